Context: an optimization exercise on an open-source flow, tuned for small area. The choices shown serve that exercise and are no tape-out recipe.
At most, simulation tests tie the RTL to the original design; equivalence was not proved.
Runs are listed by start time; runs that overlapped did not see each other's results, and the first one shown may already differ from the original design.
Not every run is shown, and edits may drop behaviour that the tests do not exercise.
No functional check of the RTL was part of runs 2 to 4.
Power figures rest on the tool's default switching activity, not on a simulated workload.

## flow/run.sh

```bash
#!/bin/bash
# synth_recipe.tcl (not shown) runs the flow's synth.tcl, then flattens the netlist and writes it again
# the make line also repeats each setting of config.mk as NAME=value (left out here)
make -C /OpenROAD-flow-scripts/flow DESIGN_CONFIG=/design/flow/config.mk WORK_HOME=/design/flow/orfs CLKGATE_MAP_FILE= SYNTH_SCRIPT=/design/flow/synth_recipe.tcl finish
```

## flow/config.mk

```make
export PLATFORM = sky130hd
export DESIGN_NAME = viterbi_four_state_tagger_top
export DESIGN_NICKNAME = viterbi_four_state_tagger_top
export VERILOG_FILES = /design/flow/design.v
export SDC_FILE = /design/flow/constraint.sdc
export NUM_CORES = 4
export LEC_CHECK = 0
export CAP_MARGIN = 20
export CORE_MARGIN = 2
export CORE_UTILIZATION = 40
export PLACE_DENSITY = 0.6
export SLEW_MARGIN = 20
```

## flow/constraint.sdc

```tcl
create_clock -name core_clock -period 15.0 [get_ports {clk}]
set_input_delay 3.0000 -clock core_clock [delete_from_list [all_inputs] [get_ports {clk}]]
set_output_delay 3.0000 -clock core_clock [all_outputs]
set_load 0.01 [all_outputs]
```

## flow/design.v

```verilog
package vft_pkg;
	localparam logic [31:0] SCORE_FLOOR32 = 32'hFE796100;
	localparam logic [2:0] P_INIT  = 3'd0;
	localparam logic [2:0] P_CMP1  = 3'd1;
	localparam logic [2:0] P_CMP2  = 3'd2;
	localparam logic [2:0] P_CMP3  = 3'd3;
	localparam logic [2:0] P_CAND  = 3'd4;
	localparam logic [2:0] P_WRITE = 3'd5;
	localparam logic [2:0] S_IDLE = 3'd0;
	localparam logic [2:0] S_RUN  = 3'd1;
	localparam logic [2:0] S_BPW  = 3'd2;
	localparam logic [2:0] S_PRE  = 3'd3;
	localparam logic [2:0] S_OTR  = 3'd4;
	localparam logic [2:0] S_OV   = 3'd5;
endpackage
module vft_ram (
	input  logic       clk,
	input  logic       we,
	input  logic [7:0] wdata,
	output logic [7:0] tap
);
	logic [7:0] ring [64];
	always_ff @(posedge clk) begin
		ring[0] <= we ? wdata : ring[63];
		for (int s = 1; s < 64; s++) begin
			ring[s] <= ring[s-1];
		end
	end
	assign tap = ring[62];
endmodule
module vft_regs (
	input  logic          clk,
	input  logic          arst_n,
	input  logic          psel,
	input  logic          penable,
	input  logic          pwrite,
	input  logic [5:0]    paddr,
	input  logic [63:0]   pwdata,
	output logic [63:0]   prdata,
	output logic          pready,
	output logic [255:0]  trans,    
	output logic [63:0]   start,    
	output logic [7:0]    vld       
);
	logic [2:0] idx;
	logic       wr_en;
	logic [15:0] start_q [4];
	logic [63:0] trans_q [4];
	assign pready = 1'b1;
	assign idx    = paddr[5:3];
	assign wr_en  = psel & penable & pwrite;
	always_ff @(posedge clk) begin
		for (int i = 0; i < 4; i++) begin
			if (wr_en && idx == 3'(i)) begin
				start_q[i] <= pwdata[15:0];
			end
			if (wr_en && idx == 3'(i + 4)) begin
				trans_q[i] <= pwdata;
			end
		end
	end
	always_ff @(posedge clk or negedge arst_n) begin
		if (!arst_n) begin
			vld <= '0;
		end else if (wr_en) begin
			vld[idx] <= 1'b1;
		end
	end
	always_comb begin
		for (int i = 0; i < 4; i++) begin
			start[16*i +: 16] = start_q[i];
			trans[64*i +: 64] = trans_q[i];
		end
	end
	always_comb begin
		if (!idx[2]) begin
			prdata = {48'b0, start_q[idx[1:0]]};
		end else begin
			prdata = trans_q[idx[1:0]];
		end
		if (!vld[idx]) begin
			prdata = '0;
		end
	end
endmodule
module vft_dp (
	input  logic          clk,
	input  logic          arst_n,
	input  logic          s_tvalid,
	output logic          s_tready,
	input  logic [63:0]   s_tdata,
	input  logic          s_tuser,
	input  logic          s_tlast,
	output logic          m_tvalid,
	input  logic          m_tready,
	output logic [39:0]   m_tdata,
	output logic          m_tuser,
	output logic          m_tlast,
	input  logic [255:0]  trans,
	input  logic [63:0]   start,
	input  logic [7:0]    vld
);
	localparam logic [31:0] FL = vft_pkg::SCORE_FLOOR32;
	logic [5:0] t_q;
	logic [4:0] b;
	logic       b_first, b_last;
	logic [3:0] bsel;
	logic [5:0] r_tap;
	always_ff @(posedge clk or negedge arst_n) begin
		if (!arst_n) begin
			t_q <= '0;
		end else begin
			t_q <= t_q + 6'd1;
		end
	end
	assign b       = t_q[4:0];
	assign b_first = (b == 5'd0);
	assign b_last  = (b == 5'd31);
	assign bsel    = b[4] ? 4'hF : b[3:0];    
	assign r_tap   = ~t_q;
	logic [2:0] st_q, pp_q;
	logic       pk_q, open_q, trunc_q, stp_q;
	logic [5:0] cnt_q, i_q;
	logic [1:0] cur_q;
	logic [1:0] best_q [4];
	logic       mf_q [4], ms_q [4];
	logic       run, wr_pass, cmp_pass, cand_pass, init_pass;
	assign run       = (st_q == vft_pkg::S_RUN);
	assign init_pass = run && (pp_q == vft_pkg::P_INIT);
	assign cmp_pass  = run && (pp_q == vft_pkg::P_CMP1 || pp_q == vft_pkg::P_CMP2 ||
	                           pp_q == vft_pkg::P_CMP3);
	assign cand_pass = run && (pp_q == vft_pkg::P_CAND);
	assign wr_pass   = run && (pp_q == vft_pkg::P_WRITE || pp_q == vft_pkg::P_INIT);
	logic [31:0] pr_q [4];
	logic [3:0]  h;
	logic [3:0]  nbit;
	always_comb begin
		for (int k = 0; k < 4; k++) begin
			h[k] = pr_q[k][0];
		end
	end
	logic [3:0] tb [4];       
	logic [3:0] cs_q [4];
	logic [3:0] ss [4], sco [4], s32 [4];
	logic [3:0] tmask;
	always_comb begin
		for (int k = 0; k < 4; k++) begin
			tmask[k] = vld[4+k] & ~pk_q;
			for (int j = 0; j < 4; j++) begin
				tb[k][j]  = trans[64*k + 16*j + bsel] & tmask[k];
				ss[k][j]  = h[k] ^ tb[k][j] ^ cs_q[k][j];
				sco[k][j] = (h[k] & tb[k][j]) | (cs_q[k][j] & (h[k] ^ tb[k][j]));
				s32[k][j] = h[k] ^ tb[k][j] ^ sco[k][j];
			end
		end
	end
	always_ff @(posedge clk) begin
		for (int k = 0; k < 4; k++) begin
			for (int j = 0; j < 4; j++) begin
				cs_q[k][j] <= sco[k][j] & ~b_last;
			end
		end
	end
	logic [3:0] sa, sa32, sb, sb32;
	logic [3:0] g_q, fl_q, cd_q;
	logic [3:0] opa, ope, cb, cdo, c32;
	logic [3:0] gfin, ffin, fgt, sat;
	logic       fb;
	assign fb = FL[b];
	always_comb begin
		for (int j = 0; j < 4; j++) begin
			sa[j]   = ss[pp_q[1:0]][j];
			sa32[j] = s32[pp_q[1:0]][j];
			sb[j]   = ss[best_q[j]][j];
			sb32[j] = s32[best_q[j]][j];
			gfin[j] = (sa[j] ^ sb[j]) ? sa[j] : (g_q[j] & ~b_first);
			if (b_last && (sa32[j] ^ sb32[j])) begin
				gfin[j] = sb32[j];
			end
			opa[j] = init_pass ? (start[16*j + bsel] & vld[j]) : sb[j];
			ope[j] = s_tdata[16*j + bsel] & ~pk_q;
			cb[j]  = opa[j] ^ ope[j] ^ cd_q[j];
			cdo[j] = (opa[j] & ope[j]) | (cd_q[j] & (opa[j] ^ ope[j]));
			c32[j] = sb32[j] ^ ope[j] ^ cdo[j];
			ffin[j] = (cb[j] ^ fb) ? cb[j] : (fl_q[j] & ~b_first);
			fgt[j]  = c32[j] ? ffin[j] : 1'b1;
			sat[j]  = ~c32[j] & cb[j];
			if (init_pass) begin
				nbit[j] = cb[j];
			end else if (mf_q[j]) begin
				nbit[j] = fb;
			end else if (ms_q[j]) begin
				nbit[j] = ~b_last;
			end else begin
				nbit[j] = cb[j];
			end
		end
	end
	always_ff @(posedge clk) begin
		for (int j = 0; j < 4; j++) begin
			g_q[j]  <= gfin[j];
			fl_q[j] <= ffin[j];
			cd_q[j] <= cdo[j] & ~b_last;
		end
	end
	always_ff @(posedge clk) begin
		for (int k = 1; k < 4; k++) begin
			pr_q[k] <= {(wr_pass ? nbit[k] : h[k]), pr_q[k][31:1]};
		end
		if (run) begin
			pr_q[0] <= {(wr_pass ? nbit[0] : h[0]), pr_q[0][31:1]};
		end
	end
	logic [7:0] bp_tap;
	logic       bp_we;
	logic [1:0] bt_next;
	vft_ram u_bp (
		.clk   (clk),
		.we    (bp_we),
		.wdata ({best_q[3], best_q[2], best_q[1], best_q[0]}),
		.tap   (bp_tap)
	);
	assign bt_next = bp_tap[2*cur_q +: 2];
	logic newsent, at_cnt, at_i, acc;
	assign newsent = s_tuser | ~open_q;
	assign at_cnt  = (r_tap == cnt_q);
	assign at_i    = (r_tap == i_q);
	assign bp_we   = (st_q == vft_pkg::S_BPW) && at_cnt;
	always_comb begin
		s_tready = 1'b0;
		case (st_q)
			vft_pkg::S_IDLE: s_tready = open_q & ~s_tuser & (cnt_q == 6'd63);
			vft_pkg::S_RUN:  s_tready = (pp_q == vft_pkg::P_INIT) & b_last;
			vft_pkg::S_BPW:  s_tready = at_cnt;
			default:         s_tready = 1'b0;
		endcase
	end
	assign acc = s_tvalid & s_tready;
	always_ff @(posedge clk or negedge arst_n) begin
		if (!arst_n) begin
			st_q   <= vft_pkg::S_IDLE;
			pp_q   <= vft_pkg::P_INIT;
			pk_q   <= 1'b0;
			open_q <= 1'b0;
		end else begin
			case (st_q)
				vft_pkg::S_IDLE: begin
					if (s_tvalid && b_last && newsent) begin
						st_q <= vft_pkg::S_RUN;
						pp_q <= vft_pkg::P_INIT;
					end else if (s_tvalid && b_last && !s_tready) begin
						st_q <= vft_pkg::S_RUN;
						pp_q <= vft_pkg::P_CMP1;
					end
				end
				vft_pkg::S_RUN: begin
					if (b_last) begin
						if (pp_q == vft_pkg::P_INIT) begin
							open_q <= 1'b1;
							st_q   <= vft_pkg::S_IDLE;
						end else if (pp_q == vft_pkg::P_WRITE) begin
							st_q <= pk_q ? vft_pkg::S_OTR : vft_pkg::S_BPW;
							pk_q <= 1'b0;
						end else begin
							pp_q <= pp_q + 3'd1;
						end
					end
				end
				vft_pkg::S_BPW: begin
					if (at_cnt) begin
						st_q <= vft_pkg::S_IDLE;
					end
				end
				vft_pkg::S_PRE: begin
					if (b_last) begin
						st_q <= vft_pkg::S_RUN;
						pp_q <= vft_pkg::P_CMP1;
					end
				end
				vft_pkg::S_OTR: begin
					if ((stp_q || at_cnt) && at_i) begin
						st_q <= vft_pkg::S_OV;
					end
				end
				vft_pkg::S_OV: begin
					if (m_tready && i_q == cnt_q) begin
						st_q <= vft_pkg::S_IDLE;
					end else if (m_tready) begin
						st_q <= vft_pkg::S_OTR;
					end
				end
				default: st_q <= vft_pkg::S_IDLE;
			endcase
			if (acc && s_tlast) begin
				st_q   <= vft_pkg::S_PRE;
				pk_q   <= 1'b1;
				open_q <= 1'b0;
			end
		end
	end
	always_ff @(posedge clk) begin
		if (acc) begin
			if (st_q == vft_pkg::S_IDLE) begin
				trunc_q <= 1'b1;
			end
			if (st_q == vft_pkg::S_RUN) begin
				trunc_q <= 1'b0;
				cnt_q   <= '0;
			end
			if (st_q == vft_pkg::S_BPW) begin
				cnt_q <= cnt_q + 6'd1;
			end
		end
		for (int j = 0; j < 4; j++) begin
			if (cmp_pass && b_last && gfin[j]) begin
				best_q[j] <= pp_q[1:0];
			end
			if (cand_pass && b_last) begin
				mf_q[j] <= ~fgt[j];
				ms_q[j] <= fgt[j] & sat[j];
				if (!fgt[j]) begin
					best_q[j] <= 2'd0;
				end
			end
		end
		if ((st_q == vft_pkg::S_IDLE && s_tvalid && b_last && !newsent && !s_tready) ||
		    (acc && s_tlast)) begin
			for (int j = 0; j < 4; j++) begin
				best_q[j] <= 2'd0;
			end
		end
		if (run && pp_q == vft_pkg::P_WRITE && b_last) begin
			i_q   <= '0;
			cur_q <= best_q[0];
			stp_q <= 1'b0;
		end
		if (st_q == vft_pkg::S_OTR && (stp_q || at_cnt) && !at_i) begin
			cur_q <= bt_next;
			stp_q <= 1'b1;
		end
		if (st_q == vft_pkg::S_OV && m_tready) begin
			i_q   <= i_q + 6'd1;
			cur_q <= best_q[0];
			stp_q <= 1'b0;
		end
	end
	assign m_tvalid = (st_q == vft_pkg::S_OV);
	assign m_tdata  = {pr_q[0], i_q, cur_q};
	assign m_tuser  = trunc_q;
	assign m_tlast  = (i_q == cnt_q);
endmodule
module viterbi_four_state_tagger_top (
	input  logic        clk,
	input  logic        arst_n,
	input  logic        s_tvalid,
	output logic        s_tready,
	input  logic [63:0] s_tdata,    
	input  logic        s_tuser,    
	input  logic        s_tlast,    
	output logic        m_tvalid,
	input  logic        m_tready,
	output logic [39:0] m_tdata,    
	output logic        m_tuser,    
	output logic        m_tlast,    
	input  logic        psel,
	input  logic        penable,
	input  logic        pwrite,
	input  logic [5:0]  paddr,
	input  logic [63:0] pwdata,
	output logic [63:0] prdata,
	output logic        pready
);
	logic [255:0] trans;
	logic [63:0]  start;
	logic [7:0]   vld;
	vft_regs u_regs (
		.clk     (clk),
		.arst_n  (arst_n),
		.psel    (psel),
		.penable (penable),
		.pwrite  (pwrite),
		.paddr   (paddr),
		.pwdata  (pwdata),
		.prdata  (prdata),
		.pready  (pready),
		.trans   (trans),
		.start   (start),
		.vld     (vld)
	);
	vft_dp u_dp (
		.clk      (clk),
		.arst_n   (arst_n),
		.s_tvalid (s_tvalid),
		.s_tready (s_tready),
		.s_tdata  (s_tdata),
		.s_tuser  (s_tuser),
		.s_tlast  (s_tlast),
		.m_tvalid (m_tvalid),
		.m_tready (m_tready),
		.m_tdata  (m_tdata),
		.m_tuser  (m_tuser),
		.m_tlast  (m_tlast),
		.trans    (trans),
		.start    (start),
		.vld      (vld)
	);
endmodule
```

==> results.ini, run 1 <==
[outcome]
status=finished clean

[clock_network]
ctsResizeCount=0
cts_setup_buffers=0
root_buffer=clkbuf_16
tritoncts=built
cts_buffers=98
cts_htree_levels=3
cts_sinks=1042
clockBufferDepth=3
hold_buffers=0
clk_pin_slew_worst_paths_ns=0.06
clock_latency_ns=0.68

[setup_path]
end_kind=output port
critPathMaxStageDelay_ns=0.75
cp_max_fo=63
critPathMostFrequentCell=clkdlybuf4s50_1
r2r_cells=14
cp.depth=8
critical_path_arrival_ns=6.64
critPathKind=in -> out
path_buf_inv=4
critical_path.top_delay_family=buffers and inverters
crit_slowest_cell=buf_4
rrSetupSlack_ns=8.54
worstSetupStartpointType=primary input
cp.required_ns=12.00
crit_chain=clkdlybuf4s50_1 -> inv_1 -> ha_2 -> buf_4 -> a222oi_1 -> mux4_2 -> nor2_1 -> clkdlybuf4s50_1

[timing]
tightest_slew_ns=1.24
fmax_ghz=0.104
finalCritPeriodShare=0.643
rsz0062_at_grt=false
setup_tns_ns=0
final_max_slew_viol_count=0
clock_skew_ns=0.0552
setup_viol=0
post-route-min-period_ns=9.64
hold_violations=0
relSlewSlack=0.169

[min_path]
hold_class=reg -> reg
hold_depth=0

[synthesis]
yosysTopAreaCell=dfxtp_1
synth_top_area_frac=0.377
synth_cell_types=79
ys_ff_latch=1042
synth_nets=2512
synth_top_cells_by_count=dfxtp_1 (645), edfxtp_1 (375), nor2_1 (183), nand2_1 (92)
synth_compound_area_frac=0.0870
synth-simple-area-share=0.0564
avgSynthCellArea_um2=14.8
yosysMostFrequentCell=dfxtp_1
synth_comb_area_leader=compound AO/OA/AOI/OAI gates
synth_area_leaders=dfxtp_1 (38%), edfxtp_1 (33%), mux4_2 (4.6%)
synthFlopType=dfxtp_1
synthXorXnorAreaFrac=0.00973
syn-instance-count=2316
yosysWarnings=15
synth.area.mux_share=0.0694
synth_fa_ha_area_frac=0.0291
synth_edf_count=375
synth_area_um2=34200
seq_area_frac_synth=0.723
async_flop_share=0.0211

[drt]
dr.pass1.iters=9
drtAntennaViolNets=0
drt-total-wl_um=78300
num_vias=19700
first_iter_violations=1907
wl_per_cell_um=20.6
via_per_inst=5.20
drc=0

[power_and_ir_drop]
total_power_w=0.00611
irDropWorstVdd_v=0.000116
p_leak_nw=14.9
power_density_nw_per_um2=148

[grt]
grt_pass1_vias=20300
antenna_found_initial=9
grt.total_usage=0.179
grt_first_pass_wirelength_um=120000
overflow=0
grt_max_degree=104

[floorplan]
die_area_um2=87900
die_y_um=296
start_util=0.402
rows=107
coreArea_um2=85000
die_width_um=296
ios=252

[placed_design]
io_buffers=247
gp_congestion=0.840
dpl_cell_area_um2=37800
hpwl_um=50700

[layout]
regArea_um2=24700
fillCellCount=7221
nets=2762
stdcell_area_um2=41200
multi_input_area_um2=8670
diodes=0
syn_to_final_growth_pct=20.5
drive_above_1_share=0.122

[run]
cap_violations=0

## power by group
group / internal [W] / total, W / switching (W)
logic: 0.000230 / 0.000521 / 0.000291
clock network: 0.00141 / 0.00248 / 0.00107
registers: 0.00305 / 0.00311 / 0.0000640
total: 0.00469 / 0.00611 / 0.00142
## per-layer routing
metal	part of all wire	wire [um]	vias up	global-route usage
li1	-	-	8986	-
met1	0.44	34400	9761	0.247
met2	0.45	35600	805	0.280
met3	0.079	6180	150	0.0393
met4	0.026	2000	18	0.0599
met5	0.0016	126	-	0
## area by class of cell
cell class,count,share of cell area
well taps,1144,0.0347
repair buffers,272,0.0649
flip-flops and latches,1042,0.600
clock buffers,126,0.0665
inverters,93,0.00847
clock inverters,56,0.0146
multi-input cells,1059,0.210
## worst paths after layout
path / start / to
worst max register to register: u_dp.t_q[0]$_DFF_PN0_ / u_dp.best_q[2][1]$_SDFF_PP0_
min in group asynchronous: arst_n / u_dp.open_q$_DFFE_PN0P_
worst max-delay path: paddr[4] / prdata[6]
max in group asynchronous: arst_n / u_dp.t_q[2]$_DFF_PN0_
worst min-delay path: u_dp.u_bp.ring[31][4]$_DFF_P_ / u_dp.u_bp.ring[32][4]$_DFF_P_
worst min register to register: u_dp.u_bp.ring[31][4]$_DFF_P_ / u_dp.u_bp.ring[32][4]$_DFF_P_
## logic make-up after synthesis
group | Yosys count
adder cells (fa/ha/maj) | 59
XOR/XNOR | 38
flip-flops | 1042
AO/OA/AOI/OAI | 393
buffers and inverters | 215
AND/OR/NAND/NOR | 422
other | 1
multiplexers | 146
## worst reg2reg max path: cells and delay by family, from the launching register on
family / cells / cell delay, ns
muxes: 2 / 1.05
DFF: 1 / 0.86
AOI/OAI and AO/OA: 4 / 1.66
adders and majority gates: 3 / 1.32
buffers and inverters: 3 / 1.28
and+or+nand+nor: 2 / 0.19
## sequential cells by signal, indices dropped and copies added, names as in the netlist
| name | cells |
|---|---|
| u_dp.t_q | 6 |
| u_dp.pr_q | 128 |
| u_dp.trunc_q | 1 |
| u_regs.start_q | 64 |
| u_dp.best_q | 8 |
| u_dp.pk_q | 1 |
| u_dp.fl_q | 4 |
| u_dp.cur_q | 2 |
| u_dp.cnt_q | 6 |
| u_dp.cd_q | 4 |
| u_dp.pp_q | 3 |
| u_dp.mf_q | 4 |
| u_dp.cs_q | 16 |
| u_regs.trans_q | 256 |
| u_regs.vld | 8 |
| u_dp.open_q | 1 |
| u_dp.ms_q | 4 |
| u_dp.stp_q | 1 |
| u_dp.u_bp.ring | 512 |
| u_dp.i_q | 6 |
| u_dp.g_q | 4 |
| u_dp.st_q | 3 |
## per-stage QoR
| stage | setup WS (ns) | cells | utilization | hold slack (ns) |
|---|---|---|---|---|
| 2_1_floorplan | 7.48 | 2316 | - | 0.310 |
| 3_3_place_gp | 5.23 | 3609 | 0.445 | 0.311 |
| 3_5_place_dp | 5.37 | 3609 | 0.445 | 0.312 |
| 4_1_cts | 5.37 | 3791 | 0.484 | 0.277 |
| 5_1_grt | 5.21 | 3792 | 0.485 | 0.293 |
| 6_report | 5.36 | 3792 | 0.485 | 0.287 |
## layout by cell type, fill, tap and decap left out, drive strengths merged, types with 19 or more instances in the layout
cell type / Yosys / layout
xnor2: 19 / 19
nand2: 92 / 92
mux2: 28 / 28
mux4: 70 / 70
nand2b: 19 / 19
o21ai: 47 / 47
buf: 50 / 26
clkbuf: 72 / 126
a211oi: 34 / 34
fa: 36 / 36
a21oi: 89 / 89
dfrtp: 22 / 22
mux2i: 48 / 48
nor2b: 27 / 27
inv: 91 / 92
edfxtp: 375 / 375
a222oi: 80 / 80
nand3: 31 / 31
clkinv: 2 / 47
clkdlybuf4s50: 0 / 246
dfxtp: 645 / 645
xor2: 19 / 19
nor2: 184 / 184
==> run 2, diff against run 1 <==
--- a/flow/design.v
+++ b/flow/design.v
@@ -74,10 +74,11 @@
 	end
+	logic [7:0] rsel;
 	always_comb begin
-		if (!idx[2]) begin
-			prdata = {48'b0, start_q[idx[1:0]]};
-		end else begin
-			prdata = trans_q[idx[1:0]];
+		for (int i = 0; i < 8; i++) begin
+			rsel[i] = (idx == 3'(i)) & vld[i];
 		end
-		if (!vld[idx]) begin
-			prdata = '0;
+		prdata = '0;
+		for (int i = 0; i < 4; i++) begin
+			prdata[15:0] = prdata[15:0] | (start_q[i] & {16{rsel[i]}});
+			prdata       = prdata | (trans_q[i] & {64{rsel[i+4]}});
 		end
@@ -119,2 +120,8 @@
 	assign bsel    = b[4] ? 4'hF : b[3:0];    
+	logic [15:0] boh;
+	always_comb begin
+		for (int i = 0; i < 16; i++) begin
+			boh[i] = (bsel == 4'(i));
+		end
+	end
 	assign r_tap   = ~t_q;
@@ -149,3 +156,3 @@
 			for (int j = 0; j < 4; j++) begin
-				tb[k][j]  = trans[64*k + 16*j + bsel] & tmask[k];
+				tb[k][j]  = (|(trans[64*k + 16*j +: 16] & boh)) & tmask[k];
 				ss[k][j]  = h[k] ^ tb[k][j] ^ cs_q[k][j];
@@ -179,4 +186,4 @@
 			end
-			opa[j] = init_pass ? (start[16*j + bsel] & vld[j]) : sb[j];
-			ope[j] = s_tdata[16*j + bsel] & ~pk_q;
+			opa[j] = init_pass ? ((|(start[16*j +: 16] & boh)) & vld[j]) : sb[j];
+			ope[j] = (|(s_tdata[16*j +: 16] & boh)) & ~pk_q;
 			cb[j]  = opa[j] ^ ope[j] ^ cd_q[j];
==> flow/flow/run.sh (new file) <==
#!/bin/bash
# Standard ORFS layout with two changes: port buffers use the smallest buffer cell, and the
# clock tree uses small clock buffers and no dummy loads. Full make output goes to
# flow_make.log here; each ORFS step keeps its own log under orfs/logs/.
set -euo pipefail
bash standard.sh \
	"BUFFER_PORTS_ARGS=-buffer_cell sky130_fd_sc_hd__buf_1" \
	"CTS_ARGS=-sink_clustering_enable -repair_clock_nets -dont_use_dummy_load -buf_list {sky130_fd_sc_hd__clkbuf_4 sky130_fd_sc_hd__clkbuf_8}" \
	finish > flow_make.log 2>&1
==> flow/standard.sh (new file) <==
#!/bin/bash
# synth_recipe.tcl (not shown) runs the flow's synth.tcl, then flattens the netlist and writes it again
# the make line also repeats each setting of config.mk as NAME=value (left out here)
make -C /OpenROAD-flow-scripts/flow DESIGN_CONFIG=/design/flow/config.mk WORK_HOME=/design/flow/orfs CLKGATE_MAP_FILE= SYNTH_SCRIPT=/design/flow/synth_recipe.tcl "${@:-finish}"
removed: flow/run.sh
==> run 2 against run 1 <==
  * Critical endpoint is now prdata[33]
  * Synthesized area decreased by 4.9%
  * Sequential power increased by 4%
  * Non-clock buffer count unchanged
  * Critical path depth unchanged
  * Largest cell class unchanged
  * Synthesized cell count decreased by 7.8%
==> results.ini, run 2 <==
[clock_network]
cts_htree_levels=4
cts_sinks=1042
tritoncts=built
ctsResizeCount=0
cts_setup_buffers=0
clock_latency_ns=0.78
root_buffer=clkbuf_8
clk_pin_slew_worst_paths_ns=0.06
clockBufferDepth=3
hold_buffers=0
cts_buffers=157

[synthesis]
yosysWarnings=15
synth_nets=2331
synth_top_area_frac=0.397
synth_edf_count=375
avgSynthCellArea_um2=15.2
async_flop_share=0.0211
syn-instance-count=2135
ys_ff_latch=1042
yosysTopAreaCell=dfxtp_1
synthFlopType=dfxtp_1
yosysMostFrequentCell=dfxtp_1
synth_area_leaders=dfxtp_1 (40%), edfxtp_1 (35%), a22oi_1 (5.2%)
seq_area_frac_synth=0.760
synth_area_um2=32500
synth_top_cells_by_count=dfxtp_1 (645), edfxtp_1 (375), a22oi_1 (227), nand2_1 (124), nor2_1 (73)
synth_cell_types=90

[placed_design]
gp_congestion=0.874
dpl_worst_slack_ns=6.89
io_buffers=247
dp_cells=3368
hpwl_um=52000

[grt]
grt_max_degree=65
antenna_found_initial=10
grt_first_pass_wirelength_um=119000
grt.total_usage=0.192
overflow=0
grt_pass1_vias=19400

[power_and_ir_drop]
clkPwrFrac=0.324
internal-power_w=0.00427
p_sw_frac=0.246
p_leak_nw=13.1
irDropWorstVdd_v=0.0000730
power_density_nw_per_um2=154
p_comb_frac=0.104
p_seq_frac=0.571
p_switching_w=0.00139

[timing]
setup_tns_ns=0
clock_skew_ns=0.0788
setup_viol=0
final_max_slew_viol_count=0
setup_ws_ns=6.82
finalCritPeriodShare=0.546
relSlewSlack=0.233
fmax_ghz=0.122
rsz0062_at_grt=false
post-route-min-period_ns=8.18
hold_violations=0
tightest_slew_ns=1.15

[min_path]
hold_depth=0
hold_class=reg -> reg

[setup_path]
rrSetupSlack_ns=9.03
end_kind=output port
cp_max_fo=64
worstSetupStartpointType=primary input
r2r_cells=15
critPathKind=in -> out
cp.required_ns=12.00
critical_path_arrival_ns=5.18

[layout]
largest_reg_flops=512
final_cell_mix=dfxtp_1 (645), edfxtp_1 (375), buf_1 (247)
final_common_cell=dfxtp_1
biggestRegsByFlops=u_dp.u_bp.ring: 512 flops, u_regs.trans_q: 256 flops, u_dp.pr_q: 128 flops
fillCellCount=7043
largest_register=u_dp.u_bp.ring
syn_to_final_growth_pct=12.9
fin_util=0.456
drive_above_1_share=0.101
nets=2663
stdcell_count=3527

[drt]
via_per_inst=5.46
num_vias=19300
dr.pass1.iters=9
drtAntennaViolNets=0
drc=0
drt-total-wl_um=81000
wl_per_cell_um=23.0
first_iter_violations=2299

[floorplan]
die_area_um2=83600
start_util=0.404
die_y_um=289
ios=252
rows=104
coreArea_um2=80500
die_width_um=289

[run]
cap_violations=0

[outcome]
status=finished clean

-- run 2: metrics by stage --
| step | power, W | hold WS [ns] | instance area [um^2] |
|---|---|---|---|
| CTS | 0.00572 | 0.260 | 36700 |
| finish | 0.00566 | 0.269 | 36700 |
| floorplan | 0.00364 | 0.310 | 32500 |
| global placement | 0.00385 | 0.312 | 34600 |
| detailed placement | 0.00387 | 0.312 | 34600 |
| global route | 0.00591 | 0.267 | 36700 |
-- run 2: cells by family after synthesis --
family,Yosys count,share of synthesized area
muxes,52,0.0202
other,1,0.000115
AOI/OAI and AO/OA,427,0.103
DFF,1042,0.760
and+or+nand+nor,360,0.0558
buffers and inverters,157,0.0207
adders and majority gates,60,0.0308
xor gates and xnor gates,36,0.00969
-- run 2: per-layer routing --
metal	vias to the layer above	track usage	wire length, um
met1	9457	0.265	34800
met4	16	0.0831	2530
li1	8452	-	-
met3	197	0.0594	8820
met5	-	0	105
met2	1134	0.279	34800
-- run 2: path summary, 6_finish.rpt --
kind / from / to
setup / recovery: paddr[3] / prdata[33]
hold / removal: u_dp.u_bp.ring[28][5]$_DFF_P_ / u_dp.u_bp.ring[29][5]$_DFF_P_
setup reg to reg: u_dp.t_q[3]$_DFF_PN0_ / u_dp.best_q[3][1]$_SDFF_PP0_
hold reg to reg: u_dp.u_bp.ring[28][5]$_DFF_P_ / u_dp.u_bp.ring[29][5]$_DFF_P_
max in group asynchronous: arst_n / u_dp.pp_q[1]$_DFFE_PN0P_
min in group asynchronous: arst_n / u_regs.vld[1]$_DFFE_PN0P_
-- run 2: cell type report --
type | instances | area [um^2] | share of cell area
tap | 1060 | 1330 | 0.0361
multi-input combinational | 936 | 7180 | 0.196
inverter | 58 | 218 | 0.00593
sequential | 1042 | 24700 | 0.673
clock buffer | 157 | 2160 | 0.0588
timing repair buffer | 272 | 1110 | 0.0304
antenna | 2 | 5.00 | 0.000136
-- run 2: power by group through the flow --
stage / Clock [W] / Combinational [W] / Sequential [W]
CTS: 0.00189 / 0.000587 / 0.00324
detailed placement: 0 / 0.000582 / 0.00329
global placement: 0 / 0.000570 / 0.00328
floorplan: 0 / 0.000381 / 0.00326
global route: 0.00201 / 0.000647 / 0.00325
finish: 0.00184 / 0.000590 / 0.00323
-- run 2: critical path: stages --
cell and delay, ns:
buf_1 0.15, inv_1 0.11, ha_1 0.20, ha_1 0.17, and2_4 0.80, a22oi_1 0.22, nand2_1 0.26, buf_1 0.19
==> run 3, diff against run 2 <==
--- a/flow/design.v
+++ b/flow/design.v
@@ -1,15 +1,11 @@
 package vft_pkg;
-	localparam logic [31:0] SCORE_FLOOR32 = 32'hFE796100;
-	localparam logic [2:0] P_INIT  = 3'd0;
-	localparam logic [2:0] P_CMP1  = 3'd1;
-	localparam logic [2:0] P_CMP2  = 3'd2;
-	localparam logic [2:0] P_CMP3  = 3'd3;
-	localparam logic [2:0] P_CAND  = 3'd4;
-	localparam logic [2:0] P_WRITE = 3'd5;
+	localparam int PW = 23;
 	localparam logic [2:0] S_IDLE = 3'd0;
-	localparam logic [2:0] S_RUN  = 3'd1;
-	localparam logic [2:0] S_BPW  = 3'd2;
-	localparam logic [2:0] S_PRE  = 3'd3;
-	localparam logic [2:0] S_OTR  = 3'd4;
-	localparam logic [2:0] S_OV   = 3'd5;
+	localparam logic [2:0] S_RUN  = 3'd1;    
+	localparam logic [2:0] S_BPW  = 3'd2;    
+	localparam logic [2:0] S_PRE  = 3'd3;    
+	localparam logic [2:0] S_OTR  = 3'd4;    
+	localparam logic [2:0] S_OV   = 3'd5;    
+	localparam logic [2:0] S_OTS  = 3'd6;    
+	localparam logic [2:0] S_INIT = 3'd7;    
 endpackage
@@ -103,5 +99,5 @@
 );
-	localparam logic [31:0] FL = vft_pkg::SCORE_FLOOR32;
+	localparam int PW = vft_pkg::PW;
+	logic [4:0] b_q;
 	logic [5:0] t_q;
-	logic [4:0] b;
 	logic       b_first, b_last;
@@ -109,6 +105,10 @@
 	logic [5:0] r_tap;
+	assign b_first = (b_q == 5'd0);
+	assign b_last  = (b_q == 5'(PW - 1));
 	always_ff @(posedge clk or negedge arst_n) begin
 		if (!arst_n) begin
+			b_q <= '0;
 			t_q <= '0;
 		end else begin
+			b_q <= b_last ? 5'd0 : b_q + 5'd1;
 			t_q <= t_q + 6'd1;
@@ -116,6 +116,4 @@
 	end
-	assign b       = t_q[4:0];
-	assign b_first = (b == 5'd0);
-	assign b_last  = (b == 5'd31);
-	assign bsel    = b[4] ? 4'hF : b[3:0];    
+	assign bsel  = b_q[4] ? 4'hF : b_q[3:0];    
+	assign r_tap = ~t_q;                         
 	logic [15:0] boh;
@@ -126,19 +124,16 @@
 	end
-	assign r_tap   = ~t_q;
-	logic [2:0] st_q, pp_q;
-	logic       pk_q, open_q, trunc_q, stp_q;
-	logic [5:0] cnt_q, i_q;
+	logic [2:0] st_q;
+	logic [1:0] pp_q;         
+	logic       pk_q, open_q, trunc_q;
+	logic [5:0] cnt_q, i_q;   
 	logic [1:0] cur_q;
 	logic [1:0] best_q [4];
-	logic       mf_q [4], ms_q [4];
-	logic       run, wr_pass, cmp_pass, cand_pass, init_pass;
+	logic       run, init_pass, cmp_pass, wr_pass;
 	assign run       = (st_q == vft_pkg::S_RUN);
-	assign init_pass = run && (pp_q == vft_pkg::P_INIT);
-	assign cmp_pass  = run && (pp_q == vft_pkg::P_CMP1 || pp_q == vft_pkg::P_CMP2 ||
-	                           pp_q == vft_pkg::P_CMP3);
-	assign cand_pass = run && (pp_q == vft_pkg::P_CAND);
-	assign wr_pass   = run && (pp_q == vft_pkg::P_WRITE || pp_q == vft_pkg::P_INIT);
-	logic [31:0] pr_q [4];
-	logic [3:0]  h;
-	logic [3:0]  nbit;
+	assign init_pass = (st_q == vft_pkg::S_INIT);
+	assign cmp_pass  = run && (pp_q != 2'd0);
+	assign wr_pass   = (run && (pp_q == 2'd0)) || init_pass;
+	logic [PW-1:0] pr_q [4];
+	logic [3:0]    h;
+	logic [3:0]    nbit;
 	always_comb begin
@@ -150,3 +145,3 @@
 	logic [3:0] cs_q [4];
-	logic [3:0] ss [4], sco [4], s32 [4];
+	logic [3:0] ss [4], sco [4], sx [4];
 	logic [3:0] tmask;
@@ -159,3 +154,3 @@
 				sco[k][j] = (h[k] & tb[k][j]) | (cs_q[k][j] & (h[k] ^ tb[k][j]));
-				s32[k][j] = h[k] ^ tb[k][j] ^ sco[k][j];
+				sx[k][j]  = h[k] ^ tb[k][j] ^ sco[k][j];
 			end
@@ -170,35 +165,20 @@
 	end
-	logic [3:0] sa, sa32, sb, sb32;
-	logic [3:0] g_q, fl_q, cd_q;
-	logic [3:0] opa, ope, cb, cdo, c32;
-	logic [3:0] gfin, ffin, fgt, sat;
-	logic       fb;
-	assign fb = FL[b];
+	logic [3:0] sa, sax, sb, sbx;
+	logic [3:0] g_q, cd_q;
+	logic [3:0] opa, ope, cdo;
+	logic [3:0] gfin;
 	always_comb begin
 		for (int j = 0; j < 4; j++) begin
-			sa[j]   = ss[pp_q[1:0]][j];
-			sa32[j] = s32[pp_q[1:0]][j];
-			sb[j]   = ss[best_q[j]][j];
-			sb32[j] = s32[best_q[j]][j];
+			sa[j]  = ss[pp_q][j];
+			sax[j] = sx[pp_q][j];
+			sb[j]  = ss[best_q[j]][j];
+			sbx[j] = sx[best_q[j]][j];
 			gfin[j] = (sa[j] ^ sb[j]) ? sa[j] : (g_q[j] & ~b_first);
-			if (b_last && (sa32[j] ^ sb32[j])) begin
-				gfin[j] = sb32[j];
-			end
-			opa[j] = init_pass ? ((|(start[16*j +: 16] & boh)) & vld[j]) : sb[j];
-			ope[j] = (|(s_tdata[16*j +: 16] & boh)) & ~pk_q;
-			cb[j]  = opa[j] ^ ope[j] ^ cd_q[j];
-			cdo[j] = (opa[j] & ope[j]) | (cd_q[j] & (opa[j] ^ ope[j]));
-			c32[j] = sb32[j] ^ ope[j] ^ cdo[j];
-			ffin[j] = (cb[j] ^ fb) ? cb[j] : (fl_q[j] & ~b_first);
-			fgt[j]  = c32[j] ? ffin[j] : 1'b1;
-			sat[j]  = ~c32[j] & cb[j];
-			if (init_pass) begin
-				nbit[j] = cb[j];
-			end else if (mf_q[j]) begin
-				nbit[j] = fb;
-			end else if (ms_q[j]) begin
-				nbit[j] = ~b_last;
-			end else begin
-				nbit[j] = cb[j];
+			if (b_last && (sax[j] ^ sbx[j])) begin
+				gfin[j] = sbx[j];
 			end
+			opa[j]  = init_pass ? ((|(start[16*j +: 16] & boh)) & vld[j]) : sb[j];
+			ope[j]  = (|(s_tdata[16*j +: 16] & boh)) & ~pk_q;
+			nbit[j] = opa[j] ^ ope[j] ^ cd_q[j];
+			cdo[j]  = (opa[j] & ope[j]) | (cd_q[j] & (opa[j] ^ ope[j]));
 		end
@@ -208,3 +188,2 @@
 			g_q[j]  <= gfin[j];
-			fl_q[j] <= ffin[j];
 			cd_q[j] <= cdo[j] & ~b_last;
@@ -214,6 +193,6 @@
 		for (int k = 1; k < 4; k++) begin
-			pr_q[k] <= {(wr_pass ? nbit[k] : h[k]), pr_q[k][31:1]};
+			pr_q[k] <= {(wr_pass ? nbit[k] : h[k]), pr_q[k][PW-1:1]};
 		end
-		if (run) begin
-			pr_q[0] <= {(wr_pass ? nbit[0] : h[0]), pr_q[0][31:1]};
+		if (run || init_pass) begin
+			pr_q[0] <= {(wr_pass ? nbit[0] : h[0]), pr_q[0][PW-1:1]};
 		end
@@ -230,3 +209,3 @@
 	assign bt_next = bp_tap[2*cur_q +: 2];
-	logic newsent, at_cnt, at_i, acc;
+	logic newsent, at_cnt, at_i, acc, acs_go;
 	assign newsent = s_tuser | ~open_q;
@@ -235,7 +214,7 @@
 	assign bp_we   = (st_q == vft_pkg::S_BPW) && at_cnt;
+	assign acs_go  = (st_q == vft_pkg::S_IDLE) && s_tvalid && b_last && !newsent && !s_tready;
 	always_comb begin
-		s_tready = 1'b0;
 		case (st_q)
 			vft_pkg::S_IDLE: s_tready = open_q & ~s_tuser & (cnt_q == 6'd63);
-			vft_pkg::S_RUN:  s_tready = (pp_q == vft_pkg::P_INIT) & b_last;
+			vft_pkg::S_INIT: s_tready = b_last;
 			vft_pkg::S_BPW:  s_tready = at_cnt;
@@ -248,3 +227,3 @@
 			st_q   <= vft_pkg::S_IDLE;
-			pp_q   <= vft_pkg::P_INIT;
+			pp_q   <= 2'd1;
 			pk_q   <= 1'b0;
@@ -255,7 +234,11 @@
 					if (s_tvalid && b_last && newsent) begin
+						st_q <= vft_pkg::S_INIT;
+					end else if (acs_go) begin
 						st_q <= vft_pkg::S_RUN;
-						pp_q <= vft_pkg::P_INIT;
-					end else if (s_tvalid && b_last && !s_tready) begin
-						st_q <= vft_pkg::S_RUN;
-						pp_q <= vft_pkg::P_CMP1;
+					end
+				end
+				vft_pkg::S_INIT: begin
+					if (b_last) begin
+						open_q <= 1'b1;
+						st_q   <= vft_pkg::S_IDLE;
 					end
@@ -264,10 +247,6 @@
 					if (b_last) begin
-						if (pp_q == vft_pkg::P_INIT) begin
-							open_q <= 1'b1;
-							st_q   <= vft_pkg::S_IDLE;
-						end else if (pp_q == vft_pkg::P_WRITE) begin
+						pp_q <= pp_q + 2'd1;
+						if (pp_q == 2'd0) begin
 							st_q <= pk_q ? vft_pkg::S_OTR : vft_pkg::S_BPW;
 							pk_q <= 1'b0;
-						end else begin
-							pp_q <= pp_q + 3'd1;
 						end
@@ -283,3 +262,2 @@
 						st_q <= vft_pkg::S_RUN;
-						pp_q <= vft_pkg::P_CMP1;
 					end
@@ -287,3 +265,8 @@
 				vft_pkg::S_OTR: begin
-					if ((stp_q || at_cnt) && at_i) begin
+					if (at_cnt) begin
+						st_q <= at_i ? vft_pkg::S_OV : vft_pkg::S_OTS;
+					end
+				end
+				vft_pkg::S_OTS: begin
+					if (at_i) begin
 						st_q <= vft_pkg::S_OV;
@@ -312,3 +295,3 @@
 			end
-			if (st_q == vft_pkg::S_RUN) begin
+			if (st_q == vft_pkg::S_INIT) begin
 				trunc_q <= 1'b0;
@@ -322,14 +305,6 @@
 			if (cmp_pass && b_last && gfin[j]) begin
-				best_q[j] <= pp_q[1:0];
-			end
-			if (cand_pass && b_last) begin
-				mf_q[j] <= ~fgt[j];
-				ms_q[j] <= fgt[j] & sat[j];
-				if (!fgt[j]) begin
-					best_q[j] <= 2'd0;
-				end
+				best_q[j] <= pp_q;
 			end
 		end
-		if ((st_q == vft_pkg::S_IDLE && s_tvalid && b_last && !newsent && !s_tready) ||
-		    (acc && s_tlast)) begin
+		if (acs_go || (acc && s_tlast)) begin
 			for (int j = 0; j < 4; j++) begin
@@ -338,10 +313,8 @@
 		end
-		if (run && pp_q == vft_pkg::P_WRITE && b_last) begin
+		if (run && pp_q == 2'd0 && b_last) begin
 			i_q   <= '0;
 			cur_q <= best_q[0];
-			stp_q <= 1'b0;
 		end
-		if (st_q == vft_pkg::S_OTR && (stp_q || at_cnt) && !at_i) begin
+		if (((st_q == vft_pkg::S_OTR && at_cnt) || st_q == vft_pkg::S_OTS) && !at_i) begin
 			cur_q <= bt_next;
-			stp_q <= 1'b1;
 		end
@@ -350,3 +323,2 @@
 			cur_q <= best_q[0];
-			stp_q <= 1'b0;
 		end
@@ -354,3 +326,3 @@
 	assign m_tvalid = (st_q == vft_pkg::S_OV);
-	assign m_tdata  = {pr_q[0], i_q, cur_q};
+	assign m_tdata  = {{(32 - PW){pr_q[0][PW-1]}}, pr_q[0], i_q, cur_q};
 	assign m_tuser  = trunc_q;
==> flow/flow/run.sh (replaced) <==
#!/bin/bash
# Standard ORFS layout with two changes: port buffers use the smallest buffer cell, and the
# clock tree uses larger sink clusters of mid-size clock buffers and no dummy loads. Full
# make output goes to flow_make.log here; each ORFS step keeps its own log under orfs/logs/.
set -euo pipefail
bash standard.sh \
	"BUFFER_PORTS_ARGS=-buffer_cell sky130_fd_sc_hd__buf_1" \
	"CTS_ARGS=-sink_clustering_enable -repair_clock_nets -dont_use_dummy_load -buf_list {sky130_fd_sc_hd__clkbuf_8 sky130_fd_sc_hd__clkbuf_16} -sink_clustering_size 24 -sink_clustering_max_diameter 60" \
	finish > flow_make.log 2>&1
--- a/flow/config.mk
+++ b/flow/config.mk
@@ -10,3 +10,3 @@
 export CORE_UTILIZATION = 40
-export PLACE_DENSITY = 0.6
+export PLACE_DENSITY = 0.7
 export SLEW_MARGIN = 20
==> run 3 against run 2 <==
  * Still clean on timing, DRC and antenna
  * Synthesized cell count decreased by 4.2%
  * Clock power decreased by 23%
  * Worst hold slack improved by 0.022 ns
  * Maximum frequency decreased by 0.20%
  * Wire length decreased by 4.6%
  * Count of clock-buffer cells in the layout decreased by 104
  * Synthesized area decreased by 4.4%
  * Cell count decreased by 6.2%
  * Setup slack got worse by 0.016 ns
==> results.ini, run 3 <==
[timing]
rsz0062_at_grt=false
relSlewSlack=0.263
finalCritPeriodShare=0.547
clock_skew_ns=0.0450
hold_violations=0
setup_viol=0
final_max_slew_viol_count=0
fmax_ghz=0.122
post-route-min-period_ns=8.20
tightest_slew_ns=1.10
setup_tns_ns=0

[synthesis]
seq_area_frac_synth=0.761
yosysMostFrequentCell=dfxtp_1
synth_cell_types=74
async_flop_share=0.0261
yosysWarnings=13
synth_nets=2241
syn-instance-count=2046
ys_ff_latch=997
synth_top_cells_by_count=dfxtp_1 (613), edfxtp_1 (358), a22oi_1 (283), nand2_1 (139), nor2_1 (67)
yosysTopAreaCell=dfxtp_1
synth_area_um2=31100
avgSynthCellArea_um2=15.2
synth_edf_count=358
synth_top_area_frac=0.395
synthFlopType=dfxtp_1
synth_area_leaders=dfxtp_1 (39%), edfxtp_1 (35%), a22oi_1 (6.8%)

[placed_design]
dpl_cell_area_um2=33100
io_buffers=247
hpwl_um=50400
gp_congestion=0.915

[clock_network]
cts_sinks=997
clk_pin_slew_worst_paths_ns=0.09
root_buffer=clkbuf_16
cts_buffers=53
cts_setup_buffers=0
tritoncts=built
ctsResizeCount=0
cts_htree_levels=2
hold_buffers=0
clock_latency_ns=0.63
clockBufferDepth=3

[setup_path]
r2r-end=u_dp.best_q[3][1]$_SDFFE_PP0P_
worstSetupStartpointType=primary input
cp.required_ns=12.00
reg2reg_from=u_dp.b_q[2]$_DFF_PN0_
r2r_cells=13
cp_max_fo=64
critPathKind=in -> out
critical_path_arrival_ns=5.20
rrSetupSlack_ns=9.23
end_kind=output port
startpoint=paddr[3]

[grt]
grt.total_usage=0.189
overflow=0
antenna_found_initial=14
grt_first_pass_wirelength_um=113000
grt_max_degree=65
grt_pass1_vias=18000

[layout]
drive_above_1_share=0.0641
syn_to_final_growth_pct=10.7
largest_register=u_dp.u_bp.ring
nets=2459
biggestRegsByFlops=u_dp.u_bp.ring: 512 flops, u_regs.trans_q: 256 flops, u_dp.pr_q: 92 flops
largest_reg_flops=512
final_common_cell=dfxtp_1
final_cell_mix=dfxtp_1 (613), edfxtp_1 (358), a22oi_1 (283)
stdcell_area_um2=34400

[power_and_ir_drop]
p_leak_nw=12.3
p_seq_frac=0.609
internal-power_w=0.00381
irDropWorstVdd_v=0.000127
clkPwrFrac=0.279
total_power_w=0.00506
p_comb_frac=0.112
p_switching_w=0.00125
p_sw_frac=0.247
power_density_nw_per_um2=147

[floorplan]
ios=252
start_util=0.403
rows=102
die_y_um=283
coreArea_um2=77200
die_area_um2=80000
die_width_um=283

[drt]
via_per_inst=5.51
first_iter_violations=2242
drt-total-wl_um=77300
drc=0
dr.pass1.iters=9
drtAntennaViolNets=0
wl_per_cell_um=23.4
num_vias=18200

[min_path]
hold_depth=0
hold_class=reg -> reg
min_to=u_dp.u_bp.ring[30][0]$_DFF_P_
hp-start=u_dp.u_bp.ring[29][0]$_DFF_P_

[run]
cap_violations=0

[outcome]
status=finished clean

[run 3: cell count changes in the layout (fill, tap and decap cells not counted), sizes merged, moves of 17 or more]
| cell | before | now |
|---|---|---|
| clkbuf | 157 | 54 |
| a21oi | 29 | 11 |
| a22oi | 227 | 283 |
| inv | 57 | 35 |
| mux2i | 28 | 9 |
| dfxtp | 645 | 613 |
| a211oi | 19 | 0 |
| edfxtp | 375 | 358 |
[run 3: through the flow]
step                      hold WS (ns)  cells   util  setup slack, ns
after detailed placement         0.312   3249  0.429             6.87
final                            0.291   3307  0.446             6.80
after global placement           0.310   3249  0.429             6.90
after CTS                        0.296   3302  0.446             6.86
after floorplan                  0.310   2046      -             7.62
after global routing             0.295   3306  0.446             6.70
[run 3: layout make-up]
cell class,count,area [um^2]
multi-input cells,908,6890
repair buffers,269,1090
fillers,6795,42800
well taps,1040,1300
flip-flops and latches,997,23700
clock buffers,53,1330
diodes,5,12.5
inverters,35,131
[run 3: cells by family after synthesis]
kind of cell	Yosys count	synth area share
other	1	0.000121
AND/OR/NAND/NOR	355	0.0552
adder cells (fa/ha/maj)	53	0.0299
buffers and inverters	141	0.0201
AO/OA/AOI/OAI	430	0.108
XOR/XNOR	34	0.00958
multiplexers	35	0.0159
flip-flops	997	0.761
[run 3: how the worst max path moves through the flow]
stage / endpoint / slack, ns / cells past startpoint
after floorplan: prdata[14] / 7.62 / 8
after global placement: prdata[1] / 6.90 / 7
after detailed placement: prdata[3] / 6.87 / 7
after CTS: prdata[3] / 6.86 / 7
after global routing: prdata[7] / 6.70 / 7
final: prdata[3] / 6.80 / 7
[run 3: routing by layer]
metal  wire length (um)  global-route usage  vias up
li1                   -                   -     7926
met1              31100               0.252     8968
met2              34700               0.294     1122
met3               8180              0.0459      204
met4               3150              0.0799       16
met5                 98                   0        -
[run 3: power by group through the flow]
stage          clock network (W)  registers [W]  logic [W]
3_3_place_gp                   0        0.00314   0.000541
6_report                 0.00141        0.00308   0.000566
4_1_cts                  0.00144        0.00308   0.000564
5_1_grt                  0.00153        0.00310   0.000627
2_1_floorplan                  0        0.00310   0.000387
3_5_place_dp                   0        0.00314   0.000561
[run 3: worst max-delay path, cell delays in order]
cell,delay [ns]
buf_1,0.21
ha_1,0.30
and3_2,0.21
buf_4,0.72
a222oi_1,0.31
nand3_1,0.17
buf_1,0.26
==> run 4, diff against run 3 <==
--- a/flow/design.v
+++ b/flow/design.v
@@ -144,4 +144,2 @@
 	logic [3:0] tb [4];       
-	logic [3:0] cs_q [4];
-	logic [3:0] ss [4], sco [4], sx [4];
 	logic [3:0] tmask;
@@ -151,6 +149,3 @@
 			for (int j = 0; j < 4; j++) begin
-				tb[k][j]  = (|(trans[64*k + 16*j +: 16] & boh)) & tmask[k];
-				ss[k][j]  = h[k] ^ tb[k][j] ^ cs_q[k][j];
-				sco[k][j] = (h[k] & tb[k][j]) | (cs_q[k][j] & (h[k] ^ tb[k][j]));
-				sx[k][j]  = h[k] ^ tb[k][j] ^ sco[k][j];
+				tb[k][j] = (|(trans[64*k + 16*j +: 16] & boh)) & tmask[k];
 			end
@@ -158,19 +153,20 @@
 	end
-	always_ff @(posedge clk) begin
-		for (int k = 0; k < 4; k++) begin
-			for (int j = 0; j < 4; j++) begin
-				cs_q[k][j] <= sco[k][j] & ~b_last;
-			end
-		end
-	end
-	logic [3:0] sa, sax, sb, sbx;
-	logic [3:0] g_q, cd_q;
+	logic       ha;
+	logic [3:0] ya, hb, yb;
+	logic [3:0] ca_q, cb_q, g_q, cd_q;
+	logic [3:0] sa, sax, cao, sb, sbx, cbo;
 	logic [3:0] opa, ope, cdo;
 	logic [3:0] gfin;
+	assign ha = h[pp_q];
 	always_comb begin
 		for (int j = 0; j < 4; j++) begin
-			sa[j]  = ss[pp_q][j];
-			sax[j] = sx[pp_q][j];
-			sb[j]  = ss[best_q[j]][j];
-			sbx[j] = sx[best_q[j]][j];
+			ya[j]  = tb[pp_q][j];
+			hb[j]  = h[best_q[j]];
+			yb[j]  = tb[best_q[j]][j];
+			sa[j]  = ha ^ ya[j] ^ ca_q[j];
+			cao[j] = (ha & ya[j]) | (ca_q[j] & (ha ^ ya[j]));
+			sax[j] = ha ^ ya[j] ^ cao[j];
+			sb[j]  = hb[j] ^ yb[j] ^ cb_q[j];
+			cbo[j] = (hb[j] & yb[j]) | (cb_q[j] & (hb[j] ^ yb[j]));
+			sbx[j] = hb[j] ^ yb[j] ^ cbo[j];
 			gfin[j] = (sa[j] ^ sb[j]) ? sa[j] : (g_q[j] & ~b_first);
@@ -187,2 +183,4 @@
 		for (int j = 0; j < 4; j++) begin
+			ca_q[j] <= cao[j] & ~b_last;
+			cb_q[j] <= cbo[j] & ~b_last;
 			g_q[j]  <= gfin[j];
==> flow/flow/run.sh (replaced) <==
#!/bin/bash
# Standard ORFS layout with two changes: port buffers use the smallest buffer cell, and the
# clock tree uses larger sink clusters and no dummy loads. Full make output goes to
# flow_make.log here; each ORFS step keeps its own log under orfs/logs/.
set -euo pipefail
bash standard.sh \
	"BUFFER_PORTS_ARGS=-buffer_cell sky130_fd_sc_hd__buf_1" \
	"CTS_ARGS=-sink_clustering_enable -repair_clock_nets -dont_use_dummy_load -buf_list {sky130_fd_sc_hd__clkbuf_8} -sink_clustering_size 20 -sink_clustering_max_diameter 50" \
	finish > flow_make.log 2>&1
==> run 4 against run 3 <==
  * Sequential share of layout area rose by 1.1 points
  * Maximum frequency fell by 2.1%
  * Utilization fell by 0.45 points
  * Sequential power barely moved
  * Combinational power rose by 5.1%
  * Largest power group unchanged
  * Wire length rose by 0.83%
  * Synthesized area fell by 0.82%
==> results.ini, run 4 <==
[outcome]
status=finished clean

[setup_path]
crit_path_end=prdata[0]
critical_path_arrival_ns=5.38
reg2reg_from=u_dp.b_q[4]$_DFF_PN0_
crit_slowest_cell=a222oi_1
worstSetupStartpointType=primary input
r2r-end=u_dp.best_q[0][1]$_SDFFE_PP0P_
end_kind=output port
cp_max_fo=16
rrSetupSlack_ns=9.50
r2r_cells=14
critPathMaxStageDelay_ns=0.61
crit_chain=buf_1 -> inv_1 -> ha_1 -> ha_1 -> and2_1 -> a222oi_1 -> nand3_1 -> buf_1
cp.required_ns=12.00
startpoint=paddr[3]
critPathKind=in -> out

[drt]
wl_per_cell_um=23.2
drtAntennaViolNets=0
num_vias=18900
via_per_inst=5.64
drt-total-wl_um=77900
dr.pass1.iters=8
first_iter_violations=2442
drc=0

[grt]
grt.total_usage=0.192
antenna_found_initial=11
grt_first_pass_wirelength_um=115000
grt_max_degree=68
grt_pass1_vias=18300
overflow=0

[layout]
syn_to_final_growth_pct=9.05
nets=2496
regArea_um2=23500
stdcell_count=3351
largest_reg_flops=512
fillCellCount=6697
biggestRegsByFlops=u_dp.u_bp.ring: 512 flops, u_regs.trans_q: 256 flops, u_dp.pr_q: 92 flops
final_cell_mix=dfxtp_1 (605), edfxtp_1 (358), buf_1 (246)
largest_register=u_dp.u_bp.ring
final_common_cell=dfxtp_1
multi_input_area_um2=6680
drive_above_1_share=0.0583

[clock_network]
cts_sinks=989
root_buffer=clkbuf_8
cts_buffers=71
clk_pin_slew_worst_paths_ns=0.11
cts_setup_buffers=0
clockBufferDepth=3
cts_htree_levels=3
clock_latency_ns=0.70
hold_buffers=0
ctsResizeCount=0
tritoncts=built

[synthesis]
seq_area_frac_synth=0.762
yosysWarnings=9
synth_top_area_frac=0.393
syn-instance-count=2113
synth_edf_count=358
synth_top_cells_by_count=dfxtp_1 (605), edfxtp_1 (358), nand3_1 (222), a22oi_1 (162), nand2_1 (93)
yosysMostFrequentCell=dfxtp_1
synthFlopType=dfxtp_1
yosysTopAreaCell=dfxtp_1
synth_area_leaders=dfxtp_1 (39%), edfxtp_1 (35%), a22oi_1 (3.9%)
async_flop_share=0.0263
synth_cell_types=67
avgSynthCellArea_um2=14.6
ys_ff_latch=989
synth_area_um2=30800
synth_nets=2292

[placed_design]
dp_cells=3274
hpwl_um=50400
io_buffers=247
gp_congestion=0.951

[floorplan]
coreArea_um2=76200
die_area_um2=79300
ios=252
rows=101
start_util=0.405
die_y_um=282
die_width_um=282

[timing]
post-route-min-period_ns=8.38
final_max_slew_viol_count=0
tightest_slew_ns=1.13
hold_violations=0
setup_tns_ns=0
fmax_ghz=0.119
setup_viol=0
finalCritPeriodShare=0.559
rsz0062_at_grt=false
clock_skew_ns=0.101
relSlewSlack=0.243

[min_path]
hold_class=reg -> reg
hp-start=u_dp.u_bp.ring[6][1]$_DFF_P_

[run]
cap_violations=0

[power_and_ir_drop]
power_density_nw_per_um2=144
p_leak_nw=12.0
irDropWorstVdd_v=0.0000730

## run 4: changes by cell type after synthesis, sizes merged, moves of 18 or more
cell and change:
nand3 +185, a22oi -121, nor2 -18, nand4 +44, nand2 -46, a32o +18
## run 4: power breakdown
part	internal [W]	switching [W]	total [W]
logic	0.000219	0.000375	0.000595
registers	0.00294	0.000114	0.00306
clock network	0.000427	0.000761	0.00119
total	0.00359	0.00125	0.00484
## run 4: area by class of cell
cell class	instances	share of cell area
Tap cell	1030	0.0383
Sequential cell	989	0.699
Clock buffer	71	0.0291
Antenna cell	6	0.000446
Multi-Input combinational cell	961	0.198
Timing Repair Buffer	263	0.0312
Inverter	31	0.00346
## run 4: worst min path at each step
stage	end	slack, ns	cells past startpoint
5_1_grt	u_dp.u_bp.ring[7][1]$_DFF_P_	0.24	0
4_1_cts	u_dp.u_bp.ring[16][1]$_DFF_P_	0.23	0
3_5_place_dp	u_dp.u_bp.ring[27][3]$_DFF_P_	0.31	0
3_3_place_gp	u_dp.u_bp.ring[43][1]$_DFF_P_	0.31	0
6_report	u_dp.u_bp.ring[7][1]$_DFF_P_	0.23	0
2_1_floorplan	u_dp.pr_q[1][0]$_DFF_P_	0.31	0
## run 4: worst max-delay path, delay by kind of cell
family / cells / cell delay [ns]
buffers and inverters: 3 / 0.54
and+or+nand+nor: 2 / 0.78
AOI/OAI and AO/OA: 1 / 0.61
adders and majority gates: 2 / 0.44
## run 4: kinds of logic (layout without fill, tap and decap cells)
group	after synthesis	in the layout	share of synthesized area
fa+ha+maj	36	36	0.0195
mux	29	29	0.0128
xor+xnor	33	33	0.00937
flops	989	989	0.762
other cells	1	7	0.000122
compound gates	330	330	0.0847
simple gates	532	532	0.0880
buf+inv	163	365	0.0231
## run 4: metrics by stage
| stage | utilization | cell area [um^2] | total power [W] | setup slack [ns] | hold WS, ns |
|---|---|---|---|---|---|
| 2_1_floorplan | - | 30800 | 0.00348 | 7.62 | 0.310 |
| 3_3_place_gp | 0.428 | 32600 | 0.00367 | 6.79 | 0.310 |
| 3_5_place_dp | 0.428 | 32600 | 0.00371 | 6.75 | 0.312 |
| 4_1_cts | 0.441 | 33600 | 0.00486 | 6.74 | 0.227 |
| 5_1_grt | 0.441 | 33600 | 0.00504 | 6.47 | 0.238 |
| 6_report | 0.441 | 33600 | 0.00484 | 6.62 | 0.233 |
## run 4: per-layer routing
metal | routed length, um | up-vias | global-route usage
met4 | 2850 | 8 | 0.0765
met1 | 31600 | 9265 | 0.263
met2 | 34500 | 1242 | 0.289
met5 | 52 | - | 0
li1 | - | 8172 | -
met3 | 8930 | 202 | 0.0529
==> run 5, diff against run 4 <==
--- a/flow/design.v
+++ b/flow/design.v
@@ -17,6 +17,6 @@
 );
-	logic [7:0] ring [64];
+	logic [7:0] ring [63];
 	always_ff @(posedge clk) begin
-		ring[0] <= we ? wdata : ring[63];
-		for (int s = 1; s < 64; s++) begin
+		ring[0] <= we ? wdata : ring[62];
+		for (int s = 1; s < 63; s++) begin
 			ring[s] <= ring[s-1];
@@ -24,3 +24,3 @@
 	end
-	assign tap = ring[62];
+	assign tap = ring[61];
 endmodule
@@ -101,6 +101,5 @@
 	logic [4:0] b_q;
-	logic [5:0] t_q;
+	logic [5:0] u_q;
 	logic       b_first, b_last;
 	logic [3:0] bsel;
-	logic [5:0] r_tap;
 	assign b_first = (b_q == 5'd0);
@@ -110,6 +109,6 @@
 			b_q <= '0;
-			t_q <= '0;
+			u_q <= '0;
 		end else begin
 			b_q <= b_last ? 5'd0 : b_q + 5'd1;
-			t_q <= t_q + 6'd1;
+			u_q <= (u_q == 6'd0) ? 6'd62 : u_q - 6'd1;
 		end
@@ -117,3 +116,2 @@
 	assign bsel  = b_q[4] ? 4'hF : b_q[3:0];    
-	assign r_tap = ~t_q;                         
 	logic [15:0] boh;
@@ -209,4 +207,4 @@
 	assign newsent = s_tuser | ~open_q;
-	assign at_cnt  = (r_tap == cnt_q);
-	assign at_i    = (r_tap == i_q);
+	assign at_cnt  = (u_q == cnt_q) || (cnt_q == 6'd63 && u_q == 6'd0);
+	assign at_i    = (u_q == i_q);    
 	assign bp_we   = (st_q == vft_pkg::S_BPW) && at_cnt;
@@ -264,3 +262,3 @@
 					if (at_cnt) begin
-						st_q <= at_i ? vft_pkg::S_OV : vft_pkg::S_OTS;
+						st_q <= (i_q == cnt_q) ? vft_pkg::S_OV : vft_pkg::S_OTS;
 					end
@@ -315,3 +313,4 @@
 		end
-		if (((st_q == vft_pkg::S_OTR && at_cnt) || st_q == vft_pkg::S_OTS) && !at_i) begin
+		if ((st_q == vft_pkg::S_OTR && at_cnt && i_q != cnt_q) ||
+		    (st_q == vft_pkg::S_OTS && !at_i)) begin
 			cur_q <= bt_next;
--- a/flow/flow/run.sh
+++ b/flow/flow/run.sh
@@ -7,3 +7,3 @@
 	"BUFFER_PORTS_ARGS=-buffer_cell sky130_fd_sc_hd__buf_1" \
-	"CTS_ARGS=-sink_clustering_enable -repair_clock_nets -dont_use_dummy_load -buf_list {sky130_fd_sc_hd__clkbuf_8} -sink_clustering_size 20 -sink_clustering_max_diameter 50" \
+	"CTS_ARGS=-sink_clustering_enable -repair_clock_nets -dont_use_dummy_load -buf_list {sky130_fd_sc_hd__clkbuf_8} -sink_clustering_size 16 -sink_clustering_max_diameter 45" \
 	finish > flow_make.log 2>&1
==> run 5 against run 4 <==
  * Non-clock buffer count is 10 higher
  * Clock power is 11% higher
  * Global-route usage is 1.1 points higher
  * Cell count is 1.4% lower
  * Worst hold slack better by 0.029 ns
  * Still clean on timing, DRC and antenna
  * Largest power group unchanged
  * Maximum frequency is 0.99% higher
  * Largest cell class unchanged
==> results.ini, run 5 <==
[grt]
grt_max_degree=65
grt_first_pass_wirelength_um=119000
grt.total_usage=0.203
overflow=0
antenna_found_initial=12
grt_pass1_vias=18600

[timing]
post-route-min-period_ns=8.30
setup_ws_ns=6.70
finalCritPeriodShare=0.553
setup_tns_ns=0
setup_viol=0
relSlewSlack=0.218
tightest_slew_ns=1.17
hold_violations=0
final_max_slew_viol_count=0
clock_skew_ns=0.101
rsz0062_at_grt=false
fmax_ghz=0.121

[layout]
nets=2449
final_cell_mix=dfxtp_1 (597), edfxtp_1 (358), buf_1 (246)
drive_above_1_share=0.0816
stdcell_count=3305
final_common_cell=dfxtp_1
fillCellCount=6685
multi_input_area_um2=6700
largest_reg_flops=504
syn_to_final_growth_pct=10.4
largest_register=u_dp.u_bp.ring
regArea_um2=23400
biggestRegsByFlops=u_dp.u_bp.ring: 504 flops, u_regs.trans_q: 256 flops, u_dp.pr_q: 92 flops

[clock_network]
cts_setup_buffers=0
hold_buffers=0
cts_sinks=981
ctsResizeCount=0
cts_buffers=91
clk_pin_slew_worst_paths_ns=0.09
clockBufferDepth=3
cts_htree_levels=3
clock_latency_ns=0.73
root_buffer=clkbuf_8
tritoncts=built

[min_path]
hold_class=reg -> reg

[power_and_ir_drop]
p_switching_w=0.00106
irDropWorstVdd_v=0.0000683
power_density_nw_per_um2=135
clkPwrFrac=0.290
p_sw_frac=0.233
p_seq_frac=0.636
p_leak_nw=12.0
internal-power_w=0.00349
p_comb_frac=0.074

[drt]
first_iter_violations=2641
wl_met1_um=31700
drt-total-wl_um=80900
via_per_inst=5.65
drc=0
wl_per_cell_um=24.5
num_vias=18700
top_layer=met5
wl_met3_um=9860
drtAntennaViolNets=0
dr.pass1.iters=7
met2_length_um=35600

[floorplan]
die_y_um=281
die_area_um2=78900
ios=252
start_util=0.404
coreArea_um2=75900
rows=101
die_width_um=281

[setup_path]
critical_path_arrival_ns=5.30
end_kind=output port
worstSetupStartpointType=primary input
cp.required_ns=12.00
critPathKind=in -> out
cp_max_fo=64

[synthesis]
ys_ff_latch=981
synth_edf_count=358
avgSynthCellArea_um2=15.2
syn-instance-count=2014
yosysWarnings=9
yosysMostFrequentCell=dfxtp_1
seq_area_frac_synth=0.762
async_flop_share=0.0265
synth_nets=2193
synth_area_leaders=dfxtp_1 (39%), edfxtp_1 (35%), a22oi_1 (5.1%)
synth_cell_types=82
synth_top_cells_by_count=dfxtp_1 (597), edfxtp_1 (358), a22oi_1 (210), nand2_1 (97), nand3_1 (63)
synth_top_area_frac=0.390
synthFlopType=dfxtp_1
yosysTopAreaCell=dfxtp_1
synth_area_um2=30700

[placed_design]
dpl_worst_slack_ns=6.77
hpwl_um=52900
io_buffers=247
gp_congestion=0.954
dp_cells=3207

[run]
cap_violations=0

[outcome]
status=finished clean

-- run 5: cell count changes in the layout (fill, tap and decap cells not counted), moves of 13 or more --
cell | previous run | this run
a22oi_1 | 162 | 210
a32o_1 | 19 | 6
and2_1 | 30 | 15
and3_1 | 15 | 31
clkbuf_8 | 71 | 91
mux2i_1 | 8 | 23
nand3_1 | 222 | 63
nand4_1 | 52 | 25
-- run 5: final cells by class --
| class | count | share of cell area |
|---|---|---|
| antenna | 7 | 0.000518 |
| inverter | 27 | 0.00300 |
| multi-input combinational | 896 | 0.198 |
| tap | 1030 | 0.0381 |
| sequential | 981 | 0.690 |
| timing repair buffer | 273 | 0.0332 |
| clock buffer | 91 | 0.0370 |
-- run 5: through the flow --
stage,total power [W],hold WS (ns),utilization,instance area (um^2)
final,0.00456,0.262,0.445,33800
after global routing,0.00473,0.273,0.445,33800
after CTS,0.00459,0.286,0.445,33800
after detailed placement,0.00329,0.312,0.429,32600
after global placement,0.00327,0.310,0.429,32600
after floorplan,0.00315,0.310,-,30700
-- run 5: per-layer routing --
layer,track usage,up-vias
li1,-,7970
met2,0.306,1307
met1,0.269,9135
met4,0.0995,6
met5,0,-
met3,0.0561,253
-- run 5: path summary, 6_finish.rpt --
kind / slack (ns) / start / end / cells after the start
max: 6.70 / paddr[3] / prdata[7] / 7
min: 0.26 / u_dp.pr_q[1][20]$_DFF_P_ / u_dp.pr_q[1][19]$_DFF_P_ / 0
min in group asynchronous: 2.39 / arst_n / u_dp.b_q[4]$_DFF_PN0_ / 1
max reg2reg: 9.13 / u_dp.b_q[2]$_DFF_PN0_ / u_dp.pr_q[0][22]$_DFFE_PP_ / 14
min reg2reg: 0.26 / u_dp.pr_q[1][20]$_DFF_P_ / u_dp.pr_q[1][19]$_DFF_P_ / 0
max in group asynchronous: 12.03 / arst_n / u_regs.vld[3]$_DFFE_PN0P_ / 1
-- run 5: power by group through the flow --
stage | Combinational [W] | Sequential, W | Clock (W)
floorplan | 0.000219 | 0.00293 | 0
detailed placement | 0.000333 | 0.00296 | 0
global placement | 0.000322 | 0.00295 | 0
CTS | 0.000335 | 0.00290 | 0.00136
global route | 0.000370 | 0.00291 | 0.00145
finish | 0.000336 | 0.00290 | 0.00132
-- run 5: kinds of logic after synthesis --
group / Yosys count / synth area share
buf+inv: 137 / 0.0206
compound gates: 395 / 0.101
xor+xnor: 33 / 0.00943
fa+ha+maj: 37 / 0.0199
other cells: 1 / 0.000122
flops: 981 / 0.762
simple gates: 374 / 0.0640
mux: 56 / 0.0233
-- run 5: worst max-delay path, cell delays in order --
cell,delay (ns)
buf_1,0.22
ha_1,0.32
and3_2,0.21
buf_4,0.74
a222oi_1,0.35
nand3_1,0.21
buf_1,0.21
==> run 6, diff against run 5 <==
==> flow/flow/run.sh (replaced) <==
#!/bin/bash
# Standard ORFS layout with three changes:
#  - synthesis is the standard flow's script with ABC run on an area-oriented script (same registers);
#  - port buffers use the smallest buffer cell;
#  - the clock tree uses sink clusters of mid-size clock buffers and no dummy loads.
# Full make output goes to flow_make.log here; each ORFS step keeps its own log under
# orfs/logs/.
set -euo pipefail
export VFT_ABC_SCRIPT="$PWD/flow/abc_area.script"
cat flow/abc_override.tcl synth_recipe.tcl > vft_synth.tcl
bash standard.sh \
	"SYNTH_SCRIPT=$PWD/vft_synth.tcl" \
	"BUFFER_PORTS_ARGS=-buffer_cell sky130_fd_sc_hd__buf_1" \
	"CTS_ARGS=-sink_clustering_enable -repair_clock_nets -dont_use_dummy_load -buf_list {sky130_fd_sc_hd__clkbuf_8} -sink_clustering_size 16 -sink_clustering_max_diameter 45" \
	finish > flow_make.log 2>&1
==> flow/flow/abc_area.script (new file) <==
strash
&get -n
&st

&syn3
&dch -f
&nf -a -p -R 1000 -F 8 -A 8
&st
&syn2
&dch -f
&nf -a -p -R 1000 -F 8 -A 8
&put
topo
stime -c
==> flow/flow/abc_override.tcl (new file) <==
# Prepended to the standard flow's synthesis script: the same synthesis, except that ABC maps the
# combinational logic with an area-oriented script (flow/abc_area.script) instead of
# ORFS's speed script. Registers are mapped before ABC runs, so they are unchanged.
proc abc {args} {
  set i [lsearch -exact $args -script]
  if {$i >= 0} { lset args [expr {$i + 1}] $::env(VFT_ABC_SCRIPT) }
  yosys abc {*}$args
}
==> run 6 against run 5 <==
  * Still clean on timing, DRC and antenna
  * Register-to-register slack improved by 0.50 ns
  * Sequential power is 3% higher
  * Count of clock-buffer cells in the layout up 6
  * Worst hold slack worse by 0.0023 ns
  * Setup slack worse by 0.25 ns
  * First-iteration DRC count down 7.3%
  * Die area is 4.1% lower
  * Critical path type unchanged
  * Largest cell class unchanged
==> results.ini, run 6 <==
[synthesis]
synth_top_cells_by_count=dfxtp_1 (597), edfxtp_1 (358), nand2_1 (161), a222oi_1 (150), nor2_1 (63)
seq_area_frac_synth=0.795
async_flop_share=0.0265
synth_area_um2=29400
yosysTopAreaCell=dfxtp_1
ys_ff_latch=981
synth_top_area_frac=0.407
synthFlopType=dfxtp_1
synth_area_leaders=dfxtp_1 (41%), edfxtp_1 (37%), a222oi_1 (5.1%)
avgSynthCellArea_um2=16.1
synth_cell_types=54
synth_nets=2007
yosysMostFrequentCell=dfxtp_1
synth_edf_count=358
syn-instance-count=1828
yosysWarnings=9

[setup_path]
worstSetupStartpointType=primary input
rrSetupSlack_ns=9.63
critPathKind=in -> out
startpoint=paddr[5]
r2r-end=u_dp.best_q[1][1]$_SDFFE_PP0P_
critical_path_arrival_ns=5.54
cp_max_fo=16
crit_path_end=prdata[3]
cp.required_ns=12.00
end_kind=output port
r2r_cells=17
reg2reg_from=u_dp.b_q[4]$_DFF_PN0_

[layout]
syn_to_final_growth_pct=12.6
drive_above_1_share=0.0712
final_common_cell=dfxtp_1
biggestRegsByFlops=u_dp.u_bp.ring: 504 flops, u_regs.trans_q: 256 flops, u_dp.pr_q: 92 flops
fillCellCount=6350
nets=2371
final_cell_mix=dfxtp_1 (597), edfxtp_1 (358), buf_1 (246)
stdcell_area_um2=33100
largest_register=u_dp.u_bp.ring
largest_reg_flops=504

[timing]
hold_violations=0
clock_skew_ns=0.151
setup_viol=0
relSlewSlack=0.288
post-route-min-period_ns=8.54
final_max_slew_viol_count=0
tightest_slew_ns=1.07
setup_tns_ns=0
rsz0062_at_grt=false
finalCritPeriodShare=0.570
fmax_ghz=0.117

[clock_network]
ctsResizeCount=0
clockBufferDepth=3
cts_setup_buffers=0
tritoncts=built
cts_sinks=981
cts_htree_levels=3
clk_pin_slew_worst_paths_ns=0.09
clock_latency_ns=0.75
cts_buffers=97
root_buffer=clkbuf_8
hold_buffers=0

[grt]
gr-usage-met2=0.284
grt_pass1_vias=17800
busiest_layer=met2
grt.total_usage=0.184
grt_use_met1=0.237
overflow=0
grt_first_pass_wirelength_um=106000
antenna_found_initial=11
grt_max_degree=65
use_met3=0.0587

[power_and_ir_drop]
irDropWorstVdd_v=0.000103
p_leak_nw=11.6
total_power_w=0.00478
power_density_nw_per_um2=144

[placed_design]
dpl_cell_area_um2=31700
gp_congestion=0.894
io_buffers=247
hpwl_um=45700

[drt]
drt-total-wl_um=70800
drtAntennaViolNets=0
via_per_inst=5.61
drc=0
dr.pass1.iters=13
wl_per_cell_um=22.4
first_iter_violations=2448
num_vias=17700

[floorplan]
ios=252
die_area_um2=75600
coreArea_um2=72800
die_width_um=275
start_util=0.403
die_y_um=275
rows=99

[outcome]
status=finished clean

[min_path]
hold_class=reg -> reg

[run]
cap_violations=0

-- run 6: cell types whose count changed in the layout (fill, tap and decap cells not counted), sizes merged, moves of 13 or more --
cell / before / now
and3: 37 / 17
a31oi: 5 / 27
nand4: 25 / 11
a22o: 12 / 25
nand2: 97 / 161
a22oi: 210 / 51
a222oi: 44 / 150
inv: 27 / 0
clkinv: 0 / 32
nand3: 63 / 39
-- run 6: final cells by class --
cell class	count	area [um^2]	area share
antenna	4	10.0	0.000302
clock buffer	97	1340	0.0403
inverter	32	120	0.00363
multi-input combinational	804	5930	0.179
sequential	981	23400	0.706
tap	959	1200	0.0363
timing repair buffer	276	1150	0.0346
-- run 6: cells by family (layout without fill, tap and decap cells) --
family | Yosys count | after routing | synth area share
flip-flops | 981 | 981 | 0.795
AND/OR/NAND/NOR | 366 | 366 | 0.0580
AO/OA/AOI/OAI | 339 | 339 | 0.0976
buffers and inverters | 43 | 405 | 0.00690
multiplexers | 38 | 38 | 0.0150
adder cells (fa/ha/maj) | 36 | 36 | 0.0204
XOR/XNOR | 24 | 24 | 0.00715
other | 1 | 5 | 0.000128
-- run 6: where the power goes --
group	internal (W)	switching [W]	leakage (nW)	total (W)
clock	0.000572	0.000783	0.697	0.00136
sequential	0.00289	0.0000980	8.36	0.00299
combinational	0.000154	0.000278	2.51	0.000432
total	0.00362	0.00116	11.6	0.00478
-- run 6: worst min-delay path by stage --
stage                                          endpoint                     startpoint  cells past startpoint  slack, ns
final                      u_dp.u_bp.ring[7][4]$_DFF_P_   u_dp.u_bp.ring[6][4]$_DFF_P_                      0       0.26
after CTS                  u_dp.u_bp.ring[7][4]$_DFF_P_   u_dp.u_bp.ring[6][4]$_DFF_P_                      0       0.25
after floorplan                 u_dp.pr_q[1][0]$_DFF_P_        u_dp.pr_q[1][1]$_DFF_P_                      0       0.31
after detailed placement  u_dp.u_bp.ring[42][5]$_DFF_P_  u_dp.u_bp.ring[41][5]$_DFF_P_                      0       0.31
after global placement         u_dp.pr_q[1][21]$_DFF_P_       u_dp.pr_q[1][22]$_DFF_P_                      0       0.31
after global routing       u_dp.u_bp.ring[7][4]$_DFF_P_   u_dp.u_bp.ring[6][4]$_DFF_P_                      0       0.25
-- run 6: worst max-delay path: stages --
cell and delay (ns):
buf_1 0.31, clkinv_1 0.42, ha_1 0.35, and2_0 0.51, a222oi_1 0.57, nand3_1 0.20, buf_1 0.18
-- run 6: metrics by stage --
stage / instances / worst slack [ns] / utilization / hold slack, ns
global route: 3151 / 6.33 / 0.454 / 0.248
finish: 3153 / 6.46 / 0.454 / 0.260
detailed placement: 3052 / 6.53 / 0.436 / 0.312
floorplan: 1828 / 6.52 / - / 0.310
CTS: 3149 / 6.51 / 0.454 / 0.253
global placement: 3052 / 6.54 / 0.436 / 0.311
-- run 6: routing by layer --
| layer | vias up | share of wire |
|---|---|---|
| met5 | - | 0.0013 |
| met4 | 14 | 0.043 |
| met3 | 230 | 0.11 |
| met2 | 1120 | 0.45 |
| met1 | 8615 | 0.40 |
| li1 | 7721 | - |
==> run 7, diff against run 6 <==
--- a/flow/flow/run.sh
+++ b/flow/flow/run.sh
@@ -13,3 +13,3 @@
 	"BUFFER_PORTS_ARGS=-buffer_cell sky130_fd_sc_hd__buf_1" \
-	"CTS_ARGS=-sink_clustering_enable -repair_clock_nets -dont_use_dummy_load -buf_list {sky130_fd_sc_hd__clkbuf_8} -sink_clustering_size 16 -sink_clustering_max_diameter 45" \
+	"CTS_ARGS=-sink_clustering_enable -repair_clock_nets -dont_use_dummy_load -buf_list {sky130_fd_sc_hd__clkbuf_8} -sink_clustering_size 18 -sink_clustering_max_diameter 50" \
 	finish > flow_make.log 2>&1
--- a/flow/config.mk
+++ b/flow/config.mk
@@ -9,4 +9,4 @@
 export CORE_MARGIN = 2
-export CORE_UTILIZATION = 40
-export PLACE_DENSITY = 0.7
+export CORE_UTILIZATION = 55
+export PLACE_DENSITY = 0.75
 export SLEW_MARGIN = 20
==> run 7 against run 6 <==
  * Combinational power decreased by 1%
  * Utilization increased by 16 points
  * Maximum frequency increased by 0.70%
  * Clock skew decreased by 0.039 ns
  * Synthesized cell count unchanged
  * Power decreased by 3.3%
==> results.ini, run 7 <==
[grt]
grt_max_degree=65
grt.total_usage=0.238
overflow=0
antenna_found_initial=9
grt_pass1_vias=17200
grt_first_pass_wirelength_um=102000

[layout]
fin_util=0.617
stdcell_count=2863
regArea_um2=23400
fillCellCount=3837
nets=2353
multi_input_area_um2=5920
syn_to_final_growth_pct=10.5
largest_reg_flops=504
biggestRegsByFlops=u_dp.u_bp.ring: 504 flops, u_regs.trans_q: 256 flops, u_dp.pr_q: 92 flops
largest_register=u_dp.u_bp.ring
drive_above_1_share=0.0631
final_cell_mix=dfxtp_1 (597), edfxtp_1 (358), buf_1 (247)
final_common_cell=dfxtp_1

[drt]
first_iter_violations=3085
wl_per_cell_um=23.6
drt-total-wl_um=67400
drtAntennaViolNets=0
num_vias=17600
dr.pass1.iters=13
via_per_inst=6.14
drc=0

[placed_design]
io_buffers=247
dpl_worst_slack_ns=6.62
gp_congestion=0.928
dp_cells=2783
hpwl_um=43600

[floorplan]
ios=252
die_width_um=235
start_util=0.558
rows=84
die_area_um2=55300
coreArea_um2=52700
die_y_um=235

[clock_network]
tritoncts=built
cts_htree_levels=3
clock_latency_ns=0.70
root_buffer=clkbuf_8
ctsResizeCount=0
hold_buffers=0
cts_setup_buffers=0
clockBufferDepth=3
cts_buffers=77
clk_pin_slew_worst_paths_ns=0.09
cts_sinks=981

[setup_path]
end_kind=output port
critPathMaxStageDelay_ns=0.56
critical_path_arrival_ns=5.48
r2r-end=u_dp.best_q[3][1]$_SDFFE_PP0P_
crit_slowest_cell=and2_0
cp.required_ns=12.00
reg2reg_from=u_dp.b_q[0]$_DFF_PN0_
cp_max_fo=16
rrSetupSlack_ns=9.19
worstSetupStartpointType=primary input
critPathMostFrequentCell=buf_1
r2r_cells=20
crit_chain=buf_1 -> clkinv_1 -> ha_1 -> and2_0 -> a222oi_1 -> nand3_1 -> buf_1
critPathKind=in -> out

[synthesis]
synth_area_um2=29400
synth_area_leaders=dfxtp_1 (41%), edfxtp_1 (37%), a222oi_1 (5.1%)
ys_ff_latch=981
synth_top_cells_by_count=dfxtp_1 (597), edfxtp_1 (358), nand2_1 (161), a222oi_1 (150), nor2_1 (63)
synth_comb_area_leader=compound AO/OA/AOI/OAI gates
synthXorXnorAreaFrac=0.00715
synth_edf_count=358
async_flop_share=0.0265
synthFlopType=dfxtp_1
synth_compound_area_frac=0.0976
synth-simple-area-share=0.0580
syn-instance-count=1828
yosysWarnings=9
synth_nets=2007
yosysMostFrequentCell=dfxtp_1
synth.area.mux_share=0.0150
synth_top_area_frac=0.407
avgSynthCellArea_um2=16.1
seq_area_frac_synth=0.795
synth_cell_types=54
yosysTopAreaCell=dfxtp_1
synth_fa_ha_area_frac=0.0204

[timing]
post-route-min-period_ns=8.48
clock_skew_ns=0.112
tightest_slew_ns=1.09
setup_viol=0
finalCritPeriodShare=0.566
final_max_slew_viol_count=0
rsz0062_at_grt=false
hold_violations=0
setup_tns_ns=0
relSlewSlack=0.272
fmax_ghz=0.118
setup_ws_ns=6.52

[min_path]
hp-start=u_dp.u_bp.ring[25][5]$_DFF_P_
min_to=u_dp.u_bp.ring[26][5]$_DFF_P_
hold_class=reg -> reg
hold_depth=0

[power_and_ir_drop]
total_power_w=0.00462
power_density_nw_per_um2=142
irDropWorstVdd_v=0.0000984
p_leak_nw=11.4

[outcome]
status=finished clean

[run]
cap_violations=0

[run 7: routing by layer]
| metal | global-route usage | vias up | part of all wire |
|---|---|---|---|
| met1 | 0.328 | 8416 | 0.39 |
| met5 | 0 | - | 0.00099 |
| met2 | 0.345 | 1256 | 0.43 |
| met4 | 0.0999 | 10 | 0.039 |
| met3 | 0.0848 | 223 | 0.14 |
| li1 | - | 7673 | - |
[run 7: cell type report]
cell class                 instances  share of cell area
sequential                       981               0.719
antenna                            3            0.000231
timing repair buffer             278              0.0357
tap                              688              0.0265
inverter                          32             0.00370
clock buffer                      77              0.0326
multi-input combinational        804               0.182
[run 7: how the worst max path moves through the flow]
| stage | startpoint | endpoint | slack [ns] | depth (start not counted) |
|---|---|---|---|---|
| 2_1_floorplan | paddr[4] | prdata[12] | 6.52 | 6 |
| 4_1_cts | paddr[5] | prdata[0] | 6.60 | 7 |
| 5_1_grt | paddr[5] | prdata[0] | 6.44 | 7 |
| 3_3_place_gp | paddr[5] | prdata[0] | 6.71 | 7 |
| 3_5_place_dp | paddr[5] | prdata[0] | 6.62 | 7 |
| 6_report | paddr[5] | prdata[0] | 6.52 | 7 |
[run 7: cells by family (layout without fill, tap and decap cells)]
family,count (synthesis),in the layout
AO/OA/AOI/OAI,339,339
other,1,4
AND/OR/NAND/NOR,366,366
flip-flops,981,981
buffers and inverters,43,387
adder cells (fa/ha/maj),36,36
XOR/XNOR,24,24
multiplexers,38,38
[run 7: through the flow]
| stage | hold slack, ns | area, um^2 |
|---|---|---|
| floorplan | 0.310 | 29400 |
| global placement | 0.311 | 31400 |
| detailed placement | 0.312 | 31400 |
| CTS | 0.260 | 32500 |
| global route | 0.253 | 32500 |
| finish | 0.265 | 32500 |
[run 7: critical path: cells and delay by family]
kind	cells	cell delay [ns]
buf+inv	3	0.89
simple gates	2	0.76
compound gates	1	0.46
fa+ha+maj	1	0.37
[run 7: report_power, final]
group	total [W]	leakage, nW	switching [W]	internal, W
clock network	0.00121	0.554	0.000748	0.000460
logic	0.000426	2.52	0.000275	0.000152
registers	0.00298	8.36	0.0000944	0.00289
total	0.00462	11.4	0.00112	0.00350
==> run 8, diff against run 7 <==
--- a/flow/flow/run.sh
+++ b/flow/flow/run.sh
@@ -13,3 +13,3 @@
 	"BUFFER_PORTS_ARGS=-buffer_cell sky130_fd_sc_hd__buf_1" \
-	"CTS_ARGS=-sink_clustering_enable -repair_clock_nets -dont_use_dummy_load -buf_list {sky130_fd_sc_hd__clkbuf_8} -sink_clustering_size 18 -sink_clustering_max_diameter 50" \
+	"CTS_ARGS=-sink_clustering_enable -repair_clock_nets -dont_use_dummy_load -buf_list {sky130_fd_sc_hd__clkbuf_8} -sink_clustering_size 16 -sink_clustering_max_diameter 100" \
 	finish > flow_make.log 2>&1
--- a/flow/config.mk
+++ b/flow/config.mk
@@ -9,4 +9,4 @@
 export CORE_MARGIN = 2
-export CORE_UTILIZATION = 55
-export PLACE_DENSITY = 0.75
+export CORE_UTILIZATION = 40
+export PLACE_DENSITY = 0.7
 export SLEW_MARGIN = 20
==> run 8 against run 7 <==
  * Critical endpoint is now prdata[3]
  * Sequential cell count unchanged
  * Synthesized area did not move
  * Clock power barely moved
  * Worst hold slack lost 0.034 ns
  * Die area is 37% higher
  * Power decreased by 0.36%
  * Count of clock-buffer cells in the layout down 5
==> results.ini, run 8 <==
[synthesis]
synthFlopType=dfxtp_1
async_flop_share=0.0265
synth_nets=2007
ys_ff_latch=981
yosysMostFrequentCell=dfxtp_1
synth_area_leaders=dfxtp_1 (41%), edfxtp_1 (37%), a222oi_1 (5.1%)
seq_area_frac_synth=0.795
synth_top_cells_by_count=dfxtp_1 (597), edfxtp_1 (358), nand2_1 (161), a222oi_1 (150), nor2_1 (63)
synth_cell_types=54
syn-instance-count=1828
synth_top_area_frac=0.407
yosysWarnings=9
synth_edf_count=358
yosysTopAreaCell=dfxtp_1
synth_area_um2=29400
avgSynthCellArea_um2=16.1

[timing]
final_max_slew_viol_count=0
hold_violations=0
rsz0062_at_grt=false
setup_viol=0
setup_tns_ns=0
fmax_ghz=0.117
relSlewSlack=0.288
post-route-min-period_ns=8.52
hold_ws_ns=0.231
tightest_slew_ns=1.07
finalCritPeriodShare=0.568
clock_skew_ns=0.101

[layout]
biggestRegsByFlops=u_dp.u_bp.ring: 504 flops, u_regs.trans_q: 256 flops, u_dp.pr_q: 92 flops
final_common_cell=dfxtp_1
nets=2346
fin_util=0.450
stdcell_count=3126
drive_above_1_share=0.0605
syn_to_final_growth_pct=11.4
largest_register=u_dp.u_bp.ring
final_cell_mix=dfxtp_1 (597), edfxtp_1 (358), buf_1 (246)
largest_reg_flops=504

[setup_path]
end_kind=output port
r2r_cells=17
r2r-end=u_dp.best_q[1][1]$_SDFFE_PP0P_
reg2reg_from=u_dp.b_q[4]$_DFF_PN0_
worstSetupStartpointType=primary input
critPathKind=in -> out
cp.required_ns=12.00
startpoint=paddr[5]
crit_path_end=prdata[3]
cp_max_fo=16
critical_path_arrival_ns=5.52
rrSetupSlack_ns=9.63

[clock_network]
root_buffer=clkbuf_8
cts_setup_buffers=0
clockBufferDepth=3
tritoncts=built
hold_buffers=0
cts_sinks=981
ctsResizeCount=0
clock_latency_ns=0.69
clk_pin_slew_worst_paths_ns=0.09
cts_buffers=72
cts_htree_levels=3

[floorplan]
ios=252
rows=99
die_area_um2=75600
start_util=0.403
die_y_um=275
coreArea_um2=72800
die_width_um=275

[min_path]
hold_class=reg -> reg

[grt]
antenna_found_initial=10
overflow=0
grt_first_pass_wirelength_um=106000
grt_max_degree=65
grt.total_usage=0.183
grt_pass1_vias=17700

[drt]
num_vias=17500
drt-total-wl_um=70400
via_per_inst=5.59
drc=0
wl_per_cell_um=22.5
dr.pass1.iters=10
first_iter_violations=2480
drtAntennaViolNets=0

[power_and_ir_drop]
p_leak_nw=11.4
irDropWorstVdd_v=0.0000913
total_power_w=0.00460
power_density_nw_per_um2=141

[placed_design]
dp_cells=3052
hpwl_um=45700
io_buffers=247
gp_congestion=0.894

[outcome]
status=finished clean

[run]
cap_violations=0

## run 8: stage by stage
step                      area (um^2)  setup slack, ns
after floorplan                 29400             6.52
after global placement          31700             6.54
after detailed placement        31700             6.53
after CTS                       32700             6.51
after global routing            32700             6.33
final                           32700             6.48
## run 8: critical path: stages
cell,delay (ns)
buf_1,0.30
clkinv_1,0.42
ha_1,0.35
and2_0,0.52
a222oi_1,0.55
nand3_1,0.20
buf_1,0.17
## run 8: area by class of cell
cell class / count / area, um^2
multi-input combinational: 804 / 5930
timing repair buffer: 276 / 1150
sequential: 981 / 23400
inverter: 32 / 120
tap: 959 / 1200
antenna: 2 / 5.00
clock buffer: 72 / 991
fill: 6362 / 40100
## run 8: how the worst min path moves through the flow
stage	cells past startpoint	end	startpoint
final	0	u_dp.u_bp.ring[37][4]$_DFF_P_	u_dp.u_bp.ring[36][4]$_DFF_P_
after CTS	0	u_dp.u_bp.ring[11][5]$_DFF_P_	u_dp.u_bp.ring[10][5]$_DFF_P_
after floorplan	0	u_dp.pr_q[1][0]$_DFF_P_	u_dp.pr_q[1][1]$_DFF_P_
after global routing	0	u_dp.u_bp.ring[11][5]$_DFF_P_	u_dp.u_bp.ring[10][5]$_DFF_P_
after global placement	0	u_dp.pr_q[1][21]$_DFF_P_	u_dp.pr_q[1][22]$_DFF_P_
after detailed placement	0	u_dp.u_bp.ring[42][5]$_DFF_P_	u_dp.u_bp.ring[41][5]$_DFF_P_
## run 8: where the power goes
group / internal [W] / total [W] / switching, W
sequential: 0.00289 / 0.00299 / 0.0000987
clock: 0.000432 / 0.00118 / 0.000750
combinational: 0.000154 / 0.000433 / 0.000279
## run 8: routing by layer
metal	GRT usage	vias up	share of wire
met3	0.0568	228	0.12
met5	0	-	0.0016
met1	0.237	8459	0.39
li1	-	7663	-
met2	0.281	1110	0.45
met4	0.0861	16	0.045
## run 8: logic make-up after synthesis
kind of cell	count (synthesis)	synth area share
adders and majority gates	36	0.0204
other	1	0.000128
xor gates and xnor gates	24	0.00715
muxes	38	0.0150
buffers and inverters	43	0.00690
DFF	981	0.795
AOI/OAI and AO/OA	339	0.0976
and+or+nand+nor	366	0.0580
==> run 9, diff against run 8 <==
--- a/flow/design.v
+++ b/flow/design.v
@@ -102,5 +102,4 @@
 	logic [5:0] u_q;
-	logic       b_first, b_last;
+	logic       b_last;
 	logic [3:0] bsel;
-	assign b_first = (b_q == 5'd0);
 	assign b_last  = (b_q == 5'(PW - 1));
@@ -153,3 +152,3 @@
 	logic [3:0] ya, hb, yb;
-	logic [3:0] ca_q, cb_q, g_q, cd_q;
+	logic [3:0] ca_q, cb_q, g_q;    
 	logic [3:0] sa, sax, cao, sb, sbx, cbo;
@@ -169,3 +168,3 @@
 			sbx[j] = hb[j] ^ yb[j] ^ cbo[j];
-			gfin[j] = (sa[j] ^ sb[j]) ? sa[j] : (g_q[j] & ~b_first);
+			gfin[j] = (sa[j] ^ sb[j]) ? sa[j] : g_q[j];
 			if (b_last && (sax[j] ^ sbx[j])) begin
@@ -175,4 +174,4 @@
 			ope[j]  = (|(s_tdata[16*j +: 16] & boh)) & ~pk_q;
-			nbit[j] = opa[j] ^ ope[j] ^ cd_q[j];
-			cdo[j]  = (opa[j] & ope[j]) | (cd_q[j] & (opa[j] ^ ope[j]));
+			nbit[j] = opa[j] ^ ope[j] ^ ca_q[j];
+			cdo[j]  = (opa[j] & ope[j]) | (ca_q[j] & (opa[j] ^ ope[j]));
 		end
@@ -181,6 +180,5 @@
 		for (int j = 0; j < 4; j++) begin
-			ca_q[j] <= cao[j] & ~b_last;
+			ca_q[j] <= (cmp_pass ? cao[j] : cdo[j]) & ~b_last;
 			cb_q[j] <= cbo[j] & ~b_last;
-			g_q[j]  <= gfin[j];
-			cd_q[j] <= cdo[j] & ~b_last;
+			g_q[j]  <= gfin[j] & ~b_last;    
 		end
==> run 9 against run 8 <==
  * Still clean on timing, DRC and antenna
  * Count of clock-buffer cells in the layout decreased by 1
  * Non-clock buffer count is 2 higher
  * Clock power is essentially flat
  * Die area down 0.30%
  * Power is 4.6% lower
  * Via count up 0.74%
  * Largest power group unchanged
  * Critical path depth did not move
  * Combinational power is 25% lower
  * Largest cell class unchanged
  * Utilization about the same
  * Register-to-register slack improved by 0.04 ns
  * Wire length grew 4.8%
  * Cell count is 0.32% higher
==> results.ini, run 9 <==
[setup_path]
crit_chain=buf_1 -> clkinv_1 -> ha_1 -> and2_1 -> a222oi_1 -> nand3_1 -> buf_1
critPathKind=in -> out
critPathMostFrequentCell=buf_1
worstSetupStartpointType=primary input
end_kind=output port
cp.required_ns=12.00
critPathMaxStageDelay_ns=0.58
path_buf_inv=3
r2r_cells=15
crit_slowest_cell=a222oi_1
cp_max_fo=16
critical_path.top_delay_family=buffers and inverters
critical_path_arrival_ns=5.67
cp.depth=7

[outcome]
status=finished clean

[grt]
grt_pass1_vias=17500
grt_first_pass_wirelength_um=109000
grt.total_usage=0.192
antenna_found_initial=10
grt_max_degree=65
overflow=0

[floorplan]
ios=252
die_area_um2=75400
die_y_um=275
rows=99
coreArea_um2=72700
die_width_um=275
start_util=0.403

[layout]
syn_to_final_growth_pct=11.6
biggestRegsByFlops=u_dp.u_bp.ring: 504 flops, u_regs.trans_q: 256 flops, u_dp.pr_q: 92 flops
fillCellCount=6276
drive_above_1_share=0.0618
largest_register=u_dp.u_bp.ring
final_common_cell=dfxtp_1
fin_util=0.450
final_cell_mix=dfxtp_1 (593), edfxtp_1 (358), buf_1 (246)
stdcell_count=3136
nets=2349
largest_reg_flops=504

[synthesis]
synth_top_cells_by_count=dfxtp_1 (593), edfxtp_1 (358), nand2_1 (174), a222oi_1 (150), nor2_1 (73)
syn-instance-count=1830
yosysWarnings=9
avgSynthCellArea_um2=16.0
synth_area_leaders=dfxtp_1 (41%), edfxtp_1 (37%), a222oi_1 (5.1%)
synth_cell_types=53
synth_top_area_frac=0.405
yosysMostFrequentCell=dfxtp_1
ys_ff_latch=977
synth_area_um2=29300
synthFlopType=dfxtp_1
synth_nets=2009
yosysTopAreaCell=dfxtp_1
synth_edf_count=358
async_flop_share=0.0266
seq_area_frac_synth=0.794

[clock_network]
cts_htree_levels=3
cts_buffers=71
clk_pin_slew_worst_paths_ns=0.10
root_buffer=clkbuf_8
cts_sinks=977
clockBufferDepth=3
clock_latency_ns=0.71
ctsResizeCount=0
cts_setup_buffers=0
hold_buffers=0
tritoncts=built

[min_path]
hold_class=reg -> reg
hold_depth=0

[drt]
num_vias=17600
via_per_inst=5.61
drc=0
drtAntennaViolNets=0
wl_per_cell_um=23.5
first_iter_violations=3156
dr.pass1.iters=8
drt-total-wl_um=73800

[timing]
rsz0062_at_grt=false
setup_ws_ns=6.33
clock_skew_ns=0.0751
setup_viol=0
relSlewSlack=0.224
tightest_slew_ns=1.16
final_max_slew_viol_count=0
hold_ws_ns=0.303
post-route-min-period_ns=8.67
setup_tns_ns=0
fmax_ghz=0.115
hold_violations=0
finalCritPeriodShare=0.578

[placed_design]
dp_cells=3056
gp_congestion=0.910
dpl_worst_slack_ns=6.30
io_buffers=247
hpwl_um=48100

[run]
cap_violations=0

[power_and_ir_drop]
irDropWorstVdd_v=0.0000624
power_density_nw_per_um2=134
p_leak_nw=11.4

-- run 9: changes by cell type after synthesis, sizes merged, moves of 7 or more --
cell   previous run  this run
nor2             63        73
nor3             18        10
and3             17        24
nand2           161       174
a22oi            51        44
and4             12         4
a31oi            27        17
-- run 9: logic make-up after synthesis --
| group | count (synthesis) | share of synthesized area |
|---|---|---|
| xor+xnor | 27 | 0.00807 |
| other cells | 1 | 0.000128 |
| flops | 977 | 0.794 |
| simple gates | 377 | 0.0582 |
| fa+ha+maj | 40 | 0.0219 |
| mux | 39 | 0.0154 |
| compound gates | 329 | 0.0954 |
| buf+inv | 40 | 0.00653 |
-- run 9: final cells by class --
type	instances	area, um^2	share of cell area
antenna	9	22.5	0.000689
sequential	977	23300	0.712
clock buffer	71	977	0.0299
timing repair buffer	278	1190	0.0365
tap	959	1200	0.0367
inverter	29	109	0.00333
multi-input combinational	813	5930	0.181
-- run 9: worst register-to-register path, cell delays in order (launching register included) --
cell and delay, ns:
dfrtp_1 0.50, or3_1 0.50, nor2_2 0.78, buf_4 0.36, a222oi_1 0.15, and4_1 0.22
a31oi_1 0.23, nor2b_1 0.17, a31oi_1 0.07, mux2i_1 0.34, clkinv_1 0.16, fa_1 0.58
nand2_1 0.06, o21ai_0 0.11, fa_1 0.45, mux2_1 0.39
-- run 9: where the power goes --
| group | leakage [nW] | internal, W | switching [W] | total [W] |
|---|---|---|---|---|
| Sequential | 8.32 | 0.00282 | 0.0000567 | 0.00288 |
| Combinational | 2.61 | 0.000111 | 0.000214 | 0.000324 |
| Clock | 0.511 | 0.000427 | 0.000759 | 0.00119 |
| Total | 11.4 | 0.00336 | 0.00103 | 0.00439 |
-- run 9: metrics by stage --
| stage | power, W | area [um^2] |
|---|---|---|
| after floorplan | 0.00312 | 29300 |
| after global placement | 0.00325 | 31600 |
| after detailed placement | 0.00326 | 31700 |
| after CTS | 0.00443 | 32700 |
| after global routing | 0.00455 | 32700 |
| final | 0.00439 | 32700 |
-- run 9: path summary, 6_finish.rpt --
| check | endpoint | startpoint | slack, ns |
|---|---|---|---|
| max in group asynchronous | u_regs.vld[0]$_DFFE_PN0P_ | arst_n | 12.04 |
| worst min-delay path | u_dp.pr_q[2][12]$_DFF_P_ | u_dp.pr_q[2][13]$_DFF_P_ | 0.30 |
| worst min register to register | u_dp.pr_q[2][12]$_DFF_P_ | u_dp.pr_q[2][13]$_DFF_P_ | 0.30 |
| worst max-delay path | prdata[2] | paddr[5] | 6.33 |
| worst max register to register | u_dp.pr_q[0][22]$_DFFE_PP_ | u_dp.b_q[3]$_DFF_PN0_ | 9.67 |
| min in group asynchronous | u_regs.vld[3]$_DFFE_PN0P_ | arst_n | 2.40 |
-- run 9: routing by layer --
layer | vias up | wire length, um | track usage
met5 | - | 38 | 0
met4 | 6 | 2600 | 0.0837
met2 | 1238 | 32800 | 0.293
li1 | 7650 | - | -
met1 | 8533 | 28900 | 0.258
met3 | 178 | 9470 | 0.0546
==> run 10, diff against run 9 <==
--- a/flow/flow/run.sh
+++ b/flow/flow/run.sh
@@ -13,3 +13,3 @@
 	"BUFFER_PORTS_ARGS=-buffer_cell sky130_fd_sc_hd__buf_1" \
-	"CTS_ARGS=-sink_clustering_enable -repair_clock_nets -dont_use_dummy_load -buf_list {sky130_fd_sc_hd__clkbuf_8} -sink_clustering_size 16 -sink_clustering_max_diameter 100" \
+	"CTS_ARGS=-sink_clustering_enable -repair_clock_nets -dont_use_dummy_load -buf_list {sky130_fd_sc_hd__clkbuf_8} -sink_clustering_size 18 -sink_clustering_max_diameter 100" \
 	finish > flow_make.log 2>&1
--- a/flow/config.mk
+++ b/flow/config.mk
@@ -10,3 +10,3 @@
 export CORE_UTILIZATION = 40
-export PLACE_DENSITY = 0.7
+export PLACE_DENSITY = 0.85
 export SLEW_MARGIN = 20
==> run 10 against run 9 <==
  * Wire length is 0.22% higher
  * Synthesized area stayed put
  * Still clean on timing, DRC and antenna
  * First-iteration DRC count is 29% higher
  * Sequential power hardly changed
  * Power is 1.9% lower
  * Utilization is 0.28 points lower
  * Setup slack worse by 0.14 ns
  * Synthesized cell count stayed put
  * Critical endpoint unchanged
  * Worst hold slack worse by 0.046 ns
==> results.ini, run 10 <==
[outcome]
status=finished clean

[timing]
post-route-min-period_ns=8.81
clock_skew_ns=0.114
hold_ws_ns=0.258
setup_viol=0
finalCritPeriodShare=0.587
tightest_slew_ns=1.20
rsz0062_at_grt=false
final_max_slew_viol_count=0
fmax_ghz=0.113
relSlewSlack=0.200
setup_tns_ns=0
hold_violations=0

[layout]
fin_util=0.447
nets=2335
multi_input_area_um2=5920
final_cell_mix=dfxtp_1 (593), edfxtp_1 (358), buf_1 (246)
drive_above_1_share=0.0557
final_common_cell=dfxtp_1
largest_reg_flops=504
largest_register=u_dp.u_bp.ring
syn_to_final_growth_pct=10.9
stdcell_area_um2=32500
biggestRegsByFlops=u_dp.u_bp.ring: 504 flops, u_regs.trans_q: 256 flops, u_dp.pr_q: 92 flops
fillCellCount=6171
regArea_um2=23300

[grt]
grt_pass1_vias=17500
antenna_found_initial=15
grt.total_usage=0.190
grt_first_pass_wirelength_um=108000
overflow=0
grt_max_degree=65

[synthesis]
yosysWarnings=9
syn-instance-count=1830
ys_ff_latch=977
synth_edf_count=358
async_flop_share=0.0266
yosysMostFrequentCell=dfxtp_1
seq_area_frac_synth=0.794
synth_cell_types=53
synth_top_cells_by_count=dfxtp_1 (593), edfxtp_1 (358), nand2_1 (174), a222oi_1 (150), nor2_1 (73)
synthFlopType=dfxtp_1
synth_top_area_frac=0.405
synth_area_leaders=dfxtp_1 (41%), edfxtp_1 (37%), a222oi_1 (5.1%)
yosysTopAreaCell=dfxtp_1
synth_nets=2009
avgSynthCellArea_um2=16.0
synth_area_um2=29300

[drt]
first_iter_violations=4062
drtAntennaViolNets=0
via_per_inst=5.74
num_vias=17900
wl_per_cell_um=23.7
dr.pass1.iters=12
drc=0
drt-total-wl_um=73900

[clock_network]
tritoncts=built
cts_setup_buffers=0
clockBufferDepth=3
hold_buffers=0
cts_buffers=60
cts_sinks=977
ctsResizeCount=0
clk_pin_slew_worst_paths_ns=0.11
root_buffer=clkbuf_8
cts_htree_levels=2
clock_latency_ns=0.75

[power_and_ir_drop]
p_switching_w=0.00102
power_density_nw_per_um2=133
p_leak_nw=11.3
irDropWorstVdd_v=0.0000793
p_comb_frac=0.076
p_sw_frac=0.237
p_seq_frac=0.669
internal-power_w=0.00329
clkPwrFrac=0.255

[setup_path]
critPathKind=in -> out
cp.required_ns=12.00
end_kind=output port
worstSetupStartpointType=primary input
cp_max_fo=16
critical_path_arrival_ns=5.81

[placed_design]
hpwl_um=48800
dpl_cell_area_um2=31600
gp_congestion=0.919
io_buffers=247

[floorplan]
start_util=0.403
die_y_um=275
ios=252
die_area_um2=75400
coreArea_um2=72700
rows=99
die_width_um=275

[run]
cap_violations=0

[min_path]
hold_class=reg -> reg

-- run 10: final cells by class --
type / count / area share
Antenna cell: 12 / 0.000924
Sequential cell: 977 / 0.716
Clock buffer: 60 / 0.0254
Timing Repair Buffer: 275 / 0.0350
Multi-Input combinational cell: 813 / 0.182
Tap cell: 959 / 0.0369
Inverter: 29 / 0.00335
-- run 10: logic make-up (layout without fill, tap and decap cells) --
kind of cell	after synthesis	count (layout)	synth area share
other	1	13	0.000128
AO/OA/AOI/OAI	329	329	0.0954
adder cells (fa/ha/maj)	40	40	0.0219
flip-flops	977	977	0.794
XOR/XNOR	27	27	0.00807
buffers and inverters	40	364	0.00653
multiplexers	39	39	0.0154
AND/OR/NAND/NOR	377	377	0.0582
-- run 10: layer usage --
metal	up-vias	global-route usage	wire length, um	part of all wire
met5	-	0	30	0.00041
met4	4	0.0943	3790	0.051
met3	268	0.0549	9800	0.13
met2	1512	0.284	32300	0.44
met1	8529	0.254	28000	0.38
li1	7633	-	-	-
-- run 10: power groups by stage --
| stage | logic, W | clock network [W] | registers [W] |
|---|---|---|---|
| 6_report | 0.000327 | 0.00110 | 0.00288 |
| 5_1_grt | 0.000355 | 0.00121 | 0.00289 |
| 4_1_cts | 0.000326 | 0.00111 | 0.00288 |
| 2_1_floorplan | 0.000185 | 0 | 0.00293 |
| 3_3_place_gp | 0.000314 | 0 | 0.00294 |
| 3_5_place_dp | 0.000324 | 0 | 0.00294 |
-- run 10: critical path, cell delays in order --
cell,delay [ns]
buf_1,0.32
clkinv_1,0.42
ha_1,0.35
and2_0,0.59
a222oi_1,0.68
nand3_1,0.25
buf_1,0.19
-- run 10: path summary, 6_finish.rpt --
path                                          startpoint                        endpoint  slack (ns)  cells after the start
worst max register to register     u_dp.b_q[2]$_DFF_PN0_  u_dp.best_q[1][0]$_SDFFE_PP0P_        9.64                     17
min in group asynchronous                         arst_n       u_regs.vld[4]$_DFFE_PN0P_        2.34                      1
worst min register to register  u_dp.pr_q[1][13]$_DFF_P_        u_dp.pr_q[1][12]$_DFF_P_        0.26                      0
worst max-delay path                            paddr[5]                       prdata[2]        6.19                      7
max in group asynchronous                         arst_n           u_dp.b_q[1]$_DFF_PN0_       12.06                      1
worst min-delay path            u_dp.pr_q[1][13]$_DFF_P_        u_dp.pr_q[1][12]$_DFF_P_        0.26                      0
-- run 10: stage by stage --
stage,std cells,setup slack [ns],total power (W)
final,3125,6.19,0.00431
after global routing,3123,6.19,0.00445
after CTS,3113,6.37,0.00432
after detailed placement,3053,6.39,0.00326
after global placement,3053,6.39,0.00325
after floorplan,1830,6.55,0.00312
==> run 11, diff against run 10 <==
--- a/flow/flow/run.sh
+++ b/flow/flow/run.sh
@@ -13,3 +13,3 @@
 	"BUFFER_PORTS_ARGS=-buffer_cell sky130_fd_sc_hd__buf_1" \
-	"CTS_ARGS=-sink_clustering_enable -repair_clock_nets -dont_use_dummy_load -buf_list {sky130_fd_sc_hd__clkbuf_8} -sink_clustering_size 18 -sink_clustering_max_diameter 100" \
+	"CTS_ARGS=-sink_clustering_enable -repair_clock_nets -dont_use_dummy_load -buf_list {sky130_fd_sc_hd__clkbuf_8} -sink_clustering_size 16 -sink_clustering_max_diameter 100" \
 	finish > flow_make.log 2>&1
==> run 11 against run 10 <==
  * Sequential share of layout area down 0.32 points
  * Critical path depth unchanged
  * First-iteration DRC count down 4.9%
  * Critical path type unchanged
  * Critical endpoint unchanged
==> results.ini, run 11 <==
[drt]
first_iter_violations=3864
dr.pass1.iters=12
drtAntennaViolNets=0
via_per_inst=5.73
wl_per_cell_um=23.7
drc=0
num_vias=17900
drt-total-wl_um=74200

[clock_network]
clock_latency_ns=0.67
cts_sinks=977
clockBufferDepth=3
root_buffer=clkbuf_8
ctsResizeCount=0
hold_buffers=0
cts_setup_buffers=0
clk_pin_slew_worst_paths_ns=0.09
tritoncts=built
cts_htree_levels=3
cts_buffers=71

[synthesis]
synth_edf_count=358
synthFlopType=dfxtp_1
synth_nets=2009
ys_ff_latch=977
synth_top_area_frac=0.405
synth_area_um2=29300
yosysMostFrequentCell=dfxtp_1
seq_area_frac_synth=0.794
avgSynthCellArea_um2=16.0
synth_area_leaders=dfxtp_1 (41%), edfxtp_1 (37%), a222oi_1 (5.1%)
synth_top_cells_by_count=dfxtp_1 (593), edfxtp_1 (358), nand2_1 (174), a222oi_1 (150), nor2_1 (73)
yosysWarnings=9
syn-instance-count=1830
synth_cell_types=53
yosysTopAreaCell=dfxtp_1
async_flop_share=0.0266

[timing]
final_max_slew_viol_count=0
finalCritPeriodShare=0.587
fmax_ghz=0.114
rsz0062_at_grt=false
hold_violations=0
post-route-min-period_ns=8.81
tightest_slew_ns=1.15
relSlewSlack=0.232
setup_tns_ns=0
clock_skew_ns=0.0660
setup_viol=0

[grt]
antenna_found_initial=13
grt.total_usage=0.192
grt_max_degree=65
grt_first_pass_wirelength_um=108000
overflow=0
grt_pass1_vias=17700

[min_path]
hold_class=reg -> reg
hp-start=u_dp.u_bp.ring[40][6]$_DFF_P_

[setup_path]
cp_max_fo=16
path_buf_inv=3
crit_slowest_cell=a222oi_1
critPathMaxStageDelay_ns=0.66
reg2reg_from=u_dp.b_q[1]$_DFF_PN0_
critical_path.top_delay_family=buffers and inverters
worstSetupStartpointType=primary input
startpoint=paddr[5]
end_kind=output port
critPathKind=in -> out
critical_path_arrival_ns=5.81
critPathMostFrequentCell=buf_1
cp.required_ns=12.00
crit_chain=buf_1 -> clkinv_1 -> ha_1 -> and2_0 -> a222oi_1 -> nand3_1 -> buf_1

[placed_design]
io_buffers=247
hpwl_um=48800
gp_congestion=0.919

[outcome]
status=finished clean

[layout]
final_cell_mix=dfxtp_1 (593), edfxtp_1 (358), buf_1 (246)
syn_to_final_growth_pct=11.4
final_common_cell=dfxtp_1
largest_register=u_dp.u_bp.ring
fillCellCount=6137
drive_above_1_share=0.0605
nets=2346
largest_reg_flops=504
biggestRegsByFlops=u_dp.u_bp.ring: 504 flops, u_regs.trans_q: 256 flops, u_dp.pr_q: 92 flops

[power_and_ir_drop]
p_leak_nw=11.4
irDropWorstVdd_v=0.0000834
total_power_w=0.00439
power_density_nw_per_um2=134

[floorplan]
start_util=0.403
rows=99
coreArea_um2=72700
die_width_um=275
die_y_um=275
die_area_um2=75400
ios=252

[run]
cap_violations=0

[run 11: routing by layer]
| metal | wire [um] | global-route usage | vias up |
|---|---|---|---|
| li1 | - | - | 7646 |
| met1 | 27600 | 0.248 | 8492 |
| met2 | 32100 | 0.287 | 1528 |
| met3 | 10300 | 0.0614 | 272 |
| met4 | 4080 | 0.101 | 6 |
| met5 | 40 | 0 | - |
[run 11: final cells by class]
cell class,instances,area [um^2],area share
Antenna cell,10,25.0,0.000767
Clock buffer,71,977,0.0299
Inverter,29,109,0.00333
Multi-Input combinational cell,813,5920,0.181
Sequential cell,977,23300,0.713
Tap cell,959,1200,0.0368
Timing Repair Buffer,275,1140,0.0349
[run 11: where the power goes]
group          switching [W]  internal, W
combinational       0.000221     0.000108
clock               0.000753     0.000427
sequential         0.0000584      0.00282
total                0.00103      0.00336
[run 11: kinds of logic after synthesis]
group                    after synthesis  share of synthesized area
AO/OA/AOI/OAI                        329                     0.0954
XOR/XNOR                              27                    0.00807
adder cells (fa/ha/maj)               40                     0.0219
buffers and inverters                 40                    0.00653
flip-flops                           977                      0.794
multiplexers                          39                     0.0154
other                                  1                   0.000128
AND/OR/NAND/NOR                      377                     0.0582
[run 11: final timing paths]
check | to | slack, ns | cells after the start
worst max-delay path | prdata[2] | 6.19 | 7
worst min-delay path | u_dp.u_bp.ring[41][6]$_DFF_P_ | 0.27 | 0
worst max register to register | u_dp.best_q[1][1]$_SDFFE_PP0P_ | 9.72 | 17
worst min register to register | u_dp.u_bp.ring[41][6]$_DFF_P_ | 0.27 | 0
max in group asynchronous | u_dp.b_q[3]$_DFF_PN0_ | 12.02 | 1
min in group asynchronous | u_regs.vld[5]$_DFFE_PN0P_ | 2.42 | 1
[run 11: through the flow]
step | utilization | std cells | hold slack, ns | setup slack [ns] | area, um^2
floorplan | - | 1830 | 0.310 | 6.55 | 29300
global placement | 0.435 | 3053 | 0.311 | 6.39 | 31600
detailed placement | 0.435 | 3053 | 0.312 | 6.39 | 31600
CTS | 0.449 | 3124 | 0.245 | 6.37 | 32600
global route | 0.449 | 3133 | 0.257 | 6.19 | 32600
finish | 0.449 | 3134 | 0.266 | 6.19 | 32600

==> separate check: timing with driven ports <==
No port has a modelled driver above. Below, the same layouts with a new extraction and two added sets of constraints. Step 1: set_driving_cell puts a clkbuf_16 on clk and a buf_2 on each other input, an assumption about the parent block. Step 2, shift: input delay + t, output delay - t, t = (earliest + latest rising clock arrival at the registers) / 2. This alone moves slack from input paths to output paths. Three values: ideal ports, drivers, drivers and shift; two values: the first two.
| run | t, ns | slack for setup (ns) | latest minus earliest clock arrival (ns) | worst register clock-pin slew, ns | worst data-port slew with drivers (ns) |
|---|---|---|---|---|---|
| run 1 | 0.715 | 5.359 / 5.324 / 5.324 | 0.065 / 0.064 | 0.07 / 0.07 | 0.09 |
| run 2 | 0.805 | 6.815 / 6.727 / 6.727 | 0.102 / 0.102 | 0.07 / 0.07 | 0.13 |
| run 3 | 0.664 | 6.799 / 6.712 / 6.712 | 0.048 / 0.047 | 0.10 / 0.10 | 0.10 |
| run 4 | 0.709 | 6.621 / 6.545 / 6.545 | 0.104 / 0.104 | 0.12 / 0.12 | 0.13 |
| run 5 | 0.729 | 6.703 / 6.623 / 6.623 | 0.126 / 0.127 | 0.09 / 0.09 | 0.15 |
| run 6 | 0.733 | 6.457 / 6.428 / 6.428 | 0.151 / 0.151 | 0.10 / 0.10 | 0.09 |
| run 7 | 0.693 | 6.516 / 6.483 / 6.483 | 0.112 / 0.112 | 0.11 / 0.11 | 0.09 |
| run 8 | 0.698 | 6.477 / 6.448 / 6.448 | 0.107 / 0.107 | 0.11 / 0.11 | 0.09 |
| run 9 | 0.716 | 6.329 / 6.257 / 6.257 | 0.101 / 0.102 | 0.11 / 0.11 | 0.13 |
| run 10 | 0.757 | 6.189 / 6.094 / 6.094 | 0.119 / 0.119 | 0.12 / 0.12 | 0.11 |
| run 11 | 0.704 | 6.195 / 6.111 / 6.111 | 0.072 / 0.073 | 0.11 / 0.11 | 0.13 |
After both steps setup and hold are still met in every run listed. For run 10, which loses most, drivers alone change the setup slack by -0.095 ns; drivers and shift together by -0.095 ns.
